This design comes from an exercise in tuning for small area on the open sky130 flow, not from production work. At most, simulation tests tie the RTL to the original design; equivalence was not proved. Order is by start time. A run may have started before the one above it ended, and the first run may already hold edits. The series may have gaps, and a smaller design here may also do less where the tests do not look. Only the layout flow was run in runs 1 and 2; the RTL was not checked for function there. No activity file was given, so power comes from the tool's default toggle rates.

[design.v]
`timescale 1ns/1ps
package rv_pkg;
  typedef logic [32-1:0]    word_t;       
  typedef logic [5-1:0] reg_addr_t;   
  typedef logic [31:0]            instr_t;      
  typedef enum logic [6:0] {
    OPC_OP     = 7'b0110011,
    OPC_OP_IMM = 7'b0010011,
    OPC_LUI    = 7'b0110111,
    OPC_AUIPC  = 7'b0010111,
    OPC_JAL    = 7'b1101111,
    OPC_JALR   = 7'b1100111,
    OPC_BRANCH = 7'b1100011
  } opcode_e;
  typedef enum logic [3:0] {
    ALU_ADD  = 4'b0000,
    ALU_SLL  = 4'b0001,
    ALU_SLT  = 4'b0010,
    ALU_SLTU = 4'b0011,
    ALU_XOR  = 4'b0100,
    ALU_SRL  = 4'b0101,
    ALU_OR   = 4'b0110,
    ALU_AND  = 4'b0111,
    ALU_SUB  = 4'b1000,
    ALU_SRA  = 4'b1101
  } alu_op_e;
  typedef enum logic [3:0] {
    BR_NONE = 4'd0,   
    BR_BEQ  = 4'd1,
    BR_BNE  = 4'd2,
    BR_BLT  = 4'd3,
    BR_BGE  = 4'd4,
    BR_BLTU = 4'd5,
    BR_BGEU = 4'd6,
    BR_JAL  = 4'd7,
    BR_JALR = 4'd8
  } br_op_e;
  typedef enum logic [1:0] {
    A_RS1  = 2'd0,
    A_PC   = 2'd1,
    A_ZERO = 2'd2    
  } a_sel_e;
endpackage
`timescale 1ns/1ps
module rv_decoder
(
  input  logic           clk,
  input  logic           rstn,
  input  logic           instr_valid_i,
  input  rv_pkg::instr_t instr_i,
  input  rv_pkg::word_t  pc_i,
  output logic           ex_valid,       
  output logic [31:7]    ex_ins,         
  output logic [2:0]     ex_cls,         
  output rv_pkg::word_t  ex_pc
);
  logic [2:0] funct3;
  logic [6:0] funct7;
  logic       f7_zero, f7_alt;
  logic       legal;
  assign funct3  = instr_i[14:12];
  assign funct7  = instr_i[31:25];
  assign f7_zero = (funct7 == 7'b0000000);
  assign f7_alt  = (funct7 == 7'b0100000);
  always_comb
  begin
    case (instr_i[6:0])
      rv_pkg::OPC_OP:
        legal = f7_zero | (f7_alt & (funct3 == 3'b000 || funct3 == 3'b101));
      rv_pkg::OPC_OP_IMM:
        legal = (funct3 == 3'b001) ? f7_zero :
                (funct3 == 3'b101) ? (f7_zero | f7_alt) : 1'b1;
      rv_pkg::OPC_LUI,
      rv_pkg::OPC_AUIPC,
      rv_pkg::OPC_JAL:
        legal = 1'b1;
      rv_pkg::OPC_JALR:
        legal = (funct3 == 3'b000);
      rv_pkg::OPC_BRANCH:
        legal = (funct3[2:1] != 2'b01);
      default:
        legal = 1'b0;    
    endcase
  end
  always_ff @(posedge clk, negedge rstn)
  begin
    if (!rstn)
      ex_valid <= 1'b0;
    else
      ex_valid <= instr_valid_i & legal;
  end
  always_ff @(posedge clk)
  begin
    ex_ins <= instr_i[31:7];
    ex_cls <= {instr_i[6], instr_i[6] ? instr_i[3] : instr_i[5], instr_i[2]};
    ex_pc  <= pc_i;
  end
endmodule
`timescale 1ns/1ps
module rv_regfile
(
  input  logic              clk,
  input  logic              rstn,
  input  rv_pkg::reg_addr_t rs1_addr_i,
  input  rv_pkg::reg_addr_t rs2_addr_i,
  input  logic              rs2_en_i,      
  output rv_pkg::word_t     rs1_data_o,
  output rv_pkg::word_t     rs2_data_o,
  input  logic              we_i,
  input  rv_pkg::reg_addr_t dst_i,
  input  rv_pkg::word_t     data_i
);
  rv_pkg::word_t            regs [1:32-1];
  logic [32-1:1]     valid;
  logic [32-1:1]     wen, sel1, sel2;
  always_comb
  begin
    for (int i = 1; i < 32; i++)
    begin
      wen[i]  = we_i && (dst_i == i);
      sel1[i] = valid[i] && (rs1_addr_i == i);
      sel2[i] = valid[i] && rs2_en_i && (rs2_addr_i == i);
    end
  end
  always_ff @(posedge clk, negedge rstn)
  begin
    if (!rstn)
      valid <= '0;
    else
      valid <= valid | wen;
  end
  always_ff @(posedge clk)
  begin
    for (int i = 1; i < 32; i++)
      if (wen[i])
        regs[i] <= data_i;
  end
  always_comb
  begin
    rs1_data_o = '0;
    rs2_data_o = '0;
    for (int i = 1; i < 32; i++)
    begin
      rs1_data_o = rs1_data_o | ({32{sel1[i]}} & regs[i]);
      rs2_data_o = rs2_data_o | ({32{sel2[i]}} & regs[i]);
    end
  end
endmodule
`timescale 1ns/1ps
module rv_alu
(
  input  rv_pkg::word_t op_a,         
  input  rv_pkg::word_t op_b,         
  input  logic [2:0]    funct3,
  input  logic          alt,          
  input  logic          is_op,        
  input  logic          is_branch,
  output rv_pkg::word_t result_o,     
  output logic          cond_o        
);
  logic          sub;
  rv_pkg::word_t b_x;
  rv_pkg::word_t sum;
  logic          cout;
  logic          lt_s, lt_u, eq;
  rv_pkg::word_t sh_in, sh_out, sh_rev;
  logic          left;
  logic [4:0]    shamt;
  assign sub = is_branch | (funct3[2:1] == 2'b01) | (is_op & alt & (funct3 == 3'b000));
  assign b_x = op_b ^ {32{sub}};
  assign {cout, sum} = {1'b0, op_a} + {1'b0, b_x} + {32'd0, sub};
  assign lt_u = ~cout;
  assign lt_s = (op_a[31] == op_b[31]) ? sum[31] : op_a[31];
  assign eq   = (op_a == op_b);
  always_comb
  begin
    case (funct3[2:1])
      2'b00:   cond_o = eq ^ funct3[0];
      2'b10:   cond_o = lt_s ^ funct3[0];
      default: cond_o = lt_u ^ funct3[0];
    endcase
  end
  assign left  = ~funct3[2];
  assign shamt = op_b[4:0];
  always_comb
  begin
    for (int i = 0; i < 32; i++)
      sh_in[i] = left ? op_a[32-1-i] : op_a[i];
  end
  assign sh_out = $signed({alt & op_a[31], sh_in}) >>> shamt;
  always_comb
  begin
    for (int i = 0; i < 32; i++)
      sh_rev[i] = left ? sh_out[32-1-i] : sh_out[i];
  end
  always_comb
  begin
    case (funct3)
      3'b000:  result_o = sum;
      3'b001,
      3'b101:  result_o = sh_rev;
      3'b010:  result_o = {31'd0, lt_s};
      3'b011:  result_o = {31'd0, lt_u};
      3'b100:  result_o = op_a ^ op_b;
      3'b110:  result_o = op_a | op_b;
      default: result_o = op_a & op_b;
    endcase
  end
endmodule
`timescale 1ns/1ps
module rv_branch_unit
(
  input  rv_pkg::word_t ex_pc,
  input  rv_pkg::word_t rs1_val,
  input  logic [31:7]   ins,
  input  logic [2:0]    cls,
  output rv_pkg::word_t sum_o,       
  output rv_pkg::word_t target_o,
  output rv_pkg::word_t link_o
);
  logic          is_jalr, is_jal, is_branch, is_upper, is_lui;
  rv_pkg::word_t base;
  rv_pkg::word_t imm;
  assign is_jalr   = cls == 3'b101;
  assign is_jal    = cls == 3'b111;
  assign is_branch = cls == 3'b100;
  assign is_upper  = ~cls[2] & cls[0];
  assign is_lui    = cls == 3'b011;
  assign base = is_jalr ? rs1_val : (is_lui ? 32'd0 : ex_pc);
  always_comb
  begin
    if (is_upper)
      imm = {ins[31:12], 12'h000};
    else if (is_jal)
      imm = {{12{ins[31]}}, ins[19:12], ins[20], ins[30:21], 1'b0};
    else if (is_branch)
      imm = {{20{ins[31]}}, ins[7], ins[30:25], ins[11:8], 1'b0};
    else
      imm = {{20{ins[31]}}, ins[31:20]};
  end
  assign sum_o    = base + imm;
  assign target_o = {sum_o[31:1], sum_o[0] & ~is_jalr};    
  assign link_o = ex_pc + 32'd4;
endmodule
`timescale 1ns/1ps
module rv_writeback
(
  input  logic              clk,
  input  logic              rstn,
  input  logic              ex_valid,
  input  logic              ex_we,
  input  logic              ex_xfer,
  input  logic              ex_taken,
  input  rv_pkg::reg_addr_t ex_dst,
  input  rv_pkg::word_t     ex_result,
  input  rv_pkg::word_t     ex_target,
  output logic              wb_valid_o,
  output logic              wb_we_o,
  output rv_pkg::reg_addr_t wb_dst_o,
  output rv_pkg::word_t     wb_data_o,
  output logic              br_valid_o,
  output logic              br_taken_o,
  output rv_pkg::word_t     br_target_o
);
  always_ff @(posedge clk, negedge rstn)
  begin
    if (!rstn)
    begin
      wb_valid_o <= 1'b0;
      wb_we_o    <= 1'b0;
      br_valid_o <= 1'b0;
      br_taken_o <= 1'b0;
    end
    else
    begin
      wb_valid_o <= ex_valid;
      wb_we_o    <= ex_we;
      br_valid_o <= ex_valid & ex_xfer;
      br_taken_o <= ex_valid & ex_xfer & ex_taken;
    end
  end
  always_ff @(posedge clk)
  begin
    wb_dst_o    <= ex_dst;
    wb_data_o   <= ex_result;
    br_target_o <= ex_target;
  end
endmodule
`timescale 1ns/1ps
module rv_exec_core
(
  input  logic              clk,
  input  logic              rstn,
  input  logic              instr_valid_i,
  input  rv_pkg::instr_t    instr_i,
  input  rv_pkg::word_t     pc_i,
  output logic              wb_valid_o,
  output logic              wb_we_o,
  output rv_pkg::reg_addr_t wb_dst_o,
  output rv_pkg::word_t     wb_data_o,
  output logic              br_valid_o,
  output logic              br_taken_o,
  output rv_pkg::word_t     br_target_o
);
  logic              ex_valid;
  logic [31:7]       ex_ins;
  logic [2:0]        ex_cls;
  rv_pkg::word_t     ex_pc;
  rv_pkg::reg_addr_t ex_dst;
  logic              is_op, is_branch, rs2_en, ex_we;
  rv_pkg::word_t     rs1_data, rs2_data, op_b;
  rv_pkg::word_t     alu_result, upper, target, link, result;
  logic              cond;
  rv_decoder u_decoder (
    .clk           ( clk           ),
    .rstn          ( rstn          ),
    .instr_valid_i ( instr_valid_i ),
    .instr_i       ( instr_i       ),
    .pc_i          ( pc_i          ),
    .ex_valid      ( ex_valid      ),
    .ex_ins        ( ex_ins        ),
    .ex_cls        ( ex_cls        ),
    .ex_pc         ( ex_pc         )
  );
  assign ex_dst    = ex_ins[11:7];
  assign is_op     = (ex_cls == 3'b010);
  assign is_branch = (ex_cls == 3'b100);
  assign rs2_en    = is_op | is_branch;
  assign ex_we = ex_valid & ~is_branch & (ex_dst != '0);
  rv_regfile u_regfile (
    .clk        ( clk            ),
    .rstn       ( rstn           ),
    .rs1_addr_i ( ex_ins[19:15]  ),
    .rs2_addr_i ( ex_ins[24:20]  ),
    .rs2_en_i   ( rs2_en         ),
    .rs1_data_o ( rs1_data       ),
    .rs2_data_o ( rs2_data       ),
    .we_i       ( ex_we          ),    
    .dst_i      ( ex_dst         ),
    .data_i     ( result         )
  );
  assign op_b = rs2_data | ({{20{ex_ins[31]}}, ex_ins[31:20]} & {32{~rs2_en}});
  rv_alu u_alu (
    .op_a      ( rs1_data       ),
    .op_b      ( op_b           ),
    .funct3    ( ex_ins[14:12]  ),
    .alt       ( ex_ins[30]     ),
    .is_op     ( is_op          ),
    .is_branch ( is_branch      ),
    .result_o  ( alu_result     ),
    .cond_o    ( cond           )
  );
  rv_branch_unit u_branch_unit (
    .ex_pc    ( ex_pc     ),
    .rs1_val  ( rs1_data  ),
    .ins      ( ex_ins    ),
    .cls      ( ex_cls    ),
    .sum_o    ( upper     ),
    .target_o ( target    ),
    .link_o   ( link      )
  );
  assign result = ex_cls[0] ? (ex_cls[2] ? link : upper) : alu_result;
  rv_writeback u_writeback (
    .clk         ( clk                     ),
    .rstn        ( rstn                    ),
    .ex_valid    ( ex_valid                ),
    .ex_we       ( ex_we                   ),
    .ex_xfer     ( ex_cls[2]               ),
    .ex_taken    ( ex_cls[0] | cond        ),
    .ex_dst      ( ex_dst                  ),
    .ex_result   ( result                  ),
    .ex_target   ( target                  ),
    .wb_valid_o  ( wb_valid_o              ),
    .wb_we_o     ( wb_we_o                 ),
    .wb_dst_o    ( wb_dst_o                ),
    .wb_data_o   ( wb_data_o               ),
    .br_valid_o  ( br_valid_o              ),
    .br_taken_o  ( br_taken_o              ),
    .br_target_o ( br_target_o             )
  );
endmodule
[run.sh]
#!/bin/bash
# synth_recipe.tcl (not shown) runs the flow's synth.tcl, then flattens the netlist and writes it again
# the make line also repeats each setting of config.mk as NAME=value (left out here)
make -C /OpenROAD-flow-scripts/flow DESIGN_CONFIG=/design/flow/config.mk WORK_HOME=/design/flow/orfs CLKGATE_MAP_FILE= SYNTH_SCRIPT=/design/flow/synth_recipe.tcl finish
[config.mk]
export PLATFORM = sky130hd
export DESIGN_NAME = rv_exec_core
export DESIGN_NICKNAME = rv_exec_core
export VERILOG_FILES = /design/flow/design.v
export SDC_FILE = /design/flow/constraint.sdc
export NUM_CORES = 4
export LEC_CHECK = 0
export CAP_MARGIN = 20
export CORE_MARGIN = 2
export CORE_UTILIZATION = 30
export SLEW_MARGIN = 20
[constraint.sdc]
create_clock -name core_clock -period 6.0 [get_ports {clk}]
set_input_delay 1.2000 -clock core_clock [delete_from_list [all_inputs] [get_ports {clk}]]
set_output_delay 1.2000 -clock core_clock [all_outputs]
set_load 0.01 [all_outputs]
==> results.yml, run 1 <==
place:
  dp_hpwl_um: 241000
  place_inst: 8193
  port_buffers: 139
  post_dp_cell_area_sq_um: 70800
  gp_congestion: 1.06
run:
  maxCapViolCount: 0
synth:
  ys_seq_area_share_pct: 57.6
  async_flop_share_pct: 3.11
  synth_top_flop_cell: "edfxtp_1"
  synth_area_leaders: "edfxtp_1, nand3_1, dfxtp_1"
  syn_nets: 5065
  synth-edff-count: 992
  synth_cell_types: 106
  syn_area_per_cell_sq_um: 11.9
  ys_warn_count: 6
  syn-instance-count: 4869
  synth_area_sq_um: 57700
  netlist.area_leader.share_pct: 51.6
  synth_seq_cells: 1157
  yosys.area.top_type: "edfxtp_1"
clocking:
  ctsHoldBuffers: 0
  cts_tree: "built"
  cts.sinks: 1157
  clock_path_buffers: 3
  root_buffer: "clkbuf_16"
  clk_pin_slew_ns: 0.06
  clock_latency_ns: 0.87
  htree_levels: 4
  cts_inserted_buffers: 133
timing:
  rsz0062_at_grt: "true"
  relSlewSlack_pct: 13.4
  slew_violations: 0
  tightestPinTransition_ns: 1.30
  setup_ws_ns: -0.160
  fin_crit_sh_pct: 103
  fmax_mhz: 162
  fin_skew_ns: 0.0999
  finalSetupViolCount: 165
  period_needed_ns: 6.16
  hold_violations: 0
  timing.hold.ws_ns: 0.479
power_and_ir_drop:
  p_comb_share_pct: 15.6
  p_clk_share_pct: 41.2
  p_per_area_nw_per_um2: 271
  switching_share_pct: 27.8
  switching_power_uw: 5910
  seqPwrFrac_pct: 43.2
  leakage_uw: 0.0284
  internal_power_uw: 15300
  max-vdd-ir-drop_mv: 0.328
critical_path:
  worstPathArrival_ns: 6.73
  critPathKind: "register to register"
  slowest_stage: "a222oi_1"
  startpoint_type: "register"
  critPathLaunch: "u_regfile.valid[19]$_DFF_PN0_"
  cpPeakStageDelay_ns: 0.50
  crit_top_cell: "buf_4"
  reg2reg_from: "u_regfile.valid[19]$_DFF_PN0_"
  worstPathMaxFanout: 8
  required_ns: 6.57
  worstSetupEndpointType: "register"
routing:
  via_count: 58100
  wire_per_inst_um: 41.3
  route.detailed.drc: 0
  finalWirelength_um: 354000
  drtPass1Iterations: 11
  avgViaCountPerCell: 6.79
  ant_nets: 0
  drtIter0Drc: 12600
outcome:
  run_status: "complete, but fails checks"
  failed_checks: "setup timing"
cells_and_area:
  layout_common_cells: "edfxtp_1, buf_4, nand3_1, a22oi_1, nand4_1"
  design_area_sq_um: 78500
  utilization_pct: 40.9
  finalNetCount: 6098
  final_cell_count_no_fill: 8557
  drive_gt1_share_pct: 30.3
  area_growth_pct: 36.0
  final_common_cell: "edfxtp_1"
  fillers: 18100
floorplanning:
  rows: 161
  die_x_um: 443
  coreArea_sq_um: 192000
  dieHeight_um: 443
  die_area_sq_um: 196000
  ioPinCount: 140
  initial_core_util_pct: 30.1
min_path:
  worstHoldPathType: "input pin to asynchronous set/reset pin"
global_routing:
  grt_overflow: 0
  grt_usage_pct: 34.5
  first_global_vias: 53500
  antenna_found_initial: 35
  grt_max_degree: 62
  grt_first_pass_wirelength_um: 465000
-- cell usage after synthesis, types with 10 or more instances --
library cell    n
a2111oi_0      27
a211oi_1       22
a21o_1         46
a21oi_1       145
a221o_1        35
a221oi_1      110
a222oi_1       66
a22o_1        144
a22oi_1       315
a31oi_1        27
a32oi_1        16
and2_1         39
and3_1        127
and3b_1        23
and4_1         38
buf_1          67
buf_2          76
buf_4          12
buf_6          18
clkbuf_1      212
dfrtp_1        36
dfxtp_1       129
edfxtp_1      992
ha_1          127
inv_1          92
mux2i_1        53
mux4_2         31
nand2_1       219
nand2b_1       30
nand3_1       555
nand3b_1       11
nand4_1       218
nor2_1        165
nor2b_1        25
nor3_1         40
nor4_1         48
o211ai_1       34
o21a_1         12
o21ai_0       114
o21bai_1       10
o22ai_1        16
or2_2          36
or3_1          26
xnor2_1        77
xor2_1         34
-- per-stage QoR --
step / total power, uW / setup slack (ns) / TNS, ns
6_report: 21300 / -0.160 / -8.94
5_1_grt: 21700 / -0.248 / -34.34
4_1_cts: 21100 / -0.0114 / -0.0941
3_5_place_dp: 12300 / -0.891 / -344.15
3_3_place_gp: 12300 / -0.985 / -408.37
2_1_floorplan: 10500 / 0.0151 / 0
-- cell families (layout without fill, tap and decap cells) --
| family | count (synthesis) | after routing | share of synthesized area (%) |
|---|---|---|---|
| flip-flops | 1157 | 1157 | 57.6 |
| XOR/XNOR | 113 | 113 | 1.74 |
| AND/OR/NAND/NOR | 1660 | 1660 | 15.6 |
| buffers and inverters | 482 | 1623 | 3.61 |
| multiplexers | 97 | 97 | 2.42 |
| AO/OA/AOI/OAI | 1231 | 1231 | 16.2 |
| adder cells (fa/ha/maj) | 129 | 129 | 2.82 |
| other | 0 | 21 | 0 |
-- metal layers --
metal | wire length [um] | share of wire, % | track usage (%) | vias to the layer above
met4 | 30100 | 8.5 | 22.9 | 33
met5 | 336 | 0.095 | 0.611 | -
met1 | 123000 | 35 | 42.3 | 28400
li1 | - | - | - | 21700
met2 | 140000 | 40 | 48.3 | 6237
met3 | 59900 | 17 | 15.7 | 1772
-- power by group through the flow --
stage,combinational (uW),sequential (uW),clock [uW]
floorplan,1120,9370,0
global route,3410,9180,9070
CTS,3120,9170,8770
detailed placement,2960,9340,0
finish,3320,9180,8760
global placement,2960,9340,0
-- path summary, 6_finish.rpt --
check                                                    to  slack, ns  depth (start not counted)
max                          u_regfile.regs[5][0]$_DFFE_PP_      -0.16                         28
min                           u_regfile.valid[31]$_DFF_PN0_       0.48                          2
max reg2reg                  u_regfile.regs[5][0]$_DFFE_PP_      -0.16                         28
min reg2reg                 u_writeback.wb_dst_o[4]$_DFF_P_       0.49                          0
max in group asynchronous  u_writeback.br_valid_o$_DFF_PN0_       4.94                          2
min in group core_clock     u_writeback.wb_dst_o[4]$_DFF_P_       0.49                          0
-- worst max-delay path: cells and delay by family, from the launching register on --
family                   cells  cell delay [ns]
AO/OA/AOI/OAI                9             1.97
buffers and inverters       11             1.68
AND/OR/NAND/NOR              5             1.12
flip-flops                   1             0.48
XOR/XNOR                     2             0.27
adder cells (fa/ha/maj)      1             0.33
-- final cells by class --
| class | count | area, sq um | share of cell area, % |
|---|---|---|---|
| Timing Repair Buffer | 1284 | 12400 | 15.8 |
| Multi-Input combinational cell | 3230 | 24600 | 31.3 |
| Antenna cell | 21 | 52.6 | 0.0669 |
| Clock inverter | 85 | 1140 | 1.45 |
| Clock buffer | 158 | 3490 | 4.45 |
| Inverter | 96 | 360 | 0.459 |
| Tap cell | 2526 | 3160 | 4.02 |
| Sequential cell | 1157 | 33300 | 42.4 |
-- registers in the layout (all words and copies together), names as in the netlist --
signal and cells:
u_regfile.regs 992, u_decoder.ex_pc 32, u_writeback.br_target_o 32, u_writeback.wb_data_o 32, u_regfile.valid 31, u_decoder.ex_ins 25, u_writeback.wb_dst_o 5, u_decoder.ex_cls 3
u_decoder.ex_valid 1, u_writeback.br_taken_o 1, u_writeback.br_valid_o 1, u_writeback.wb_valid_o 1, u_writeback.wb_we_o 1
-- timing repair --
item	CTS	global route
resized for setup	264	186
endpoints found under the setup margin	738	572
endpoints found under the hold margin	0	0
pin swaps	98	76
setup buffers	64	36
cloned	5	3
==> run 2: too many edits to list; what changed since run 1 <==
design.v: 381 -> 2247 lines; modules unchanged: 2
  rv_inv: new, 1 line
  rv_nand2: new, 1 line
  rv_nand3: new, 1 line
  rv_nand4: new, 1 line
  rv_nor2: new, 1 line
  rv_and2: new, 1 line
  rv_or2: new, 1 line
  rv_or3: new, 1 line
  rv_or4: new, 1 line
  rv_xor2: new, 1 line
  rv_xnor2: new, 1 line
  rv_o21ai: new, 1 line
  rv_o21a: new, 1 line
  rv_a21o: new, 1 line
  rv_a21oi: new, 1 line
  rv_o22a: new, 1 line
  rv_ao22: new, 1 line
  rv_a221o: new, 1 line
  rv_aoi222: new, 3 lines
  rv_regfile: edited, 49 -> 78 lines
  rv_alu: edited, 60 -> 1195 lines, shown in part
  rv_branch_unit: edited, 34 -> 613 lines, not shown
  rv_ctl: new, 85 lines
  rv_exec_core: edited, 92 -> 137 lines
  code outside the modules changed too, not shown
==> module rv_inv as of run 2 <==
module rv_inv    (input logic a, output logic y);                 assign y = ~a;                     endmodule
==> module rv_nand2 as of run 2 <==
module rv_nand2  (input logic a, b, output logic y);              assign y = ~(a & b);               endmodule
==> module rv_nand3 as of run 2 <==
module rv_nand3  (input logic a, b, c, output logic y);           assign y = ~(a & b & c);           endmodule
==> module rv_nand4 as of run 2 <==
module rv_nand4  (input logic a, b, c, d, output logic y);        assign y = ~(a & b & c & d);       endmodule
==> module rv_nor2 as of run 2 <==
module rv_nor2   (input logic a, b, output logic y);              assign y = ~(a | b);               endmodule
==> module rv_and2 as of run 2 <==
module rv_and2   (input logic a, b, output logic y);              assign y = a & b;                  endmodule
==> module rv_or2 as of run 2 <==
module rv_or2    (input logic a, b, output logic y);              assign y = a | b;                  endmodule
==> module rv_or3 as of run 2 <==
module rv_or3    (input logic a, b, c, output logic y);           assign y = a | b | c;              endmodule
==> module rv_or4 as of run 2 <==
module rv_or4    (input logic a, b, c, d, output logic y);        assign y = a | b | c | d;          endmodule
==> module rv_xor2 as of run 2 <==
module rv_xor2   (input logic a, b, output logic y);              assign y = a ^ b;                  endmodule
==> module rv_xnor2 as of run 2 <==
module rv_xnor2  (input logic a, b, output logic y);              assign y = ~(a ^ b);               endmodule
==> module rv_o21ai as of run 2 <==
module rv_o21ai  (input logic a1, a2, b1, output logic y);        assign y = ~((a1 | a2) & b1);      endmodule
==> module rv_o21a as of run 2 <==
module rv_o21a   (input logic a1, a2, b1, output logic y);        assign y = (a1 | a2) & b1;         endmodule
==> module rv_a21o as of run 2 <==
module rv_a21o   (input logic a1, a2, b1, output logic y);        assign y = (a1 & a2) | b1;         endmodule
==> module rv_a21oi as of run 2 <==
module rv_a21oi  (input logic a1, a2, b1, output logic y);        assign y = ~((a1 & a2) | b1);      endmodule
==> module rv_o22a as of run 2 <==
module rv_o22a   (input logic a1, a2, b1, b2, output logic y);    assign y = (a1 | a2) & (b1 | b2);  endmodule
==> module rv_ao22 as of run 2 <==
module rv_ao22   (input logic a1, a2, b1, b2, output logic y);    assign y = (a1 & a2) | (b1 & b2);  endmodule
==> module rv_a221o as of run 2 <==
module rv_a221o  (input logic a1, a2, b1, b2, c1, output logic y); assign y = (a1 & a2) | (b1 & b2) | c1; endmodule
==> module rv_aoi222 as of run 2 <==
module rv_aoi222 (input logic a1, a2, b1, b2, c1, c2, output logic y);
  assign y = ~((a1 & a2) | (b1 & b2) | (c1 & c2));
endmodule
==> module rv_regfile as of run 2 <==
module rv_regfile
(
  input  logic              clk,
  input  logic              rstn,
  input  rv_pkg::reg_addr_t rs1_addr_i,
  input  rv_pkg::reg_addr_t rs2_addr_i,
  input  logic              rs1_en_i,
  input  logic              rs2_en_i,
  input  logic              alt1_en_i,     
  input  rv_pkg::word_t     alt1_i,
  input  logic              alt2_en_i,     
  input  rv_pkg::word_t     alt2_i,
  input  logic              four_i,        
  output rv_pkg::word_t     rs1_data_o,
  output rv_pkg::word_t     rs2_data_o,
  input  logic              we_i,
  input  rv_pkg::reg_addr_t dst_i,
  input  rv_pkg::word_t     data_i
);
  logic [32-1:1]  valid;
  logic [32-1:1]  wen, wen_n, sel1, sel2;
  rv_pkg::word_t         q [32];    
  always_ff @(posedge clk, negedge rstn)
  begin
    if (!rstn)
      valid <= '0;
    else
      valid <= valid | wen;
  end
  for (genvar i = 1; i < 32; i++)
  begin : g_reg
    rv_pkg::word_t d;
    assign wen[i]   = we_i && (dst_i == i);
    assign wen_n[i] = ~wen[i];
    assign sel1[i]  = valid[i] && rs1_en_i && (rs1_addr_i == i);
    assign sel2[i]  = valid[i] && rs2_en_i && (rs2_addr_i == i);
    for (genvar b = 0; b < 32; b++)
    begin : g_bit
      rv_ao22 u_hold (.a1(wen[i]), .a2(data_i[b]), .b1(wen_n[i]), .b2(q[i][b]), .y(d[b]));
    end
    always_ff @(posedge clk)
      q[i] <= d;
  end
  for (genvar b = 0; b < 32; b++)
  begin : g_rd
    logic [11:0] t1, t2;
    logic [2:0]  h1, h2;
    for (genvar g = 0; g < 10; g++)
    begin : g_grp
      rv_aoi222 u_r1 (.a1(sel1[3*g+1]), .a2(q[3*g+1][b]), .b1(sel1[3*g+2]), .b2(q[3*g+2][b]),
                      .c1(sel1[3*g+3]), .c2(q[3*g+3][b]), .y(t1[g]));
      rv_aoi222 u_r2 (.a1(sel2[3*g+1]), .a2(q[3*g+1][b]), .b1(sel2[3*g+2]), .b2(q[3*g+2][b]),
                      .c1(sel2[3*g+3]), .c2(q[3*g+3][b]), .y(t2[g]));
    end
    rv_nand2 u_l1a (.a(sel1[31]), .b(q[31][b]), .y(t1[10]));
    rv_nand2 u_l1b (.a(alt1_en_i), .b(alt1_i[b]), .y(t1[11]));
    rv_nand4 u_m1a (.a(t1[0]), .b(t1[1]), .c(t1[2]),  .d(t1[3]),  .y(h1[0]));
    rv_nand4 u_m1b (.a(t1[4]), .b(t1[5]), .c(t1[6]),  .d(t1[7]),  .y(h1[1]));
    rv_nand4 u_m1c (.a(t1[8]), .b(t1[9]), .c(t1[10]), .d(t1[11]), .y(h1[2]));
    rv_or3   u_o1  (.a(h1[0]), .b(h1[1]), .c(h1[2]), .y(rs1_data_o[b]));
    if (b == 2)
    begin : g_four
      rv_aoi222 u_l2 (.a1(sel2[31]), .a2(q[31][b]), .b1(alt2_en_i), .b2(alt2_i[b]),
                      .c1(four_i), .c2(four_i), .y(t2[10]));
      rv_nand3 u_m2c (.a(t2[8]), .b(t2[9]), .c(t2[10]), .y(h2[2]));
      assign t2[11] = 1'b1;
    end
    else
    begin : g_alt
      rv_nand2 u_l2a (.a(sel2[31]), .b(q[31][b]), .y(t2[10]));
      rv_nand2 u_l2b (.a(alt2_en_i), .b(alt2_i[b]), .y(t2[11]));
      rv_nand4 u_m2c (.a(t2[8]), .b(t2[9]), .c(t2[10]), .d(t2[11]), .y(h2[2]));
    end
    rv_nand4 u_m2a (.a(t2[0]), .b(t2[1]), .c(t2[2]),  .d(t2[3]),  .y(h2[0]));
    rv_nand4 u_m2b (.a(t2[4]), .b(t2[5]), .c(t2[6]),  .d(t2[7]),  .y(h2[1]));
    rv_or3   u_o2  (.a(h2[0]), .b(h2[1]), .c(h2[2]), .y(rs2_data_o[b]));
  end
endmodule
==> module rv_alu, changes in run 2, first 55 of 1252 lines <==
@@ -1,60 +1,1195 @@
 module rv_alu
 (
-  input  rv_pkg::word_t op_a,         
-  input  rv_pkg::word_t op_b,         
-  input  logic [2:0]    funct3,
-  input  logic          alt,          
-  input  logic          is_op,        
-  input  logic          is_branch,
-  output rv_pkg::word_t result_o,     
-  output logic          cond_o        
+  input  logic [31:0] op_a,         
+  input  logic [31:0] op_b,         
+  input  logic [31:12] ins,         
+  input  logic [31:0] pcsum_i,      
+  input  logic        sub, subn,
+  input  logic        m1, m2,       
+  input  logic [3:0]  sl, sr, sn,   
+  input  logic        sl16, sr16, sn16,    
+  input  logic        fill, fill_n,
+  input  logic        s_sum, s_t, s_lui, s_slt, ltv,
+  output logic [31:0] result_o,
+  output logic [31:0] sum_o,
+  output logic [31:0] pn_o,         
+  output logic        cout_o,
+  output logic        neq_o
 );
-  logic          sub;
-  rv_pkg::word_t b_x;
-  rv_pkg::word_t sum;
-  logic          cout;
-  logic          lt_s, lt_u, eq;
-  rv_pkg::word_t sh_in, sh_out, sh_rev;
-  logic          left;
-  logic [4:0]    shamt;
-  assign sub = is_branch | (funct3[2:1] == 2'b01) | (is_op & alt & (funct3 == 3'b000));
-  assign b_x = op_b ^ {32{sub}};
-  assign {cout, sum} = {1'b0, op_a} + {1'b0, b_x} + {32'd0, sub};
-  assign lt_u = ~cout;
-  assign lt_s = (op_a[31] == op_b[31]) ? sum[31] : op_a[31];
-  assign eq   = (op_a == op_b);
-  always_comb
-  begin
-    case (funct3[2:1])
-      2'b00:   cond_o = eq ^ funct3[0];
-      2'b10:   cond_o = lt_s ^ funct3[0];
-      default: cond_o = lt_u ^ funct3[0];
-    endcase
-  end
-  assign left  = ~funct3[2];
-  assign shamt = op_b[4:0];
-  always_comb
-  begin
-    for (int i = 0; i < 32; i++)
-      sh_in[i] = left ? op_a[32-1-i] : op_a[i];
==> module rv_ctl as of run 2 <==
module rv_ctl
(
  input  logic       valid,
  input  logic [2:0] cls,          
  input  logic [2:0] f3,
  input  logic       alt,          
  input  logic [4:0] rd,
  input  logic [4:0] shamt,
  input  logic       a31,
  input  logic       cout,
  input  logic       pn31,         
  input  logic       neq,
  output logic       en1, ps, en2, ai, four,
  output logic       sub, subn, m1, m2,
  output logic [3:0] sl, sr, sn,
  output logic       sl16, sr16, sn16, fill, fill_n,
  output logic       s_sum, s_t, s_lui, s_slt, ltv,
  output logic       fu, fj, fb, f4, fjb, fuj, jalr, njalr,
  output logic       we, taken
);
  logic is_op, is_opimm, is_lui, is_auipc, is_jal, is_jalr, is_br, alu;
  logic left, sh_s, xor_s, or_s, and_s, lt_s, lt_u;
  assign is_op    = (cls == 3'b010);
  assign is_opimm = (cls == 3'b000);
  assign is_lui   = (cls == 3'b011);
  assign is_auipc = (cls == 3'b001);
  assign is_jal   = (cls == 3'b111);
  assign is_jalr  = (cls == 3'b101);
  assign is_br    = (cls == 3'b100);
  assign alu      = ~cls[2] & ~cls[0];
  assign en1  = ~is_jal;
  assign ps   = is_jal;
  assign en2  = is_op | is_br;
  assign ai   = is_opimm | is_jalr;
  assign four = is_jal;
  assign sub  = is_br | (alu & (f3[2:1] == 2'b01)) | (is_op & alt & (f3 == 3'b000));
  assign subn = ~sub;
  assign xor_s = alu & (f3 == 3'b100);
  assign or_s  = alu & (f3 == 3'b110);
  assign and_s = alu & (f3 == 3'b111);
  assign m1    = ~(xor_s | or_s);
  assign m2    = ~(and_s | or_s);
  assign left = ~f3[2];
  assign sh_s = alu & (f3[1:0] == 2'b01);
  for (genvar j = 0; j < 4; j++)
  begin : g_sh
    assign sl[j] = left & shamt[j];
    assign sr[j] = ~left & shamt[j];
    assign sn[j] = ~shamt[j];
  end
  assign sl16   = sh_s & left & shamt[4];
  assign sr16   = sh_s & ~left & shamt[4];
  assign sn16   = sh_s & ~shamt[4];
  assign fill   = alt & a31;
  assign fill_n = ~fill;
  assign lt_u  = ~cout;
  assign lt_s  = ~pn31 ^ cout;
  assign s_sum = (alu & (f3 == 3'b000)) | is_jal;
  assign s_t   = is_auipc | is_jalr;
  assign s_lui = is_lui;
  assign s_slt = alu & (f3[2:1] == 2'b01);
  assign ltv   = f3[0] ? lt_u : lt_s;
  assign fu    = is_auipc;
  assign fj    = is_jal;
  assign fb    = is_br;
  assign f4    = is_jalr;
  assign fjb   = is_jal | is_br;
  assign fuj   = is_auipc | is_jal;
  assign jalr  = is_jalr;
  assign njalr = ~is_jalr;
  assign we = valid & ~is_br & (rd != 5'd0);
  always_comb
  begin
    case (f3)
      3'b000:  taken = ~neq;
      3'b001:  taken = neq;
      3'b100:  taken = lt_s;
      3'b101:  taken = ~lt_s;
      3'b110:  taken = lt_u;
      default: taken = ~lt_u;
    endcase
    if (cls[0])
      taken = 1'b1;      
  end
endmodule
==> module rv_exec_core as of run 2 <==
module rv_exec_core
(
  input  logic              clk,
  input  logic              rstn,
  input  logic              instr_valid_i,
  input  rv_pkg::instr_t    instr_i,
  input  rv_pkg::word_t     pc_i,
  output logic              wb_valid_o,
  output logic              wb_we_o,
  output rv_pkg::reg_addr_t wb_dst_o,
  output rv_pkg::word_t     wb_data_o,
  output logic              br_valid_o,
  output logic              br_taken_o,
  output rv_pkg::word_t     br_target_o
);
  logic              ex_valid;
  logic [31:7]       ex_ins;
  logic [2:0]        ex_cls;
  rv_pkg::word_t     ex_pc;
  logic              en1, ps, en2, ai, four, sub, subn, m1, m2;
  logic [3:0]        sl, sr, sn;
  logic              sl16, sr16, sn16, fill, fill_n;
  logic              s_sum, s_t, s_lui, s_slt, ltv;
  logic              fu, fj, fb, f4, fjb, fuj, jalr, njalr, we, taken;
  rv_pkg::word_t     op_a, op_b, result, sum, pn, pcsum, target;
  logic              cout, neq;
  rv_decoder u_decoder (
    .clk           ( clk           ),
    .rstn          ( rstn          ),
    .instr_valid_i ( instr_valid_i ),
    .instr_i       ( instr_i       ),
    .pc_i          ( pc_i          ),
    .ex_valid      ( ex_valid      ),
    .ex_ins        ( ex_ins        ),
    .ex_cls        ( ex_cls        ),
    .ex_pc         ( ex_pc         )
  );
  rv_ctl u_ctl (
    .valid  ( ex_valid       ),
    .cls    ( ex_cls         ),
    .f3     ( ex_ins[14:12]  ),
    .alt    ( ex_ins[30]     ),
    .rd     ( ex_ins[11:7]   ),
    .shamt  ( op_b[4:0]      ),
    .a31    ( op_a[31]       ),
    .cout   ( cout           ),
    .pn31   ( pn[31]         ),
    .neq    ( neq            ),
    .en1    ( en1    ), .ps    ( ps     ), .en2   ( en2   ), .ai    ( ai    ), .four ( four ),
    .sub    ( sub    ), .subn  ( subn   ), .m1    ( m1    ), .m2    ( m2    ),
    .sl     ( sl     ), .sr    ( sr     ), .sn    ( sn    ),
    .sl16   ( sl16   ), .sr16  ( sr16   ), .sn16  ( sn16  ), .fill  ( fill  ), .fill_n ( fill_n ),
    .s_sum  ( s_sum  ), .s_t   ( s_t    ), .s_lui ( s_lui ), .s_slt ( s_slt ), .ltv  ( ltv  ),
    .fu     ( fu     ), .fj    ( fj     ), .fb    ( fb    ), .f4    ( f4    ),
    .fjb    ( fjb    ), .fuj   ( fuj    ), .jalr  ( jalr  ), .njalr ( njalr ),
    .we     ( we     ), .taken ( taken  )
  );
  rv_regfile u_regfile (
    .clk        ( clk            ),
    .rstn       ( rstn           ),
    .rs1_addr_i ( ex_ins[19:15]  ),
    .rs2_addr_i ( ex_ins[24:20]  ),
    .rs1_en_i   ( en1            ),
    .rs2_en_i   ( en2            ),
    .alt1_en_i  ( ps             ),
    .alt1_i     ( ex_pc          ),
    .alt2_en_i  ( ai             ),
    .alt2_i     ( {{20{ex_ins[31]}}, ex_ins[31:20]} ),
    .four_i     ( four           ),
    .rs1_data_o ( op_a           ),
    .rs2_data_o ( op_b           ),
    .we_i       ( we             ),    
    .dst_i      ( ex_ins[11:7]   ),
    .data_i     ( result         )
  );
  rv_alu u_alu (
    .op_a     ( op_a           ),
    .op_b     ( op_b           ),
    .ins      ( ex_ins[31:12]  ),
    .pcsum_i  ( pcsum          ),
    .sub      ( sub            ),
    .subn     ( subn           ),
    .m1       ( m1             ),
    .m2       ( m2             ),
    .sl       ( sl             ),
    .sr       ( sr             ),
    .sn       ( sn             ),
    .sl16     ( sl16           ),
    .sr16     ( sr16           ),
    .sn16     ( sn16           ),
    .fill     ( fill           ),
    .fill_n   ( fill_n         ),
    .s_sum    ( s_sum          ),
    .s_t      ( s_t            ),
    .s_lui    ( s_lui          ),
    .s_slt    ( s_slt          ),
    .ltv      ( ltv            ),
    .result_o ( result         ),
    .sum_o    ( sum            ),
    .pn_o     ( pn             ),
    .cout_o   ( cout           ),
    .neq_o    ( neq            )
  );
  rv_branch_unit u_branch_unit (
    .pc       ( ex_pc     ),
    .ins      ( ex_ins    ),
    .fu       ( fu        ),
    .fj       ( fj        ),
    .fb       ( fb        ),
    .f4       ( f4        ),
    .fjb      ( fjb       ),
    .fuj      ( fuj       ),
    .jalr     ( jalr      ),
    .njalr    ( njalr     ),
    .alu_sum  ( sum       ),
    .sum_o    ( pcsum     ),
    .target_o ( target    )
  );
  rv_writeback u_writeback (
    .clk         ( clk          ),
    .rstn        ( rstn         ),
    .ex_valid    ( ex_valid     ),
    .ex_we       ( we           ),
    .ex_xfer     ( ex_cls[2]    ),
    .ex_taken    ( taken        ),
    .ex_dst      ( ex_ins[11:7] ),
    .ex_result   ( result       ),
    .ex_target   ( target       ),
    .wb_valid_o  ( wb_valid_o   ),
    .wb_we_o     ( wb_we_o      ),
    .wb_dst_o    ( wb_dst_o     ),
    .wb_data_o   ( wb_data_o    ),
    .br_valid_o  ( br_valid_o   ),
    .br_taken_o  ( br_taken_o   ),
    .br_target_o ( br_target_o  )
  );
endmodule
--- a/config.mk
+++ b/config.mk
@@ -7,5 +7,7 @@
 export LEC_CHECK = 0
 export CAP_MARGIN = 20
 export CORE_MARGIN = 2
-export CORE_UTILIZATION = 30
+export CORE_UTILIZATION = 55
 export SLEW_MARGIN = 20
+export SYNTH_HIERARCHICAL = 1
+export SYNTH_MINIMUM_KEEP_SIZE = 0
==> results.yml, run 2 <==
timing:
  hold_violations: 0
  setup_ws_ns: -0.263
  relSlewSlack_pct: 9.54
  fin_skew_ns: 0.0444
  fin_crit_sh_pct: 104
  period_needed_ns: 6.26
  tns_ns: -7.37
  fmax_mhz: 160
  slew_violations: 0
  timing.hold.ws_ns: 0.457
  tightestPinTransition_ns: 1.35
  finalSetupViolCount: 63
synth:
  ys_warn_count: 12
  syn_area_per_cell_sq_um: 11.1
  synth_area_sq_um: 49000
  syn-instance-count: 4420
  syn_nets: 4487
clocking:
  clock_path_buffers: 3
  clock_latency_ns: 0.75
  cts_inserted_buffers: 114
  root_buffer: "clkbuf_16"
  ctsHoldBuffers: 0
  cts_tree: "built"
  htree_levels: 3
  clk_pin_slew_ns: 0.06
  cts.sinks: 1157
cells_and_area:
  layout_common_cells: "dfxtp_1, a22o_1, a222oi_1, buf_4, nand2_1"
  ff_latch_area_sq_um: 23400
  drive_gt1_share_pct: 18.4
  area_growth_pct: 26.7
  multi_input_area_sq_um: 25600
  final_common_cell: "dfxtp_1"
  final_cell_count_no_fill: 6466
  largest_register_ffs: 992
  finalNetCount: 5256
  top_register: "u_regfile.q"
  fillers: 6710
floorplanning:
  die_area_sq_um: 91500
  ioPinCount: 140
  coreArea_sq_um: 88400
  die_x_um: 302
  initial_core_util_pct: 55.4
  dieHeight_um: 302
  rows: 109
global_routing:
  grt_max_degree: 37
  antenna_found_initial: 22
  grt_usage_pct: 50.2
  grt_overflow: 0
  grt_first_pass_wirelength_um: 339000
  first_global_vias: 48600
min_path:
  worstHoldPathType: "input pin to asynchronous set/reset pin"
routing:
  ant_nets: 0
  finalWirelength_um: 246000
  avgViaCountPerCell: 8.30
  drtIter0Drc: 15900
  route.detailed.drc: 0
  drtPass1Iterations: 17
  wire_per_inst_um: 38.0
  via_count: 53700
critical_path:
  worstSetupEndpointType: "register"
  worstPathMaxFanout: 16
  rr_worst_depth: 21
  required_ns: 6.63
  critPathKind: "register to register"
  worstPathArrival_ns: 6.89
  startpoint_type: "register"
place:
  dp_hpwl_um: 155000
  place_ws_ns: -0.564
  place_inst: 6165
  port_buffers: 139
  gp_congestion: 1.06
power_and_ir_drop:
  max-vdd-ir-drop_mv: 0.433
  leakage_uw: 0.0236
  p_per_area_nw_per_um2: 285
outcome:
  failed_checks: "setup timing"
  run_status: "complete, but fails checks"
run:
  maxCapViolCount: 0
==> run 2: area by class of cell <==
class,count,share of cell area [%]
clock inverters,47,0.895
multi-input cells,3109,41.3
inverters,63,0.391
flip-flops and latches,1157,37.6
repair buffers,744,12.2
well taps,1165,2.35
clock buffers,168,5.25
diodes,13,0.0524
==> run 2: worst paths after layout <==
check | startpoint | endpoint | slack [ns]
worst max-delay path | u_decoder.ex_cls[1]$_DFF_P_ | u_regfile.q[23][7]$_DFF_P_ | -0.26
worst min-delay path | rstn | u_writeback.wb_valid_o$_DFF_PN0_ | 0.46
worst max register to register | u_decoder.ex_cls[1]$_DFF_P_ | u_regfile.q[23][7]$_DFF_P_ | -0.26
worst min register to register | u_regfile.valid[14]$_DFF_PN0_ | u_regfile.valid[14]$_DFF_PN0_ | 0.48
max in group asynchronous | rstn | u_regfile.valid[8]$_DFF_PN0_ | 5.09
min in group core_clock | u_regfile.valid[14]$_DFF_PN0_ | u_regfile.valid[14]$_DFF_PN0_ | 0.48
==> run 2: metal layers <==
layer	GRT usage (%)	vias up	routed length, um
li1	-	21200	-
met1	61.9	25800	83000
met2	69.9	5319	97000
met3	20.8	1335	41200
met4	37.7	16	24100
met5	0	-	223
==> run 2: timing repair <==
item,CTS,global route
setup endpoints to repair,700,989
pin swaps,31,129
setup buffers,16,46
gates resized for setup,33,130
gates cloned,1,13
==> run 2: worst max-delay path, cell delays in order, from the launching register on <==
cell and delay [ns]:
dfxtp_4 0.38, buf_6 0.12, nand3_4 0.09, buf_6 0.16, and4bb_4 0.26, and3_4 0.18
buf_4 0.15, clkbuf_16 0.19, a222oi_1 0.39, nand4_1 0.58, or3_4 0.68, nand2_1 0.12
inv_1 0.06, a222oi_1 0.33, a222oi_1 0.22, a222oi_1 0.47, a222oi_1 0.18, a222oi_1 0.76
nand4_1 0.21, buf_6 0.21, buf_12 0.16, a22o_1 0.23
==> run 2: stage by stage <==
stage / util [%] / area, sq um / total power (uW)
2_1_floorplan: - / 49000 / 9180
3_3_place_gp: 64.0 / 56500 / 10200
3_5_place_dp: 64.1 / 56700 / 10200
4_1_cts: 68.7 / 60700 / 17500
5_1_grt: 70.2 / 62000 / 18000
6_report: 70.2 / 62000 / 17700
==> run 2: report_power, final <==
| group | switching (uW) | internal, uW | total [uW] | leakage (uW) |
|---|---|---|---|---|
| logic | 1380 | 911 | 2290 | 0.0122 |
| clock network | 3240 | 4160 | 7390 | 0.00186 |
| registers | 146 | 7870 | 8010 | 0.00958 |
==> inputs of run 3 (changes only) <==
--- a/design.v
+++ b/design.v
@@ -19,6 +19,8 @@
 module rv_nand4  (input logic a, b, c, d, output logic y);        assign y = ~(a & b & c & d);       endmodule
 module rv_nor2   (input logic a, b, output logic y);              assign y = ~(a | b);               endmodule
 module rv_and2   (input logic a, b, output logic y);              assign y = a & b;                  endmodule
+module rv_and3   (input logic a, b, c, output logic y);           assign y = a & b & c;              endmodule
+module rv_and4   (input logic a, b, c, d, output logic y);        assign y = a & b & c & d;          endmodule
 module rv_or2    (input logic a, b, output logic y);              assign y = a | b;                  endmodule
 module rv_or3    (input logic a, b, c, output logic y);           assign y = a | b | c;              endmodule
 module rv_or4    (input logic a, b, c, d, output logic y);        assign y = a | b | c | d;          endmodule
@@ -103,6 +105,9 @@
   input  logic              alt2_en_i,     
   input  rv_pkg::word_t     alt2_i,
   input  logic              four_i,        
+  input  logic              byp1_i,        
+  input  logic              byp2_i,        
+  input  rv_pkg::word_t     byp_i,         
   output rv_pkg::word_t     rs1_data_o,
   output rv_pkg::word_t     rs2_data_o,
   input  logic              we_i,
@@ -144,28 +149,26 @@
       rv_aoi222 u_r2 (.a1(sel2[3*g+1]), .a2(q[3*g+1][b]), .b1(sel2[3*g+2]), .b2(q[3*g+2][b]),
                       .c1(sel2[3*g+3]), .c2(q[3*g+3][b]), .y(t2[g]));
     end
-    rv_nand2 u_l1a (.a(sel1[31]), .b(q[31][b]), .y(t1[10]));
-    rv_nand2 u_l1b (.a(alt1_en_i), .b(alt1_i[b]), .y(t1[11]));
-    rv_nand4 u_m1a (.a(t1[0]), .b(t1[1]), .c(t1[2]),  .d(t1[3]),  .y(h1[0]));
-    rv_nand4 u_m1b (.a(t1[4]), .b(t1[5]), .c(t1[6]),  .d(t1[7]),  .y(h1[1]));
-    rv_nand4 u_m1c (.a(t1[8]), .b(t1[9]), .c(t1[10]), .d(t1[11]), .y(h1[2]));
-    rv_or3   u_o1  (.a(h1[0]), .b(h1[1]), .c(h1[2]), .y(rs1_data_o[b]));
+    rv_aoi222 u_l1 (.a1(sel1[31]), .a2(q[31][b]), .b1(alt1_en_i), .b2(alt1_i[b]),
+                    .c1(byp1_i), .c2(byp_i[b]), .y(t1[10]));
+    rv_and4  u_m1a (.a(t1[0]), .b(t1[1]), .c(t1[2]),  .d(t1[3]),  .y(h1[0]));
+    rv_and4  u_m1b (.a(t1[4]), .b(t1[5]), .c(t1[6]),  .d(t1[7]),  .y(h1[1]));
+    rv_and3  u_m1c (.a(t1[8]), .b(t1[9]), .c(t1[10]),             .y(h1[2]));
+    rv_nand3 u_o1  (.a(h1[0]), .b(h1[1]), .c(h1[2]), .y(rs1_data_o[b]));
+    rv_aoi222 u_l2 (.a1(sel2[31]), .a2(q[31][b]), .b1(alt2_en_i), .b2(alt2_i[b]),
+                    .c1(byp2_i), .c2(byp_i[b]), .y(t2[10]));
     if (b == 2)
     begin : g_four
-      rv_aoi222 u_l2 (.a1(sel2[31]), .a2(q[31][b]), .b1(alt2_en_i), .b2(alt2_i[b]),
-                      .c1(four_i), .c2(four_i), .y(t2[10]));
-      rv_nand3 u_m2c (.a(t2[8]), .b(t2[9]), .c(t2[10]), .y(h2[2]));
-      assign t2[11] = 1'b1;
+      rv_nand2 u_l2b (.a(four_i), .b(four_i), .y(t2[11]));
+      rv_and4  u_m2c (.a(t2[8]), .b(t2[9]), .c(t2[10]), .d(t2[11]), .y(h2[2]));
     end
     else
     begin : g_alt
-      rv_nand2 u_l2a (.a(sel2[31]), .b(q[31][b]), .y(t2[10]));
-      rv_nand2 u_l2b (.a(alt2_en_i), .b(alt2_i[b]), .y(t2[11]));
-      rv_nand4 u_m2c (.a(t2[8]), .b(t2[9]), .c(t2[10]), .d(t2[11]), .y(h2[2]));
+      rv_and3  u_m2c (.a(t2[8]), .b(t2[9]), .c(t2[10]), .y(h2[2]));
     end
-    rv_nand4 u_m2a (.a(t2[0]), .b(t2[1]), .c(t2[2]),  .d(t2[3]),  .y(h2[0]));
-    rv_nand4 u_m2b (.a(t2[4]), .b(t2[5]), .c(t2[6]),  .d(t2[7]),  .y(h2[1]));
-    rv_or3   u_o2  (.a(h2[0]), .b(h2[1]), .c(h2[2]), .y(rs2_data_o[b]));
+    rv_and4  u_m2a (.a(t2[0]), .b(t2[1]), .c(t2[2]),  .d(t2[3]),  .y(h2[0]));
+    rv_and4  u_m2b (.a(t2[4]), .b(t2[5]), .c(t2[6]),  .d(t2[7]),  .y(h2[1]));
+    rv_nand3 u_o2  (.a(h2[0]), .b(h2[1]), .c(h2[2]), .y(rs2_data_o[b]));
   end
 endmodule
 `timescale 1ns/1ps
@@ -1497,153 +1500,96 @@
   logic n_P120;
   logic n_G121;
   logic n_P122;
-  logic n_i123;
+  logic n_G123;
   logic n_G124;
-  logic n_G125;
-  logic n_i126;
-  logic n_G127;
-  logic n_i128;
+  logic n_P125;
+  logic n_G126;
+  logic n_P127;
+  logic n_G128;
   logic n_P129;
   logic n_G130;
   logic n_P131;
-  logic n_i132;
-  logic n_G133;
-  logic n_i134;
+  logic n_G132;
+  logic n_P133;
+  logic n_G134;
   logic n_P135;
-  logic n_G136;
-  logic n_P137;
-  logic n_i138;
-  logic n_G139;
-  logic n_i140;
+  logic n_i136;
+  logic n_G137;
+  logic n_G138;
+  logic n_P139;
+  logic n_G140;
   logic n_P141;
   logic n_G142;
-  logic n_P143;
+  logic n_G143;
   logic n_i144;
   logic n_G145;
   logic n_i146;
-  logic n_P147;
-  logic n_G148;
-  logic n_P149;
-  logic n_i150;
+  logic n_G147;
+  logic n_i148;
+  logic n_G149;
+  logic n_G150;
   logic n_G151;
-  logic n_i152;
-  logic n_P153;
+  logic n_G152;
+  logic n_G153;
   logic n_G154;
-  logic n_P155;
-  logic n_i156;
-  logic n_G157;
-  logic n_i158;
-  logic n_P159;
-  logic n_G160;
-  logic n_P161;
-  logic n_i162;
-  logic n_G163;
-  logic n_i164;
-  logic n_P165;
-  logic n_i166;
-  logic n_G167;
+  logic n_G155;
+  logic n_G156;
+  logic n_i157;
+  logic n_G158;
+  logic n_G159;
+  logic n_i160;
+  logic n_G161;
+  logic n_G162;
+  logic n_i163;
+  logic n_G164;
+  logic n_i165;
+  logic n_G166;
+  logic n_i167;
   logic n_G168;
   logic n_G169;
-  logic n_G170;
+  logic n_i170;
   logic n_G171;
-  logic n_P172;
+  logic n_i172;
   logic n_G173;
-  logic n_P174;
-  logic n_i175;
-  logic n_i176;
-  logic n_G177;
-  logic n_P178;
-  logic n_G179;
-  logic n_P180;
-  logic n_G181;
-  logic n_P182;
-  logic n_G183;
-  logic n_P184;
-  logic n_i185;
-  logic n_i186;
-  logic n_G187;
-  logic n_P188;
-  logic n_G189;
-  logic n_P190;
-  logic n_G191;
-  logic n_P192;
-  logic n_G193;
-  logic n_P194;
-  logic n_i195;
-  logic n_i196;
-  logic n_G197;
-  logic n_P198;
-  logic n_i199;
-  logic n_G200;
-  logic n_G201;
-  logic n_G202;
-  logic n_G203;
-  logic n_G204;
-  logic n_G205;
-  logic n_G206;
-  logic n_G207;
-  logic n_i208;
-  logic n_G209;
-  logic n_i210;
-  logic n_P211;
-  logic n_G212;
-  logic n_P213;
-  logic n_G214;
-  logic n_P215;
-  logic n_G216;
-  logic n_P217;
-  logic n_G218;
-  logic n_P219;
-  logic n_G220;
-  logic n_P221;
-  logic n_G222;
-  logic n_P223;
-  logic n_i224;
-  logic n_G225;
-  logic n_G226;
-  logic n_G227;
-  logic n_G228;
-  logic n_G229;
-  logic n_G230;
-  logic n_G231;
-  logic n_G232;
-  logic n_G233;
-  logic n_G234;
-  logic n_G235;
-  logic n_G236;
-  logic n_G237;
-  logic n_G238;
-  logic n_G239;
-  logic n_s240;
-  logic n_s241;
-  logic n_s242;
-  logic n_s243;
-  logic n_s244;
-  logic n_s245;
-  logic n_s246;
-  logic n_s247;
-  logic n_s248;
-  logic n_s249;
-  logic n_s250;
-  logic n_s251;
-  logic n_s252;
-  logic n_s253;
-  logic n_s254;
-  logic n_s255;
-  logic n_s256;
-  logic n_s257;
-  logic n_s258;
-  logic n_s259;
-  logic n_s260;
-  logic n_s261;
-  logic n_s262;
-  logic n_s263;
-  logic n_s264;
-  logic n_s265;
-  logic n_s266;
-  logic n_s267;
-  logic n_s268;
-  logic n_s269;
+  logic n_i174;
+  logic n_G175;
+  logic n_G176;
+  logic n_i177;
+  logic n_G178;
+  logic n_i179;
+  logic n_G180;
+  logic n_i181;
+  logic n_G182;
+  logic n_s183;
+  logic n_s184;
+  logic n_s185;
+  logic n_s186;
+  logic n_s187;
+  logic n_s188;
+  logic n_s189;
+  logic n_s190;
+  logic n_s191;
+  logic n_s192;
+  logic n_s193;
+  logic n_s194;
+  logic n_s195;
+  logic n_s196;
+  logic n_s197;
+  logic n_s198;
+  logic n_s199;
+  logic n_s200;
+  logic n_s201;
+  logic n_s202;
+  logic n_s203;
+  logic n_s204;
+  logic n_s205;
+  logic n_s206;
+  logic n_s207;
+  logic n_s208;
+  logic n_s209;
+  logic n_s210;
+  logic n_s211;
+  logic n_s212;
   rv_ao22 u_0 (.a1(fj), .a2(ins[21]), .b1(fb), .b2(ins[8]), .y(n_im1));
   rv_a221o u_1 (.a1(fj), .a2(ins[22]), .b1(fb), .b2(ins[9]), .c1(f4), .y(n_im2));
   rv_ao22 u_2 (.a1(fj), .a2(ins[23]), .b1(fb), .b2(ins[10]), .y(n_im3));
@@ -1766,217 +1712,160 @@
   rv_nor2 u_119 (.a(n_pn85), .b(n_pn83), .y(n_P120));
   rv_o21ai u_120 (.a1(n_pn89), .a2(n_gn88), .b1(n_gn90), .y(n_G121));
   rv_nor2 u_121 (.a(n_pn89), .b(n_pn87), .y(n_P122));
-  rv_inv u_122 (.a(n_G94), .y(n_i123));
-  rv_o21ai u_123 (.a1(n_pn35), .a2(n_i123), .b1(n_gn36), .y(n_G124));
-  rv_a21o u_124 (.a1(n_P96), .a2(n_G94), .b1(n_G95), .y(n_G125));
-  rv_inv u_125 (.a(n_G97), .y(n_i126));
-  rv_o21ai u_126 (.a1(n_pn43), .a2(n_i126), .b1(n_gn44), .y(n_G127));
-  rv_inv u_127 (.a(n_P98), .y(n_i128));
-  rv_nor2 u_128 (.a(n_pn43), .b(n_i128), .y(n_P129));
-  rv_a21oi u_129 (.a1(n_P100), .a2(n_G97), .b1(n_G99), .y(n_G130));
-  rv_nand2 u_130 (.a(n_P100), .b(n_P98), .y(n_P131));
-  rv_inv u_131 (.a(n_G101), .y(n_i132));
-  rv_o21ai u_132 (.a1(n_pn51), .a2(n_i132), .b1(n_gn52), .y(n_G133));
-  rv_inv u_133 (.a(n_P102), .y(n_i134));
-  rv_nor2 u_134 (.a(n_pn51), .b(n_i134), .y(n_P135));
-  rv_a21oi u_135 (.a1(n_P104), .a2(n_G101), .b1(n_G103), .y(n_G136));
-  rv_nand2 u_136 (.a(n_P104), .b(n_P102), .y(n_P137));
-  rv_inv u_137 (.a(n_G105), .y(n_i138));
-  rv_o21ai u_138 (.a1(n_pn59), .a2(n_i138), .b1(n_gn60), .y(n_G139));
-  rv_inv u_139 (.a(n_P106), .y(n_i140));
-  rv_nor2 u_140 (.a(n_pn59), .b(n_i140), .y(n_P141));
-  rv_a21oi u_141 (.a1(n_P108), .a2(n_G105), .b1(n_G107), .y(n_G142));
-  rv_nand2 u_142 (.a(n_P108), .b(n_P106), .y(n_P143));
-  rv_inv u_143 (.a(n_G109), .y(n_i144));
-  rv_o21ai u_144 (.a1(n_pn67), .a2(n_i144), .b1(n_gn68), .y(n_G145));
-  rv_inv u_145 (.a(n_P110), .y(n_i146));
-  rv_nor2 u_146 (.a(n_pn67), .b(n_i146), .y(n_P147));
-  rv_a21oi u_147 (.a1(n_P112), .a2(n_G109), .b1(n_G111), .y(n_G148));
-  rv_nand2 u_148 (.a(n_P112), .b(n_P110), .y(n_P149));
-  rv_inv u_149 (.a(n_G113), .y(n_i150));
-  rv_o21ai u_150 (.a1(n_pn75), .a2(n_i150), .b1(n_gn76), .y(n_G151));
-  rv_inv u_151 (.a(n_P114), .y(n_i152));
-  rv_nor2 u_152 (.a(n_pn75), .b(n_i152), .y(n_P153));
-  rv_a21oi u_153 (.a1(n_P116), .a2(n_G113), .b1(n_G115), .y(n_G154));
-  rv_nand2 u_154 (.a(n_P116), .b(n_P114), .y(n_P155));
-  rv_inv u_155 (.a(n_G117), .y(n_i156));
-  rv_o21ai u_156 (.a1(n_pn83), .a2(n_i156), .b1(n_gn84), .y(n_G157));
-  rv_inv u_157 (.a(n_P118), .y(n_i158));
-  rv_nor2 u_158 (.a(n_pn83), .b(n_i158), .y(n_P159));
-  rv_a21oi u_159 (.a1(n_P120), .a2(n_G117), .b1(n_G119), .y(n_G160));
-  rv_nand2 u_160 (.a(n_P120), .b(n_P118), .y(n_P161));
-  rv_inv u_161 (.a(n_G121), .y(n_i162));
-  rv_o21ai u_162 (.a1(n_pn91), .a2(n_i162), .b1(n_gn92), .y(n_G163));
-  rv_inv u_163 (.a(n_P122), .y(n_i164));
-  rv_nor2 u_164 (.a(n_pn91), .b(n_i164), .y(n_P165));
-  rv_inv u_165 (.a(n_G125), .y(n_i166));
-  rv_o21ai u_166 (.a1(n_pn39), .a2(n_i166), .b1(n_gn40), .y(n_G167));
-  rv_o21ai u_167 (.a1(n_i128), .a2(n_i166), .b1(n_i126), .y(n_G168));
-  rv_a21o u_168 (.a1(n_P129), .a2(n_G125), .b1(n_G127), .y(n_G169));
-  rv_o21ai u_169 (.a1(n_P131), .a2(n_i166), .b1(n_G130), .y(n_G170));
-  rv_o21ai u_170 (.a1(n_pn55), .a2(n_G136), .b1(n_gn56), .y(n_G171));
-  rv_nor2 u_171 (.a(n_pn55), .b(n_P137), .y(n_P172));
-  rv_o21ai u_172 (.a1(n_i140), .a2(n_G136), .b1(n_i138), .y(n_G173));
-  rv_nor2 u_173 (.a(n_i140), .b(n_P137), .y(n_P174));
-  rv_inv u_174 (.a(n_P141), .y(n_i175));
-  rv_inv u_175 (.a(n_G139), .y(n_i176));
-  rv_o21ai u_176 (.a1(n_i175), .a2(n_G136), .b1(n_i176), .y(n_G177));
-  rv_nor2 u_177 (.a(n_i175), .b(n_P137), .y(n_P178));
-  rv_o21ai u_178 (.a1(n_P143), .a2(n_G136), .b1(n_G142), .y(n_G179));
-  rv_nor2 u_179 (.a(n_P143), .b(n_P137), .y(n_P180));
-  rv_o21ai u_180 (.a1(n_pn71), .a2(n_G148), .b1(n_gn72), .y(n_G181));
-  rv_nor2 u_181 (.a(n_pn71), .b(n_P149), .y(n_P182));
-  rv_o21ai u_182 (.a1(n_i152), .a2(n_G148), .b1(n_i150), .y(n_G183));
-  rv_nor2 u_183 (.a(n_i152), .b(n_P149), .y(n_P184));
-  rv_inv u_184 (.a(n_P153), .y(n_i185));
-  rv_inv u_185 (.a(n_G151), .y(n_i186));
-  rv_o21ai u_186 (.a1(n_i185), .a2(n_G148), .b1(n_i186), .y(n_G187));
-  rv_nor2 u_187 (.a(n_i185), .b(n_P149), .y(n_P188));
-  rv_o21ai u_188 (.a1(n_P155), .a2(n_G148), .b1(n_G154), .y(n_G189));
-  rv_nor2 u_189 (.a(n_P155), .b(n_P149), .y(n_P190));
-  rv_o21ai u_190 (.a1(n_pn87), .a2(n_G160), .b1(n_gn88), .y(n_G191));
-  rv_nor2 u_191 (.a(n_pn87), .b(n_P161), .y(n_P192));
-  rv_o21ai u_192 (.a1(n_i164), .a2(n_G160), .b1(n_i162), .y(n_G193));
-  rv_nor2 u_193 (.a(n_i164), .b(n_P161), .y(n_P194));
-  rv_inv u_194 (.a(n_P165), .y(n_i195));
-  rv_inv u_195 (.a(n_G163), .y(n_i196));
-  rv_o21ai u_196 (.a1(n_i195), .a2(n_G160), .b1(n_i196), .y(n_G197));
-  rv_nor2 u_197 (.a(n_i195), .b(n_P161), .y(n_P198));
-  rv_inv u_198 (.a(n_G170), .y(n_i199));
-  rv_o21ai u_199 (.a1(n_pn47), .a2(n_i199), .b1(n_gn48), .y(n_G200));
-  rv_o21ai u_200 (.a1(n_i134), .a2(n_i199), .b1(n_i132), .y(n_G201));
-  rv_a21o u_201 (.a1(n_P135), .a2(n_G170), .b1(n_G133), .y(n_G202));
-  rv_o21ai u_202 (.a1(n_P137), .a2(n_i199), .b1(n_G136), .y(n_G203));
-  rv_a21o u_203 (.a1(n_P172), .a2(n_G170), .b1(n_G171), .y(n_G204));
-  rv_a21o u_204 (.a1(n_P174), .a2(n_G170), .b1(n_G173), .y(n_G205));
-  rv_a21o u_205 (.a1(n_P178), .a2(n_G170), .b1(n_G177), .y(n_G206));
-  rv_a21o u_206 (.a1(n_P180), .a2(n_G170), .b1(n_G179), .y(n_G207));
-  rv_inv u_207 (.a(n_G189), .y(n_i208));
-  rv_o21ai u_208 (.a1(n_pn79), .a2(n_i208), .b1(n_gn80), .y(n_G209));
-  rv_inv u_209 (.a(n_P190), .y(n_i210));
-  rv_nor2 u_210 (.a(n_pn79), .b(n_i210), .y(n_P211));
-  rv_o21ai u_211 (.a1(n_i158), .a2(n_i208), .b1(n_i156), .y(n_G212));
-  rv_nor2 u_212 (.a(n_i158), .b(n_i210), .y(n_P213));
-  rv_a21oi u_213 (.a1(n_P159), .a2(n_G189), .b1(n_G157), .y(n_G214));
-  rv_nand2 u_214 (.a(n_P159), .b(n_P190), .y(n_P215));
-  rv_o21ai u_215 (.a1(n_P161), .a2(n_i208), .b1(n_G160), .y(n_G216));
-  rv_nor2 u_216 (.a(n_P161), .b(n_i210), .y(n_P217));
-  rv_a21oi u_217 (.a1(n_P192), .a2(n_G189), .b1(n_G191), .y(n_G218));
-  rv_nand2 u_218 (.a(n_P192), .b(n_P190), .y(n_P219));
-  rv_a21oi u_219 (.a1(n_P194), .a2(n_G189), .b1(n_G193), .y(n_G220));
-  rv_nand2 u_220 (.a(n_P194), .b(n_P190), .y(n_P221));
-  rv_a21oi u_221 (.a1(n_P198), .a2(n_G189), .b1(n_G197), .y(n_G222));
-  rv_nand2 u_222 (.a(n_P198), .b(n_P190), .y(n_P223));
-  rv_inv u_223 (.a(n_G207), .y(n_i224));
-  rv_o21ai u_224 (.a1(n_pn63), .a2(n_i224), .b1(n_gn64), .y(n_G225));
-  rv_o21ai u_225 (.a1(n_i146), .a2(n_i224), .b1(n_i144), .y(n_G226));
-  rv_a21o u_226 (.a1(n_P147), .a2(n_G207), .b1(n_G145), .y(n_G227));
-  rv_o21ai u_227 (.a1(n_P149), .a2(n_i224), .b1(n_G148), .y(n_G228));
-  rv_a21o u_228 (.a1(n_P182), .a2(n_G207), .b1(n_G181), .y(n_G229));
-  rv_a21o u_229 (.a1(n_P184), .a2(n_G207), .b1(n_G183), .y(n_G230));
-  rv_a21o u_230 (.a1(n_P188), .a2(n_G207), .b1(n_G187), .y(n_G231));
-  rv_o21ai u_231 (.a1(n_i210), .a2(n_i224), .b1(n_i208), .y(n_G232));
-  rv_a21o u_232 (.a1(n_P211), .a2(n_G207), .b1(n_G209), .y(n_G233));
-  rv_a21o u_233 (.a1(n_P213), .a2(n_G207), .b1(n_G212), .y(n_G234));
-  rv_o21ai u_234 (.a1(n_P215), .a2(n_i224), .b1(n_G214), .y(n_G235));
-  rv_a21o u_235 (.a1(n_P217), .a2(n_G207), .b1(n_G216), .y(n_G236));
-  rv_o21ai u_236 (.a1(n_P219), .a2(n_i224), .b1(n_G218), .y(n_G237));
-  rv_o21ai u_237 (.a1(n_P221), .a2(n_i224), .b1(n_G220), .y(n_G238));
-  rv_o21ai u_238 (.a1(n_P223), .a2(n_i224), .b1(n_G222), .y(n_G239));
-  rv_xor2 u_239 (.a(n_pn33), .b(n_gn32), .y(n_s240));
-  rv_xnor2 u_240 (.a(n_pn35), .b(n_G94), .y(n_s241));
-  rv_xnor2 u_241 (.a(n_pn37), .b(n_G124), .y(n_s242));
-  rv_xnor2 u_242 (.a(n_pn39), .b(n_G125), .y(n_s243));
-  rv_xnor2 u_243 (.a(n_pn41), .b(n_G167), .y(n_s244));
-  rv_xnor2 u_244 (.a(n_pn43), .b(n_G168), .y(n_s245));
-  rv_xnor2 u_245 (.a(n_pn45), .b(n_G169), .y(n_s246));
-  rv_xnor2 u_246 (.a(n_pn47), .b(n_G170), .y(n_s247));
-  rv_xnor2 u_247 (.a(n_pn49), .b(n_G200), .y(n_s248));
-  rv_xnor2 u_248 (.a(n_pn51), .b(n_G201), .y(n_s249));
-  rv_xnor2 u_249 (.a(n_pn53), .b(n_G202), .y(n_s250));
-  rv_xnor2 u_250 (.a(n_pn55), .b(n_G203), .y(n_s251));
-  rv_xnor2 u_251 (.a(n_pn57), .b(n_G204), .y(n_s252));
-  rv_xnor2 u_252 (.a(n_pn59), .b(n_G205), .y(n_s253));
-  rv_xnor2 u_253 (.a(n_pn61), .b(n_G206), .y(n_s254));
-  rv_xnor2 u_254 (.a(n_pn63), .b(n_G207), .y(n_s255));
-  rv_xnor2 u_255 (.a(n_pn65), .b(n_G225), .y(n_s256));
-  rv_xnor2 u_256 (.a(n_pn67), .b(n_G226), .y(n_s257));
-  rv_xnor2 u_257 (.a(n_pn69), .b(n_G227), .y(n_s258));
-  rv_xnor2 u_258 (.a(n_pn71), .b(n_G228), .y(n_s259));
-  rv_xnor2 u_259 (.a(n_pn73), .b(n_G229), .y(n_s260));
-  rv_xnor2 u_260 (.a(n_pn75), .b(n_G230), .y(n_s261));
-  rv_xnor2 u_261 (.a(n_pn77), .b(n_G231), .y(n_s262));
-  rv_xnor2 u_262 (.a(n_pn79), .b(n_G232), .y(n_s263));
-  rv_xnor2 u_263 (.a(n_pn81), .b(n_G233), .y(n_s264));
-  rv_xnor2 u_264 (.a(n_pn83), .b(n_G234), .y(n_s265));
-  rv_xnor2 u_265 (.a(n_pn85), .b(n_G235), .y(n_s266));
-  rv_xnor2 u_266 (.a(n_pn87), .b(n_G236), .y(n_s267));
-  rv_xnor2 u_267 (.a(n_pn89), .b(n_G237), .y(n_s268));
-  rv_xnor2 u_268 (.a(n_pn91), .b(n_G238), .y(n_s269));
-  rv_and2 u_269 (.a(njalr), .b(pc[0]), .y(target_o[0]));
-  rv_ao22 u_270 (.a1(jalr), .a2(alu_sum[1]), .b1(njalr), .b2(n_p93), .y(target_o[1]));
-  rv_ao22 u_271 (.a1(jalr), .a2(alu_sum[2]), .b1(njalr), .b2(n_s240), .y(target_o[2]));
-  rv_ao22 u_272 (.a1(jalr), .a2(alu_sum[3]), .b1(njalr), .b2(n_s241), .y(target_o[3]));
-  rv_ao22 u_273 (.a1(jalr), .a2(alu_sum[4]), .b1(njalr), .b2(n_s242), .y(target_o[4]));
-  rv_ao22 u_274 (.a1(jalr), .a2(alu_sum[5]), .b1(njalr), .b2(n_s243), .y(target_o[5]));
-  rv_ao22 u_275 (.a1(jalr), .a2(alu_sum[6]), .b1(njalr), .b2(n_s244), .y(target_o[6]));
-  rv_ao22 u_276 (.a1(jalr), .a2(alu_sum[7]), .b1(njalr), .b2(n_s245), .y(target_o[7]));
-  rv_ao22 u_277 (.a1(jalr), .a2(alu_sum[8]), .b1(njalr), .b2(n_s246), .y(target_o[8]));
-  rv_ao22 u_278 (.a1(jalr), .a2(alu_sum[9]), .b1(njalr), .b2(n_s247), .y(target_o[9]));
-  rv_ao22 u_279 (.a1(jalr), .a2(alu_sum[10]), .b1(njalr), .b2(n_s248), .y(target_o[10]));
-  rv_ao22 u_280 (.a1(jalr), .a2(alu_sum[11]), .b1(njalr), .b2(n_s249), .y(target_o[11]));
-  rv_ao22 u_281 (.a1(jalr), .a2(alu_sum[12]), .b1(njalr), .b2(n_s250), .y(target_o[12]));
-  rv_ao22 u_282 (.a1(jalr), .a2(alu_sum[13]), .b1(njalr), .b2(n_s251), .y(target_o[13]));
-  rv_ao22 u_283 (.a1(jalr), .a2(alu_sum[14]), .b1(njalr), .b2(n_s252), .y(target_o[14]));
-  rv_ao22 u_284 (.a1(jalr), .a2(alu_sum[15]), .b1(njalr), .b2(n_s253), .y(target_o[15]));
-  rv_ao22 u_285 (.a1(jalr), .a2(alu_sum[16]), .b1(njalr), .b2(n_s254), .y(target_o[16]));
-  rv_ao22 u_286 (.a1(jalr), .a2(alu_sum[17]), .b1(njalr), .b2(n_s255), .y(target_o[17]));
-  rv_ao22 u_287 (.a1(jalr), .a2(alu_sum[18]), .b1(njalr), .b2(n_s256), .y(target_o[18]));
-  rv_ao22 u_288 (.a1(jalr), .a2(alu_sum[19]), .b1(njalr), .b2(n_s257), .y(target_o[19]));
-  rv_ao22 u_289 (.a1(jalr), .a2(alu_sum[20]), .b1(njalr), .b2(n_s258), .y(target_o[20]));
-  rv_ao22 u_290 (.a1(jalr), .a2(alu_sum[21]), .b1(njalr), .b2(n_s259), .y(target_o[21]));
-  rv_ao22 u_291 (.a1(jalr), .a2(alu_sum[22]), .b1(njalr), .b2(n_s260), .y(target_o[22]));
-  rv_ao22 u_292 (.a1(jalr), .a2(alu_sum[23]), .b1(njalr), .b2(n_s261), .y(target_o[23]));
-  rv_ao22 u_293 (.a1(jalr), .a2(alu_sum[24]), .b1(njalr), .b2(n_s262), .y(target_o[24]));
-  rv_ao22 u_294 (.a1(jalr), .a2(alu_sum[25]), .b1(njalr), .b2(n_s263), .y(target_o[25]));
-  rv_ao22 u_295 (.a1(jalr), .a2(alu_sum[26]), .b1(njalr), .b2(n_s264), .y(target_o[26]));
-  rv_ao22 u_296 (.a1(jalr), .a2(alu_sum[27]), .b1(njalr), .b2(n_s265), .y(target_o[27]));
-  rv_ao22 u_297 (.a1(jalr), .a2(alu_sum[28]), .b1(njalr), .b2(n_s266), .y(target_o[28]));
-  rv_ao22 u_298 (.a1(jalr), .a2(alu_sum[29]), .b1(njalr), .b2(n_s267), .y(target_o[29]));
-  rv_ao22 u_299 (.a1(jalr), .a2(alu_sum[30]), .b1(njalr), .b2(n_s268), .y(target_o[30]));
-  rv_ao22 u_300 (.a1(jalr), .a2(alu_sum[31]), .b1(njalr), .b2(n_s269), .y(target_o[31]));
+  rv_a21o u_122 (.a1(n_P96), .a2(n_G94), .b1(n_G95), .y(n_G123));
+  rv_a21oi u_123 (.a1(n_P100), .a2(n_G97), .b1(n_G99), .y(n_G124));
+  rv_nand2 u_124 (.a(n_P100), .b(n_P98), .y(n_P125));
+  rv_a21oi u_125 (.a1(n_P104), .a2(n_G101), .b1(n_G103), .y(n_G126));
+  rv_nand2 u_126 (.a(n_P104), .b(n_P102), .y(n_P127));
+  rv_a21oi u_127 (.a1(n_P108), .a2(n_G105), .b1(n_G107), .y(n_G128));
+  rv_nand2 u_128 (.a(n_P108), .b(n_P106), .y(n_P129));
+  rv_a21oi u_129 (.a1(n_P112), .a2(n_G109), .b1(n_G111), .y(n_G130));
+  rv_nand2 u_130 (.a(n_P112), .b(n_P110), .y(n_P131));
+  rv_a21oi u_131 (.a1(n_P116), .a2(n_G113), .b1(n_G115), .y(n_G132));
+  rv_nand2 u_132 (.a(n_P116), .b(n_P114), .y(n_P133));
+  rv_a21oi u_133 (.a1(n_P120), .a2(n_G117), .b1(n_G119), .y(n_G134));
+  rv_nand2 u_134 (.a(n_P120), .b(n_P118), .y(n_P135));
+  rv_inv u_135 (.a(n_G123), .y(n_i136));
+  rv_o21ai u_136 (.a1(n_P125), .a2(n_i136), .b1(n_G124), .y(n_G137));
+  rv_o21ai u_137 (.a1(n_P129), .a2(n_G126), .b1(n_G128), .y(n_G138));
+  rv_nor2 u_138 (.a(n_P129), .b(n_P127), .y(n_P139));
+  rv_o21ai u_139 (.a1(n_P133), .a2(n_G130), .b1(n_G132), .y(n_G140));
+  rv_nor2 u_140 (.a(n_P133), .b(n_P131), .y(n_P141));
+  rv_a21o u_141 (.a1(n_P139), .a2(n_G137), .b1(n_G138), .y(n_G142));
+  rv_a21o u_142 (.a1(n_P141), .a2(n_G142), .b1(n_G140), .y(n_G143));
+  rv_inv u_143 (.a(n_G137), .y(n_i144));
+  rv_o21ai u_144 (.a1(n_P127), .a2(n_i144), .b1(n_G126), .y(n_G145));
+  rv_inv u_145 (.a(n_G142), .y(n_i146));
+  rv_o21ai u_146 (.a1(n_P131), .a2(n_i146), .b1(n_G130), .y(n_G147));
+  rv_inv u_147 (.a(n_G143), .y(n_i148));
+  rv_o21ai u_148 (.a1(n_P135), .a2(n_i148), .b1(n_G134), .y(n_G149));
+  rv_a21o u_149 (.a1(n_P98), .a2(n_G123), .b1(n_G97), .y(n_G150));
+  rv_a21o u_150 (.a1(n_P102), .a2(n_G137), .b1(n_G101), .y(n_G151));
+  rv_a21o u_151 (.a1(n_P106), .a2(n_G145), .b1(n_G105), .y(n_G152));
+  rv_a21o u_152 (.a1(n_P110), .a2(n_G142), .b1(n_G109), .y(n_G153));
+  rv_a21o u_153 (.a1(n_P114), .a2(n_G147), .b1(n_G113), .y(n_G154));
+  rv_a21o u_154 (.a1(n_P118), .a2(n_G143), .b1(n_G117), .y(n_G155));
+  rv_a21o u_155 (.a1(n_P122), .a2(n_G149), .b1(n_G121), .y(n_G156));
+  rv_inv u_156 (.a(n_G94), .y(n_i157));
+  rv_o21ai u_157 (.a1(n_pn35), .a2(n_i157), .b1(n_gn36), .y(n_G158));
+  rv_o21ai u_158 (.a1(n_pn39), .a2(n_i136), .b1(n_gn40), .y(n_G159));
+  rv_inv u_159 (.a(n_G150), .y(n_i160));
+  rv_o21ai u_160 (.a1(n_pn43), .a2(n_i160), .b1(n_gn44), .y(n_G161));
+  rv_o21ai u_161 (.a1(n_pn47), .a2(n_i144), .b1(n_gn48), .y(n_G162));
+  rv_inv u_162 (.a(n_G151), .y(n_i163));
+  rv_o21ai u_163 (.a1(n_pn51), .a2(n_i163), .b1(n_gn52), .y(n_G164));
+  rv_inv u_164 (.a(n_G145), .y(n_i165));
+  rv_o21ai u_165 (.a1(n_pn55), .a2(n_i165), .b1(n_gn56), .y(n_G166));
+  rv_inv u_166 (.a(n_G152), .y(n_i167));
+  rv_o21ai u_167 (.a1(n_pn59), .a2(n_i167), .b1(n_gn60), .y(n_G168));
+  rv_o21ai u_168 (.a1(n_pn63), .a2(n_i146), .b1(n_gn64), .y(n_G169));
+  rv_inv u_169 (.a(n_G153), .y(n_i170));
+  rv_o21ai u_170 (.a1(n_pn67), .a2(n_i170), .b1(n_gn68), .y(n_G171));
+  rv_inv u_171 (.a(n_G147), .y(n_i172));
+  rv_o21ai u_172 (.a1(n_pn71), .a2(n_i172), .b1(n_gn72), .y(n_G173));
+  rv_inv u_173 (.a(n_G154), .y(n_i174));
+  rv_o21ai u_174 (.a1(n_pn75), .a2(n_i174), .b1(n_gn76), .y(n_G175));
+  rv_o21ai u_175 (.a1(n_pn79), .a2(n_i148), .b1(n_gn80), .y(n_G176));
+  rv_inv u_176 (.a(n_G155), .y(n_i177));
+  rv_o21ai u_177 (.a1(n_pn83), .a2(n_i177), .b1(n_gn84), .y(n_G178));
+  rv_inv u_178 (.a(n_G149), .y(n_i179));
+  rv_o21ai u_179 (.a1(n_pn87), .a2(n_i179), .b1(n_gn88), .y(n_G180));
+  rv_inv u_180 (.a(n_G156), .y(n_i181));
+  rv_o21ai u_181 (.a1(n_pn91), .a2(n_i181), .b1(n_gn92), .y(n_G182));
+  rv_xor2 u_182 (.a(n_pn33), .b(n_gn32), .y(n_s183));
+  rv_xnor2 u_183 (.a(n_pn35), .b(n_G94), .y(n_s184));
+  rv_xnor2 u_184 (.a(n_pn37), .b(n_G158), .y(n_s185));
+  rv_xnor2 u_185 (.a(n_pn39), .b(n_G123), .y(n_s186));
+  rv_xnor2 u_186 (.a(n_pn41), .b(n_G159), .y(n_s187));
+  rv_xnor2 u_187 (.a(n_pn43), .b(n_G150), .y(n_s188));
+  rv_xnor2 u_188 (.a(n_pn45), .b(n_G161), .y(n_s189));
+  rv_xnor2 u_189 (.a(n_pn47), .b(n_G137), .y(n_s190));
+  rv_xnor2 u_190 (.a(n_pn49), .b(n_G162), .y(n_s191));
+  rv_xnor2 u_191 (.a(n_pn51), .b(n_G151), .y(n_s192));
+  rv_xnor2 u_192 (.a(n_pn53), .b(n_G164), .y(n_s193));
+  rv_xnor2 u_193 (.a(n_pn55), .b(n_G145), .y(n_s194));
+  rv_xnor2 u_194 (.a(n_pn57), .b(n_G166), .y(n_s195));
+  rv_xnor2 u_195 (.a(n_pn59), .b(n_G152), .y(n_s196));
+  rv_xnor2 u_196 (.a(n_pn61), .b(n_G168), .y(n_s197));
+  rv_xnor2 u_197 (.a(n_pn63), .b(n_G142), .y(n_s198));
+  rv_xnor2 u_198 (.a(n_pn65), .b(n_G169), .y(n_s199));
+  rv_xnor2 u_199 (.a(n_pn67), .b(n_G153), .y(n_s200));
+  rv_xnor2 u_200 (.a(n_pn69), .b(n_G171), .y(n_s201));
+  rv_xnor2 u_201 (.a(n_pn71), .b(n_G147), .y(n_s202));
+  rv_xnor2 u_202 (.a(n_pn73), .b(n_G173), .y(n_s203));
+  rv_xnor2 u_203 (.a(n_pn75), .b(n_G154), .y(n_s204));
+  rv_xnor2 u_204 (.a(n_pn77), .b(n_G175), .y(n_s205));
+  rv_xnor2 u_205 (.a(n_pn79), .b(n_G143), .y(n_s206));
+  rv_xnor2 u_206 (.a(n_pn81), .b(n_G176), .y(n_s207));
+  rv_xnor2 u_207 (.a(n_pn83), .b(n_G155), .y(n_s208));
+  rv_xnor2 u_208 (.a(n_pn85), .b(n_G178), .y(n_s209));
+  rv_xnor2 u_209 (.a(n_pn87), .b(n_G149), .y(n_s210));
+  rv_xnor2 u_210 (.a(n_pn89), .b(n_G180), .y(n_s211));
+  rv_xnor2 u_211 (.a(n_pn91), .b(n_G156), .y(n_s212));
+  rv_and2 u_212 (.a(njalr), .b(pc[0]), .y(target_o[0]));
+  rv_ao22 u_213 (.a1(jalr), .a2(alu_sum[1]), .b1(njalr), .b2(n_p93), .y(target_o[1]));
+  rv_ao22 u_214 (.a1(jalr), .a2(alu_sum[2]), .b1(njalr), .b2(n_s183), .y(target_o[2]));
+  rv_ao22 u_215 (.a1(jalr), .a2(alu_sum[3]), .b1(njalr), .b2(n_s184), .y(target_o[3]));
+  rv_ao22 u_216 (.a1(jalr), .a2(alu_sum[4]), .b1(njalr), .b2(n_s185), .y(target_o[4]));
+  rv_ao22 u_217 (.a1(jalr), .a2(alu_sum[5]), .b1(njalr), .b2(n_s186), .y(target_o[5]));
+  rv_ao22 u_218 (.a1(jalr), .a2(alu_sum[6]), .b1(njalr), .b2(n_s187), .y(target_o[6]));
+  rv_ao22 u_219 (.a1(jalr), .a2(alu_sum[7]), .b1(njalr), .b2(n_s188), .y(target_o[7]));
+  rv_ao22 u_220 (.a1(jalr), .a2(alu_sum[8]), .b1(njalr), .b2(n_s189), .y(target_o[8]));
+  rv_ao22 u_221 (.a1(jalr), .a2(alu_sum[9]), .b1(njalr), .b2(n_s190), .y(target_o[9]));
+  rv_ao22 u_222 (.a1(jalr), .a2(alu_sum[10]), .b1(njalr), .b2(n_s191), .y(target_o[10]));
+  rv_ao22 u_223 (.a1(jalr), .a2(alu_sum[11]), .b1(njalr), .b2(n_s192), .y(target_o[11]));
+  rv_ao22 u_224 (.a1(jalr), .a2(alu_sum[12]), .b1(njalr), .b2(n_s193), .y(target_o[12]));
+  rv_ao22 u_225 (.a1(jalr), .a2(alu_sum[13]), .b1(njalr), .b2(n_s194), .y(target_o[13]));
+  rv_ao22 u_226 (.a1(jalr), .a2(alu_sum[14]), .b1(njalr), .b2(n_s195), .y(target_o[14]));
+  rv_ao22 u_227 (.a1(jalr), .a2(alu_sum[15]), .b1(njalr), .b2(n_s196), .y(target_o[15]));
+  rv_ao22 u_228 (.a1(jalr), .a2(alu_sum[16]), .b1(njalr), .b2(n_s197), .y(target_o[16]));
+  rv_ao22 u_229 (.a1(jalr), .a2(alu_sum[17]), .b1(njalr), .b2(n_s198), .y(target_o[17]));
+  rv_ao22 u_230 (.a1(jalr), .a2(alu_sum[18]), .b1(njalr), .b2(n_s199), .y(target_o[18]));
+  rv_ao22 u_231 (.a1(jalr), .a2(alu_sum[19]), .b1(njalr), .b2(n_s200), .y(target_o[19]));
+  rv_ao22 u_232 (.a1(jalr), .a2(alu_sum[20]), .b1(njalr), .b2(n_s201), .y(target_o[20]));
+  rv_ao22 u_233 (.a1(jalr), .a2(alu_sum[21]), .b1(njalr), .b2(n_s202), .y(target_o[21]));
+  rv_ao22 u_234 (.a1(jalr), .a2(alu_sum[22]), .b1(njalr), .b2(n_s203), .y(target_o[22]));
+  rv_ao22 u_235 (.a1(jalr), .a2(alu_sum[23]), .b1(njalr), .b2(n_s204), .y(target_o[23]));
+  rv_ao22 u_236 (.a1(jalr), .a2(alu_sum[24]), .b1(njalr), .b2(n_s205), .y(target_o[24]));
+  rv_ao22 u_237 (.a1(jalr), .a2(alu_sum[25]), .b1(njalr), .b2(n_s206), .y(target_o[25]));
+  rv_ao22 u_238 (.a1(jalr), .a2(alu_sum[26]), .b1(njalr), .b2(n_s207), .y(target_o[26]));
+  rv_ao22 u_239 (.a1(jalr), .a2(alu_sum[27]), .b1(njalr), .b2(n_s208), .y(target_o[27]));
+  rv_ao22 u_240 (.a1(jalr), .a2(alu_sum[28]), .b1(njalr), .b2(n_s209), .y(target_o[28]));
+  rv_ao22 u_241 (.a1(jalr), .a2(alu_sum[29]), .b1(njalr), .b2(n_s210), .y(target_o[29]));
+  rv_ao22 u_242 (.a1(jalr), .a2(alu_sum[30]), .b1(njalr), .b2(n_s211), .y(target_o[30]));
+  rv_ao22 u_243 (.a1(jalr), .a2(alu_sum[31]), .b1(njalr), .b2(n_s212), .y(target_o[31]));
   assign sum_o[0] = pc[0];
   assign sum_o[1] = n_p93;
-  assign sum_o[2] = n_s240;
-  assign sum_o[3] = n_s241;
-  assign sum_o[4] = n_s242;
-  assign sum_o[5] = n_s243;
-  assign sum_o[6] = n_s244;
-  assign sum_o[7] = n_s245;
-  assign sum_o[8] = n_s246;
-  assign sum_o[9] = n_s247;
-  assign sum_o[10] = n_s248;
-  assign sum_o[11] = n_s249;
-  assign sum_o[12] = n_s250;
-  assign sum_o[13] = n_s251;
-  assign sum_o[14] = n_s252;
-  assign sum_o[15] = n_s253;
-  assign sum_o[16] = n_s254;
-  assign sum_o[17] = n_s255;
-  assign sum_o[18] = n_s256;
-  assign sum_o[19] = n_s257;
-  assign sum_o[20] = n_s258;
-  assign sum_o[21] = n_s259;
-  assign sum_o[22] = n_s260;
-  assign sum_o[23] = n_s261;
-  assign sum_o[24] = n_s262;
-  assign sum_o[25] = n_s263;
-  assign sum_o[26] = n_s264;
-  assign sum_o[27] = n_s265;
-  assign sum_o[28] = n_s266;
-  assign sum_o[29] = n_s267;
-  assign sum_o[30] = n_s268;
-  assign sum_o[31] = n_s269;
+  assign sum_o[2] = n_s183;
+  assign sum_o[3] = n_s184;
+  assign sum_o[4] = n_s185;
+  assign sum_o[5] = n_s186;
+  assign sum_o[6] = n_s187;
+  assign sum_o[7] = n_s188;
+  assign sum_o[8] = n_s189;
+  assign sum_o[9] = n_s190;
+  assign sum_o[10] = n_s191;
+  assign sum_o[11] = n_s192;
+  assign sum_o[12] = n_s193;
+  assign sum_o[13] = n_s194;
+  assign sum_o[14] = n_s195;
+  assign sum_o[15] = n_s196;
+  assign sum_o[16] = n_s197;
+  assign sum_o[17] = n_s198;
+  assign sum_o[18] = n_s199;
+  assign sum_o[19] = n_s200;
+  assign sum_o[20] = n_s201;
+  assign sum_o[21] = n_s202;
+  assign sum_o[22] = n_s203;
+  assign sum_o[23] = n_s204;
+  assign sum_o[24] = n_s205;
+  assign sum_o[25] = n_s206;
+  assign sum_o[26] = n_s207;
+  assign sum_o[27] = n_s208;
+  assign sum_o[28] = n_s209;
+  assign sum_o[29] = n_s210;
+  assign sum_o[30] = n_s211;
+  assign sum_o[31] = n_s212;
 endmodule
 `timescale 1ns/1ps
 module rv_writeback
@@ -2035,7 +1924,7 @@
   input  logic       cout,
   input  logic       pn31,         
   input  logic       neq,
-  output logic       en1, ps, en2, ai, four,
+  output logic       ps, ai, four,
   output logic       sub, subn, m1, m2,
   output logic [3:0] sl, sr, sn,
   output logic       sl16, sr16, sn16, fill, fill_n,
@@ -2053,9 +1942,7 @@
   assign is_jalr  = (cls == 3'b101);
   assign is_br    = (cls == 3'b100);
   assign alu      = ~cls[2] & ~cls[0];
-  assign en1  = ~is_jal;
   assign ps   = is_jal;
-  assign en2  = is_op | is_br;
   assign ai   = is_opimm | is_jalr;
   assign four = is_jal;
   assign sub  = is_br | (alu & (f3[2:1] == 2'b01)) | (is_op & alt & (f3 == 3'b000));
@@ -2127,13 +2014,16 @@
   logic [31:7]       ex_ins;
   logic [2:0]        ex_cls;
   rv_pkg::word_t     ex_pc;
-  logic              en1, ps, en2, ai, four, sub, subn, m1, m2;
+  logic              ps, ai, four, sub, subn, m1, m2;
   logic [3:0]        sl, sr, sn;
   logic              sl16, sr16, sn16, fill, fill_n;
   logic              s_sum, s_t, s_lui, s_slt, ltv;
   logic              fu, fj, fb, f4, fjb, fuj, jalr, njalr, we, taken;
   rv_pkg::word_t     op_a, op_b, result, sum, pn, pcsum, target;
   logic              cout, neq;
+  logic              byp1_q, byp2_q, en1_q, en2_q;
+  logic [2:0]        cls_in;
+  logic              jal_in, rr_in, hit1, hit2;
   rv_decoder u_decoder (
     .clk           ( clk           ),
     .rstn          ( rstn          ),
@@ -2156,7 +2046,7 @@
     .cout   ( cout           ),
     .pn31   ( pn[31]         ),
     .neq    ( neq            ),
-    .en1    ( en1    ), .ps    ( ps     ), .en2   ( en2   ), .ai    ( ai    ), .four ( four ),
+    .ps     ( ps     ), .ai    ( ai     ), .four  ( four  ),
     .sub    ( sub    ), .subn  ( subn   ), .m1    ( m1    ), .m2    ( m2    ),
     .sl     ( sl     ), .sr    ( sr     ), .sn    ( sn    ),
     .sl16   ( sl16   ), .sr16  ( sr16   ), .sn16  ( sn16  ), .fill  ( fill  ), .fill_n ( fill_n ),
@@ -2165,23 +2055,49 @@
     .fjb    ( fjb    ), .fuj   ( fuj    ), .jalr  ( jalr  ), .njalr ( njalr ),
     .we     ( we     ), .taken ( taken  )
   );
+  assign cls_in = {instr_i[6], instr_i[6] ? instr_i[3] : instr_i[5], instr_i[2]};
+  assign jal_in = (cls_in == 3'b111);
+  assign rr_in  = (cls_in == 3'b010) | (cls_in == 3'b100);    
+  assign hit1   = we & (ex_ins[11:7] == instr_i[19:15]);
+  assign hit2   = we & (ex_ins[11:7] == instr_i[24:20]);
+  always_ff @(posedge clk, negedge rstn)
+  begin
+    if (!rstn)
+    begin
+      byp1_q <= 1'b0;
+      byp2_q <= 1'b0;
+    end
+    else
+    begin
+      byp1_q <= ~jal_in & hit1;
+      byp2_q <= rr_in & hit2;
+    end
+  end
+  always_ff @(posedge clk)
+  begin
+    en1_q <= ~jal_in & ~hit1;
+    en2_q <= rr_in & ~hit2;
+  end
   rv_regfile u_regfile (
     .clk        ( clk            ),
     .rstn       ( rstn           ),
     .rs1_addr_i ( ex_ins[19:15]  ),
     .rs2_addr_i ( ex_ins[24:20]  ),
-    .rs1_en_i   ( en1            ),
-    .rs2_en_i   ( en2            ),
+    .rs1_en_i   ( en1_q          ),
+    .rs2_en_i   ( en2_q          ),
     .alt1_en_i  ( ps             ),
     .alt1_i     ( ex_pc          ),
     .alt2_en_i  ( ai             ),
     .alt2_i     ( {{20{ex_ins[31]}}, ex_ins[31:20]} ),
     .four_i     ( four           ),
+    .byp1_i     ( byp1_q         ),
+    .byp2_i     ( byp2_q         ),
+    .byp_i      ( wb_data_o      ),
     .rs1_data_o ( op_a           ),
     .rs2_data_o ( op_b           ),
-    .we_i       ( we             ),    
-    .dst_i      ( ex_ins[11:7]   ),
-    .data_i     ( result         )
+    .we_i       ( wb_we_o        ),    
+    .dst_i      ( wb_dst_o       ),
+    .data_i     ( wb_data_o      )
   );
   rv_alu u_alu (
     .op_a     ( op_a           ),
==> flow/run.sh (new file) <==
#!/bin/bash
# The standard layout (standard.sh, all steps), except that the input and
# output port buffers use the smallest buffer cell instead of the default
# clkdlybuf4s50_1. Every port still gets its own buffer.
set -euo pipefail
export BUFFER_PORTS_ARGS="-buffer_cell sky130_fd_sc_hd__buf_1"
bash standard.sh > standard.log 2>&1
==> standard.sh (new file) <==
#!/bin/bash
# synth_recipe.tcl (not shown) runs the flow's synth.tcl, then flattens the netlist and writes it again
# the make line also repeats each setting of config.mk as NAME=value (left out here)
make -C /OpenROAD-flow-scripts/flow DESIGN_CONFIG=/design/flow/config.mk WORK_HOME=/design/flow/orfs CLKGATE_MAP_FILE= SYNTH_SCRIPT=/design/flow/synth_recipe.tcl "${@:-finish}"
--- a/config.mk
+++ b/config.mk
@@ -7,7 +7,11 @@
 export LEC_CHECK = 0
 export CAP_MARGIN = 20
 export CORE_MARGIN = 2
-export CORE_UTILIZATION = 55
+export CORE_UTILIZATION = 50
+export CTS_BUF_LIST = sky130_fd_sc_hd__clkbuf_16
+export CTS_CLUSTER_DIAMETER = 80
+export CTS_CLUSTER_SIZE = 24
+export SETUP_SLACK_MARGIN = 0.35
 export SLEW_MARGIN = 20
 export SYNTH_HIERARCHICAL = 1
 export SYNTH_MINIMUM_KEEP_SIZE = 0
removed: run.sh
==> results.yml, run 3 <==
outcome:
  run_status: "timing/DRC/antenna clean"
critical_path:
  worstSetupEndpointType: "register"
  path_cells: "and4b_1, and3_1, buf_4, a222oi_1, and3_1, nand3_1, xor2_1, xnor2_2, nor2_1, nand2_1, nor2_2, buf_4, inv_1, nor2_1, a21o_1, xnor2_1, a222oi_1, nand3_1"
  required_ns: 6.56
  startpoint_type: "register"
  crit_family: "simple AND/OR/NAND/NOR gates"
  worstPathMaxFanout: 32
  critPathKind: "register to register"
  worstPathArrival_ns: 6.34
  slowest_stage: "a222oi_1"
  crit_buf_inv: 3
  rrSetupSlack_ns: 0.22
  cpPeakStageDelay_ns: 0.75
global_routing:
  grt_max_degree: 49
  first_global_vias: 44800
  grt_overflow: 0
  grt_first_pass_wirelength_um: 352000
  grt_usage_pct: 47.6
  antenna_found_initial: 19
timing:
  hold_violations: 0
  relSlewSlack_pct: 15.5
  slew_violations: 0
  period_needed_ns: 5.78
  fin_crit_sh_pct: 96.4
  rsz0062_at_grt: "true"
  finalSetupViolCount: 0
  tightestPinTransition_ns: 1.26
  timing.hold.ws_ns: 0.475
  tns_ns: 0
  fmax_mhz: 173
  fin_skew_ns: 0.0384
power_and_ir_drop:
  max-vdd-ir-drop_mv: 0.224
  p_per_area_nw_per_um2: 267
  leakage_uw: 0.0192
routing:
  drtPass1Iterations: 23
  ant_nets: 0
  wire_per_inst_um: 42.4
  drtIter0Drc: 15300
  finalWirelength_um: 255000
  via_count: 51000
  avgViaCountPerCell: 8.49
  route.detailed.drc: 0
synth:
  syn-instance-count: 4331
  syn_area_per_cell_sq_um: 11.4
  syn_nets: 4398
  ys_warn_count: 13
  synth_area_sq_um: 49400
cells_and_area:
  final_common_cell: "dfxtp_1"
  drive_gt1_share_pct: 11.0
  fillers: 8630
  multi_input_area_sq_um: 25700
  top_register: "u_regfile.q"
  layout_common_cells: "dfxtp_1, a22o_1, a222oi_1, buf_4, buf_1"
  area_growth_pct: 12.1
  largest_register_ffs: 992
  finalNetCount: 4750
  ff_latch_area_sq_um: 23500
min_path:
  worstHoldPathType: "register to register"
clocking:
  clock_latency_ns: 0.75
  cts_inserted_buffers: 60
  clock_path_buffers: 3
  htree_levels: 2
  cts_tree: "built"
  cts.sinks: 1161
  clk_pin_slew_ns: 0.10
  root_buffer: "clkbuf_16"
floorplanning:
  initial_core_util_pct: 50.4
  dieHeight_um: 318
  rows: 115
  coreArea_sq_um: 98100
  ioPinCount: 140
  die_area_sq_um: 101000
  die_x_um: 318
place:
  dp_hpwl_um: 171000
  gp_congestion: 1.04
  port_buffers: 139
run:
  maxCapViolCount: 0
[run 3: cell count changes in the layout (fill, tap and decap cells not counted), sizes merged, moves of 8 or more]
cell | before | now
nor2 | 136 | 117
nand2 | 268 | 141
buf | 597 | 382
clkdlybuf4s50 | 138 | 0
nand4 | 207 | 18
nand3 | 28 | 91
clkbuf | 177 | 63
o21ai | 106 | 93
or3 | 65 | 1
clkinv | 31 | 8
and4 | 3 | 132
bufinv | 9 | 1
and3 | 63 | 128
a222oi | 822 | 885
[run 3: metal layers]
layer / wire [um] / vias up / track usage [%] / share of wire [%]
li1: - / 20200 / - / -
met1: 91000 / 24900 / 61.6 / 36
met2: 103000 / 4937 / 67.9 / 41
met5: 141 / - / 0 / 0.055
met3: 41700 / 868 / 17.7 / 16
met4: 18700 / 22 / 27.1 / 7.3
[run 3: worst paths after layout]
kind | from | to | cells past startpoint
worst max-delay path | u_decoder.ex_ins[21]$_DFF_P_ | u_writeback.wb_data_o[28]$_DFF_P_ | 18
max in group asynchronous | rstn | u_regfile.valid[25]$_DFF_PN0_ | 2
worst min-delay path | u_decoder.ex_valid$_DFF_PN0_ | u_writeback.wb_valid_o$_DFF_PN0_ | 0
worst min register to register | u_decoder.ex_valid$_DFF_PN0_ | u_writeback.wb_valid_o$_DFF_PN0_ | 0
worst max register to register | u_decoder.ex_ins[21]$_DFF_P_ | u_writeback.wb_data_o[28]$_DFF_P_ | 18
min in group asynchronous | rstn | u_writeback.br_valid_o$_DFF_PN0_ | 2
[run 3: power breakdown]
group / total, uW / switching [uW] / internal [uW] / leakage (uW)
Clock: 4780 / 2820 / 1960 / 0.000906
Combinational: 1760 / 1260 / 501 / 0.00871
Sequential: 8250 / 356 / 7890 / 0.00963
[run 3: repair_timing]
| action | in CTS | in global routing |
|---|---|---|
| gates resized for setup | 8 | 63 |
| hold buffers | 0 | 0 |
| pin swaps | 3 | 5 |
| gates cloned | 0 | 0 |
| setup buffers | 2 | 1 |
| setup endpoints to repair | 5 | 33 |
[run 3: through the flow]
step	setup WS [ns]	utilization (%)	power (uW)	area, sq um	cells
after CTS	0.353	56.2	14600	55100	5995
after floorplan	0.720	-	9200	49400	4331
final	0.216	56.4	14800	55400	6005
after global placement	0.169	54.1	10000	53100	5898
after detailed placement	0.129	54.3	10000	53300	5904
after global routing	0.280	56.4	15100	55400	5997
[run 3: layout make-up]
cell class / instances / area share [%]
clock inverters: 27 / 0.479
repair buffers: 383 / 4.63
flip-flops and latches: 1161 / 42.4
well taps: 1287 / 2.91
multi-input cells: 3024 / 46.4
diodes: 8 / 0.0361
inverters: 53 / 0.366
clock buffers: 62 / 2.80

==> what the ideal ports hide <==
Ports are ideal in the flow. The routed layouts listed here were re-timed in OpenROAD. Step 1 (the two cells are an assumption about what drives the block):
set clk [get_ports {clk}]
set_driving_cell -lib_cell sky130_fd_sc_hd__clkbuf_16 $clk
set_driving_cell -lib_cell sky130_fd_sc_hd__buf_2 [delete_from_list [all_inputs] $clk]
Step 2 times the ports against the registers' clock, not the clock port: input delays grow and output delays shrink by t, the midpoint of the rising clock arrivals with the driver on. Three values: no drivers, after step 1, after step 2; two values: the first two.
| run | shift t [ns] | setup WS [ns] | worst setup path after step 2 | slew at the worst register clock pin (ns) | pins driven straight from the clock port |
|---|---|---|---|---|---|
| run 1 | 0.916 | -0.160 / -0.160 / -0.160 | register to register | 0.08 / 0.08 | 1 |
| run 2 | 0.812 | -0.263 / -0.263 / -0.263 | register to register | 0.07 / 0.07 | 1 |
| run 3 | 0.799 | 0.216 / 0.216 / 0.216 | register to register | 0.11 / 0.11 | 1 |
